Context: an optimization exercise on an open-source flow, tuned for small area. The choices shown serve that exercise and are no tape-out recipe. At most, simulation tests tie the RTL to the original design; equivalence was not proved. Order is by start time. A run may have started before the one above it ended, and the first run may already hold edits. The series may have gaps, and a smaller design here may also do less where the tests do not look. For runs 2, 3, 10, 11, 13 and 15, only the layout was checked, not whether the RTL still works. No activity file was given, so power comes from the tool's default toggle rates. The clock port is modelled as an ideal driver; clocking choices that lean on that would not hold on a real chip.

==> flow/design.v <==
module cpu_mem_stage #(
    parameter int WIDTH = 32,
    parameter int DEPTH = 32
) (
    input  logic             clk,
    input  logic             rst,
    input  logic             in_valid,
    input  logic             stall,
    input  logic [WIDTH-1:0] out_alu,
    input  logic [WIDTH-1:0] rdata2,
    input  logic             is_write_mem,
    input  logic             is_read_mem,
    input  logic [1:0]       mem_size,
    input  logic             is_unsigned,
    input  logic [4:0]       rd_in,
    input  logic             is_write_reg_in,
    output logic             out_valid,
    output logic [WIDTH-1:0] out_wb,
    output logic [WIDTH-1:0] out_memory,
    output logic [4:0]       rd_out,
    output logic             is_write_reg_out,
    output logic             misaligned
);
    localparam int IDX_W = $clog2(DEPTH);
    logic [DEPTH-1:0][31:0] mem;
    logic [IDX_W-1:0] idx;
    logic [1:0]       lane;
    logic             sz_byte;
    logic             sz_half;
    logic             addr_bad;
    logic             active;
    logic             mis;
    logic             is_load;
    logic             store_en;
    logic             load_en;
    logic [31:0]      rd_word;
    logic [7:0]       byte_sel;
    logic [15:0]      half_sel;
    logic [31:0]      load_ext;
    logic [31:0]      load_data;
    logic [3:0]       wr_be;
    logic [31:0]      wr_data;
    logic [WIDTH-1:0] wb_next;
    assign idx     = out_alu[IDX_W+1:2];
    assign lane    = out_alu[1:0];
    assign sz_byte = (mem_size == 2'b00);
    assign sz_half = (mem_size == 2'b01);
    assign addr_bad = (sz_half & lane[0]) | (~sz_byte & ~sz_half & (lane != 2'b00));
    assign active   = in_valid & ~stall;
    assign mis      = active & (is_write_mem | is_read_mem) & addr_bad;
    assign is_load  = active & is_read_mem & ~is_write_mem;
    assign store_en = active & is_write_mem & ~addr_bad;
    assign load_en  = is_load & ~addr_bad;
    assign rd_word  = mem[idx];
    always_comb begin
        byte_sel = 8'h00;
        case (lane)
            2'd0:    byte_sel = rd_word[7:0];
            2'd1:    byte_sel = rd_word[15:8];
            2'd2:    byte_sel = rd_word[23:16];
            default: byte_sel = rd_word[31:24];
        endcase
        half_sel = lane[1] ? rd_word[31:16] : rd_word[15:0];
        if (sz_byte) begin
            load_ext = {{24{~is_unsigned & byte_sel[7]}}, byte_sel};
        end else if (sz_half) begin
            load_ext = {{16{~is_unsigned & half_sel[15]}}, half_sel};
        end else begin
            load_ext = rd_word;
        end
    end
    assign load_data = load_en ? load_ext : 32'h0;
    assign wb_next   = is_load ? load_data : out_alu;
    always_comb begin
        wr_be   = 4'b1111;
        wr_data = rdata2;
        if (sz_byte) begin
            wr_be   = 4'b0001 << lane;
            wr_data = {4{rdata2[7:0]}};
        end else if (sz_half) begin
            wr_be   = lane[1] ? 4'b1100 : 4'b0011;
            wr_data = {2{rdata2[15:0]}};
        end
    end
    always_ff @(posedge clk or posedge rst) begin
        if (rst) begin
            mem <= '0;
        end else if (store_en) begin
            for (int b = 0; b < 4; b++) begin
                if (wr_be[b]) begin
                    mem[idx][8*b +: 8] <= wr_data[8*b +: 8];
                end
            end
        end
    end
    always_ff @(posedge clk or posedge rst) begin
        if (rst) begin
            out_valid        <= 1'b0;
            out_wb           <= '0;
            out_memory       <= '0;
            rd_out           <= 5'd0;
            is_write_reg_out <= 1'b0;
            misaligned       <= 1'b0;
        end else if (!stall) begin
            out_valid        <= in_valid;
            out_wb           <= in_valid ? wb_next : '0;
            out_memory       <= load_data;
            rd_out           <= rd_in;
            is_write_reg_out <= in_valid & is_write_reg_in & ~mis;
            misaligned       <= mis;
        end
    end
endmodule
==> flow/run.sh <==
#!/bin/bash
# synth_recipe.tcl (not shown) runs the flow's synth.tcl, then flattens the netlist and writes it again
# the make line also repeats each setting of config.mk as NAME=value (left out here)
make -C /OpenROAD-flow-scripts/flow DESIGN_CONFIG=/design/flow/config.mk WORK_HOME=/design/flow/orfs CLKGATE_MAP_FILE= SYNTH_SCRIPT=/design/flow/synth_recipe.tcl finish
==> flow/config.mk <==
export PLATFORM = sky130hd
export DESIGN_NAME = cpu_mem_stage
export DESIGN_NICKNAME = cpu_mem_stage
export VERILOG_FILES = /design/flow/design.v
export SDC_FILE = /design/flow/constraint.sdc
export NUM_CORES = 4
export LEC_CHECK = 0
export CAP_MARGIN = 20
export CORE_MARGIN = 2
export CORE_UTILIZATION = 40
export SLEW_MARGIN = 20
==> flow/constraint.sdc <==
create_clock -name core_clock -period 7.0 [get_ports {clk}]
set_input_delay 1.4000 -clock core_clock [delete_from_list [all_inputs] [get_ports {clk}]]
set_output_delay 1.4000 -clock core_clock [all_outputs]
set_load 0.01 [all_outputs]
==> flow_summary.ini, run 1 <==
[sta]
slew_headroom_pct = 16.08
holdWs_ns = 0.4746
fin_crit_ns = 4.965
setup_viol = 0
finalCritPeriodShare_pct = 70.93
max_freq_ghz = 0.2014
grt_setup_unrepaired = no
slew_violations = 0
max_slew.worst_pin.slew_ns = 1.254
finalWorstSetupSlack_ns = 2.035
final.setup.tns_ns = 0
skew_ns = 0.04175
hold_violations = 0

[synthesis]
synth_seq_cells = 1096
ys_top_cells_by_count = dfrtp_1, a22o_1, nand2_1
syn_avg_cell_area_sq_um = 12.36
yosysSeqAreaShare_pct = 55.45
synth_edf_count = 0
synthArstFlopShare_pct = 100.0
synthAdderAreaFrac_pct = 0.2024
syn_area_sq_um = 49460
yosysMostFrequentCell = dfrtp_1
synth_top_area_share_pct = 55.45
ys_warn_count = 1
synthCells = 4000
ys.flop_type = dfrtp_1
synthSimpleGateAreaFrac_pct = 7.483
synth.distinct_cells = 76
synthMuxAreaShare_pct = 13.80
synth-xor-area-share_pct = 0.01771
synth_comb_area_leader = compound AO/OA/AOI/OAI gates
synth_compound_area_share_pct = 19.73
yosys.area.top_type = dfrtp_1
ys_top_cells_by_area = dfrtp_1, a22o_1, mux4_2

[cells_and_area]
layout-area-overhead-vs-synth_pct = 15.07
fillers = 11170
multi_input_area_sq_um = 20560
nets = 4188
regArea_sq_um = 27430
drive_above_1_share_pct = 14.86

[cts]
clock-sinks = 1096
postCtsHoldBufs = 0
post_cts_resize_count = 0
cts_max_path_buffers = 3
h-tree-depth = 3
tritoncts = built
cts_inserted_buffers = 115
cts_setup_buffers = 0
root_buffer = clkbuf_16
path_clk_slew_ns = 0.06
insertion_delay_ns = 0.77

[grt]
grt.total_usage_pct = 29.76
overflow = 0
grt_pass1_vias = 38040
grt_pass1_wl_um = 276800
grt_max_degree = 181
antenna_found_initial = 7

[job]
drv_cap = 0

[routing]
wirelength_um = 189300
detail-route-antenna-nets = 0
via_per_inst = 6.566
vias = 38340
wl_per_cell_um = 32.43
drc_errors = 0
initialDrtViolationCount = 4862
dr.pass1.iters = 8

[worst_setup_path]
cpPeakStageDelay_ns = 0.64
critPathTopFamily = simple AND/OR/NAND/NOR gates
worst-endpoint-arrival_ns = 5.61
critPathCaptureType = register
crit_type = input pin to register
path_buf_inv = 3
start_kind = input pin
worstPathCellList = buf_8 > inv_2 > ha_1 > and2_1 > ha_1 > nand4_1 > nor3_2 > buf_4 > nand2_1 > a32o_1
cp_common_cell = ha_1
slowest_stage = ha_1
path_max_fanout = 50
cp_data_required_time_ns = 7.65

[die]
ios = 151
die_area_sq_um = 126500
dieWidth_um = 355.6
die_height_um = 355.6
initial_core_util_pct = 40.16
core.rowCount = 129
fp.coreArea_sq_um = 123200

[place]
place_ws_ns = 1.307
port_buffers = 150
gp_congestion = 0.9926
hpwl_um = 122300

[power]
p_leak_nw = 25.78
peakVddDrop_mv = 0.2241
power.density_nw_per_um2 = 256.0

[run_status]
status = finished clean

[min_path]
min_path_type = register to register
[power breakdown]
part | switching [W] | total [W] | internal, W
Combinational | 0.000831 | 0.00127 | 0.000435
Clock | 0.00273 | 0.00667 | 0.00394
Sequential | 0.000108 | 0.00663 | 0.00652
[kinds of logic after synthesis]
logic type                 after synthesis
DFF                                   1096
and+or+nand+nor                        840
AOI/OAI and AO/OA                     1261
xor gates and xnor gates                 1
buffers and inverters                  326
adders and majority gates                8
muxes                                  468
[cell type report]
type                            instances  share of cell area (%)
Antenna cell                            3                 0.01319
Clock buffer                          164                   5.841
Clock inverter                         51                   1.389
Inverter                               14                 0.09893
Multi-Input combinational cell       2578                   36.12
Sequential cell                      1096                   48.19
Tap cell                             1637                   3.599
Timing Repair Buffer                  296                   4.749
[flip-flops by register name (all words and copies together), names as in the netlist]
register and cells:
mem 1024, out_memory 32, out_wb 32, rd_out 5, is_write_reg_out 1, misaligned 1, out_valid 1
[cells in the final DEF (no fill, tap or decap), types with 11 or more instances in the layout]
cell	synthesis	routed
mux2_2	72	72
a221oi_1	13	13
clkbuf_16	0	117
a22o_1	633	633
nor3_1	17	11
a32o_1	97	97
clkdlybuf4s50_1	0	141
clkbuf_8	0	23
a21oi_1	34	34
bufinv_16	0	17
clkbuf_1	206	25
or4_1	14	14
clkinv_2	0	25
nor2_1	118	105
buf_4	15	135
o21ai_0	287	287
mux4_2	151	151
a32oi_1	12	12
a22oi_1	90	90
and3_1	15	15
nand2_1	522	522
mux2i_1	235	235
a2111o_1	12	12
nand4_1	12	12
nor2b_1	14	11
and2_1	19	21
dfrtp_1	1096	1096
o22ai_1	41	41
nand3_1	36	36
[per-layer routing]
metal / share of wire [%] / GRT usage (%)
met1: 40 / 39.89
met4: 5.5 / 14.75
met3: 12 / 9.552
met5: 0.053 / 0.7925
met2: 43 / 43.37
[stage by stage]
stage	cells	power, W	cell area [sq um]	util [%]
3_3_place_gp	5618	0.007958	52740	42.83
4_1_cts	5834	0.01458	56880	46.19
2_1_floorplan	4000	0.007460	49460	-
6_report	5839	0.01457	56910	46.21
3_5_place_dp	5619	0.007972	52770	42.85
5_1_grt	5836	0.01496	56900	46.21
[path summary, 6_finish.rpt]
kind | to | cells past startpoint | slack (ns) | startpoint
worst max-delay path | mem[224] | 10 | 2.04 | out_alu[2]
worst min-delay path | mem[249] | 2 | 0.47 | mem[249]
worst max register to register | out_wb[17] | 7 | 3.56 | mem[495]
worst min register to register | mem[249] | 2 | 0.47 | mem[249]
max in group asynchronous | mem[457] | 3 | 4.25 | rst
min in group asynchronous | mem[870] | 2 | 1.24 | rst
[worst min-delay path, delay by kind of cell (launching register included)]
kind             cells  cell delay (ns)
flip-flops           1             0.33
AO/OA/AOI/OAI        1             0.06
AND/OR/NAND/NOR      1             0.04
==> inputs of run 2 (changes only) <==
--- a/flow/design.v
+++ b/flow/design.v
@@ -24,4 +24,6 @@
     localparam int IDX_W = $clog2(DEPTH);
     logic [DEPTH-1:0][31:0] mem;
+    logic [DEPTH-1:0]       vld;
+    logic                   ld_q;
     logic [IDX_W-1:0] idx;
     logic [1:0]       lane;
@@ -31,5 +33,5 @@
     logic             active;
     logic             mis;
-    logic             is_load;
+    logic             ld_op;
     logic             store_en;
     logic             load_en;
@@ -38,5 +40,4 @@
     logic [15:0]      half_sel;
     logic [31:0]      load_ext;
-    logic [31:0]      load_data;
     logic [3:0]       wr_be;
     logic [31:0]      wr_data;
@@ -49,10 +50,14 @@
     assign active   = in_valid & ~stall;
     assign mis      = active & (is_write_mem | is_read_mem) & addr_bad;
-    assign is_load  = active & is_read_mem & ~is_write_mem;
+    assign ld_op    = is_read_mem & ~is_write_mem;
     assign store_en = active & is_write_mem & ~addr_bad;
-    assign load_en  = is_load & ~addr_bad;
-    assign rd_word  = mem[idx];
+    assign load_en  = in_valid & ld_op & ~addr_bad;
     always_comb begin
-        byte_sel = 8'h00;
+        rd_word = '0;
+        for (int w = 0; w < DEPTH; w++) begin
+            if (idx == w[IDX_W-1:0] && vld[w] && load_en) rd_word = rd_word | mem[w];
+        end
+    end
+    always_comb begin
         case (lane)
             2'd0:    byte_sel = rd_word[7:0];
@@ -70,6 +75,5 @@
         end
     end
-    assign load_data = load_en ? load_ext : 32'h0;
-    assign wb_next   = is_load ? load_data : out_alu;
+    assign wb_next = load_ext | (out_alu & {WIDTH{in_valid & ~ld_op}});
     always_comb begin
         wr_be   = 4'b1111;
@@ -82,14 +86,33 @@
             wr_data = {2{rdata2[15:0]}};
         end
+        for (int b = 0; b < 4; b++) begin
+            if (!wr_be[b]) wr_data[8*b +: 8] = 8'h00;
+        end
+    end
+    logic [DEPTH-1:0] wsel;
+    logic [DEPTH-1:0][3:0] wen;
+    logic [DEPTH-1:0][3:0] whold;
+    always_comb begin
+        for (int w = 0; w < DEPTH; w++) begin
+            wsel[w] = store_en & (idx == w[IDX_W-1:0]);
+            for (int b = 0; b < 4; b++) begin
+                wen[w][b]   = wsel[w] & (wr_be[b] | ~vld[w]);
+                whold[w][b] = ~wsel[w] | (~wr_be[b] & vld[w]);
+            end
+        end
+    end
+    always_ff @(posedge clk) begin
+        for (int w = 0; w < DEPTH; w++) begin
+            for (int b = 0; b < 4; b++) begin
+                mem[w][8*b +: 8] <= (wr_data[8*b +: 8] & {8{wen[w][b]}})
+                                  | (mem[w][8*b +: 8] & {8{whold[w][b]}});
+            end
+        end
     end
     always_ff @(posedge clk or posedge rst) begin
         if (rst) begin
-            mem <= '0;
+            vld <= '0;
         end else if (store_en) begin
-            for (int b = 0; b < 4; b++) begin
-                if (wr_be[b]) begin
-                    mem[idx][8*b +: 8] <= wr_data[8*b +: 8];
-                end
-            end
+            vld[idx] <= 1'b1;
         end
     end
@@ -98,5 +121,5 @@
             out_valid        <= 1'b0;
             out_wb           <= '0;
-            out_memory       <= '0;
+            ld_q             <= 1'b0;
             rd_out           <= 5'd0;
             is_write_reg_out <= 1'b0;
@@ -104,6 +127,6 @@
         end else if (!stall) begin
             out_valid        <= in_valid;
-            out_wb           <= in_valid ? wb_next : '0;
-            out_memory       <= load_data;
+            out_wb           <= wb_next;
+            ld_q             <= load_en;
             rd_out           <= rd_in;
             is_write_reg_out <= in_valid & is_write_reg_in & ~mis;
@@ -111,3 +134,4 @@
         end
     end
+    assign out_memory = out_wb & {WIDTH{ld_q}};
 endmodule
==> flow_summary.ini, run 2 <==
[sta]
setup_viol = 0
hold_violations = 0
skew_ns = 0.03191
max_freq_ghz = 0.1758
max_slew.worst_pin.slew_ns = 1.273
fin_crit_ns = 5.688
slew_violations = 0
slew_headroom_pct = 15.16
finalCritPeriodShare_pct = 81.26
finalWorstSetupSlack_ns = 1.312
grt_setup_unrepaired = no
holdWs_ns = 0.4884
final.setup.tns_ns = 0

[place]
port_buffers = 150
placed_area_sq_um = 47670
place_ws_ns = 0.8083
hpwl_um = 121600
gp_congestion = 0.9769

[cts]
tritoncts = built
post_cts_resize_count = 0
cts_setup_buffers = 0
root_buffer = clkbuf_16
clock-sinks = 1097
insertion_delay_ns = 0.71
cts_inserted_buffers = 105
h-tree-depth = 3
cts_max_path_buffers = 3
postCtsHoldBufs = 0
path_clk_slew_ns = 0.06

[synthesis]
synth.distinct_cells = 73
syn_area_sq_um = 42510
ys.flop_type = edfxtp_1
yosys.area.top_type = edfxtp_1
syn_avg_cell_area_sq_um = 16.14
yosysSeqAreaShare_pct = 76.63
ys_top_cells_by_area = edfxtp_1, dfrtp_1, a22oi_1
ys_warn_count = 1
ys_top_cells_by_count = edfxtp_1, a22oi_1, a21oi_1
synthArstFlopShare_pct = 6.655
synth_top_area_share_pct = 72.33
yosysMostFrequentCell = edfxtp_1
synth_seq_cells = 1097
synthCells = 2634
synth_edf_count = 1024

[die]
dieWidth_um = 330.0
ios = 151
core.rowCount = 119
die_area_sq_um = 108900
die_height_um = 330.0
fp.coreArea_sq_um = 105400
initial_core_util_pct = 40.33

[grt]
overflow = 0
grt_max_degree = 58
grt.total_usage_pct = 31.81
grt_pass1_vias = 28620
grt_pass1_wl_um = 237300
antenna_found_initial = 2

[routing]
detail-route-antenna-nets = 0
drc_errors = 0
wl_met1_um = 63860
via_per_inst = 6.707
dr_wl_met3_um = 25760
wl_per_cell_um = 39.22
wirelength_um = 175100
initialDrtViolationCount = 5350
vias = 29950
highest_layer = met4
wl_met2_um = 75610
dr.pass1.iters = 27

[power]
peakVddDrop_mv = 0.1795
swShare_pct = 22.24
clkPwrFrac_pct = 41.4
intPower_w = 0.01065
power.density_nw_per_um2 = 268.1
p_comb_share_pct = 4.7
p_leak_nw = 16.06
p_sw_w = 0.003045
pwr-share-seq_pct = 53.9

[min_path]
whs_path_depth = 1
min_path_type = register to register

[worst_setup_path]
cp_data_required_time_ns = 7.55
path_max_fanout = 16
critPathCaptureType = register
r2r_slack_ns = 2.73
worst-endpoint-arrival_ns = 6.24
crit_type = input pin to register
start_kind = input pin
ff2ff_path_depth = 10

[cells_and_area]
layout_common_cells = edfxtp_1, buf_4, a22oi_1
layout-area-overhead-vs-synth_pct = 20.16
layout_commonest_cell = edfxtp_1
nets = 3068
fin_area_sq_um = 51080
drive_above_1_share_pct = 17.88
fillers = 8900

[run_status]
status = finished clean

[job]
drv_cap = 0
-- run 2: cell count changes after synthesis, moves of 135 or more --
cell      change
edfxtp_1   +1024
o21ai_0     -258
nand2_1     -382
mux2i_1     -227
dfrtp_1    -1023
a21oi_1     +161
a22o_1      -563
a22oi_1     +135
mux4_2      -151
-- run 2: cells by family after synthesis --
logic type                 after synthesis  share of synthesized area (%)
adders and majority gates                6                         0.1766
DFF                                   1097                          76.63
muxes                                   13                         0.3208
AOI/OAI and AO/OA                      835                          14.57
and+or+nand+nor                        481                          6.322
xor gates and xnor gates                 2                        0.04121
buffers and inverters                  200                          1.945
-- run 2: through the flow --
stage / utilization [%] / instances / power (W)
floorplan: - / 2634 / 0.007724
global placement: 45.13 / 4264 / 0.008115
detailed placement: 45.22 / 4267 / 0.008133
CTS: 48.42 / 4462 / 0.01367
global route: 48.45 / 4462 / 0.01397
finish: 48.46 / 4465 / 0.01369
-- run 2: power by group through the flow --
| stage | combinational, W | sequential (W) | clock (W) |
|---|---|---|---|
| after detailed placement | 0.000623 | 0.00751 | 0 |
| final | 0.000643 | 0.00738 | 0.00567 |
| after floorplan | 0.000259 | 0.00747 | 0 |
| after CTS | 0.000625 | 0.00737 | 0.00567 |
| after global routing | 0.000667 | 0.00737 | 0.00593 |
| after global placement | 0.000605 | 0.00751 | 0 |
-- run 2: per-layer routing --
metal | up-vias | track usage [%]
li1 | 11620 | -
met1 | 15210 | 43.17
met2 | 2659 | 47.08
met3 | 459 | 9.182
met4 | 0 | 15.50
met5 | - | 0
-- run 2: path summary, 6_finish.rpt --
kind | to | startpoint
max | out_wb[24] | out_alu[3]
min | out_valid | out_valid
max reg2reg | out_wb[24] | vld[9]
min reg2reg | out_valid | out_valid
max in group asynchronous | vld[30] | rst
min in group asynchronous | out_wb[21] | rst
-- run 2: critical path, cell delays in order --
cell and delay, ns:
clkdlybuf4s50_1 0.66, inv_1 0.14, ha_1 0.42, and4b_1 0.63, buf_4 0.32, a22oi_1 0.39, and3_1 0.23, a21o_1 0.17
nand3_1 0.26, o211ai_1 0.38, inv_1 0.17, o41ai_4 0.86, a2bb2oi_1 0.18
-- run 2: final cells by class --
class	instances	area (sq um)	area share, %
well taps	1391	1740	3.407
clock buffers	131	2768	5.418
flip-flops and latches	1097	32580	63.77
clock inverters	64	609.3	1.193
repair buffers	425	3603	7.054
inverters	17	65.06	0.1274
diodes	3	7.507	0.01470
multi-input cells	1337	9712	19.01
==> inputs of run 3 (changes only) <==
--- a/flow/config.mk
+++ b/flow/config.mk
@@ -8,4 +8,4 @@
 export CAP_MARGIN = 20
 export CORE_MARGIN = 2
-export CORE_UTILIZATION = 40
+export CORE_UTILIZATION = 65
 export SLEW_MARGIN = 20
==> flow_summary.ini, run 3 <==
[synthesis]
synth_compound_area_share_pct = 14.57
synthAdderAreaFrac_pct = 0.1766
synthMuxAreaShare_pct = 0.3208
yosysSeqAreaShare_pct = 76.63
synth_edf_count = 1024
synth_comb_area_leader = compound AO/OA/AOI/OAI gates
yosysMostFrequentCell = edfxtp_1
synth.distinct_cells = 73
synthCells = 2634
syn_avg_cell_area_sq_um = 16.14
synthSimpleGateAreaFrac_pct = 6.322
synth-xor-area-share_pct = 0.04120
ys_top_cells_by_area = edfxtp_1, dfrtp_1, a22oi_1
synthArstFlopShare_pct = 6.655
ys_warn_count = 1
syn_area_sq_um = 42510
synth_seq_cells = 1097
ys_top_cells_by_count = edfxtp_1, a22oi_1, a21oi_1
yosys.area.top_type = edfxtp_1
ys.flop_type = edfxtp_1
synth_top_area_share_pct = 72.33

[worst_setup_path]
critPathLaunch = out_alu[2]
r2r-end = out_wb[14]
worst-endpoint-arrival_ns = 6.94
crit_type = input pin to register
ff2ff_path_depth = 10
path_max_fanout = 15
r2r_slack_ns = 2.18
critPathCaptureType = register
critPathCapture = out_wb[14]
cp_data_required_time_ns = 7.59
start_kind = input pin
r2r_start = vld[31]

[cells_and_area]
layout_common_cells = edfxtp_1, buf_4, a22oi_1
layout_commonest_cell = edfxtp_1
nets = 3046
fillers = 3520
utilization_pct = 77.99
layout-area-overhead-vs-synth_pct = 18.47
drive_above_1_share_pct = 17.80

[power]
finalPower_w = 0.01380
intPower_w = 0.01072
p_sw_w = 0.003077
clkPwrFrac_pct = 41.9
power.density_nw_per_um2 = 273.9
peakVddDrop_mv = 0.2651
p_leak_nw = 15.99
pwr-share-seq_pct = 53.4
swShare_pct = 22.31
p_comb_share_pct = 4.7

[die]
core.rowCount = 93
ios = 151
die_area_sq_um = 67460
die_height_um = 259.7
fp.coreArea_sq_um = 64580
initial_core_util_pct = 65.83
dieWidth_um = 259.7

[cts]
cts_setup_buffers = 0
root_buffer = clkbuf_16
postCtsHoldBufs = 0
cts_inserted_buffers = 103
path_clk_slew_ns = 0.06
clock-sinks = 1097
tritoncts = built
post_cts_resize_count = 0
h-tree-depth = 3
insertion_delay_ns = 0.70
cts_max_path_buffers = 3

[routing]
vias = 31240
wirelength_um = 167900
via_per_inst = 7.964
drc_errors = 0
wl_per_cell_um = 42.81
initialDrtViolationCount = 6607
detail-route-antenna-nets = 0
dr.pass1.iters = 7

[grt]
grt_pass1_wl_um = 229200
grt_pass1_vias = 29700
grt.total_usage_pct = 50.13
antenna_found_initial = 13
grt_max_degree = 61
overflow = 0

[job]
drv_cap = 0

[place]
hpwl_um = 113100
port_buffers = 150
gp_congestion = 1.083
place_ws_ns = 0.6816

[sta]
fin_crit_ns = 6.352
hold_violations = 0
skew_ns = 0.03005
finalWorstSetupSlack_ns = 0.6480
setup_viol = 0
slew_headroom_pct = 11.58
max_slew.worst_pin.slew_ns = 1.314
grt_setup_unrepaired = no
slew_violations = 0
finalCritPeriodShare_pct = 90.74
max_freq_ghz = 0.1574
final.setup.tns_ns = 0

[min_path]
min_path_type = register to register

[run_status]
status = finished clean
-- run 3: metal layers --
| metal | up-vias | track usage [%] | part of all wire (%) |
|---|---|---|---|
| li1 | 11600 | - | - |
| met1 | 14940 | 64.25 | 31 |
| met2 | 3809 | 68.52 | 41 |
| met3 | 881 | 25.41 | 20 |
| met4 | 10 | 30.16 | 7.8 |
| met5 | - | 0 | 0.073 |
-- run 3: cell type report --
cell class	instances	area [sq um]	share of cell area [%]
Antenna cell	16	40.04	0.07950
Clock buffer	119	2710	5.381
Clock inverter	76	772.0	1.533
Inverter	17	65.06	0.1292
Multi-Input combinational cell	1337	9683	19.23
Sequential cell	1097	32580	64.68
Tap cell	855	1070	2.124
Timing Repair Buffer	405	3448	6.847
-- run 3: cell families after synthesis --
family,after synthesis
flops,1097
compound gates,835
simple gates,481
buf+inv,200
mux,13
fa+ha+maj,6
xor+xnor,2
-- run 3: critical path: stages --
cell             delay, ns
clkdlybuf4s50_1       0.78
ha_1                  0.65
and4_1                1.00
nor4b_2               0.86
buf_4                 0.48
nand2_1               0.13
o21ai_0               0.41
nor4_1                0.13
buf_4                 0.21
nand3_1               0.49
a221oi_1              0.17
o211ai_1              0.20
-- run 3: power groups by stage --
stage,combinational (W),clock (W),sequential (W)
after floorplan,0.000259,0,0.00747
after global placement,0.000594,0,0.00750
after detailed placement,0.000607,0,0.00750
after CTS,0.000611,0.00572,0.00736
after global routing,0.000659,0.00595,0.00737
final,0.000644,0.00578,0.00737
-- run 3: worst min path at each step --
stage / from / slack [ns] / to / cells past startpoint
2_1_floorplan: vld[16] / 0.50 / vld[16] / 1
3_3_place_gp: misaligned / 0.47 / misaligned / 2
3_5_place_dp: out_valid / 0.47 / out_valid / 1
4_1_cts: misaligned / 0.49 / misaligned / 2
5_1_grt: misaligned / 0.52 / misaligned / 2
6_report: misaligned / 0.49 / misaligned / 2
-- run 3: per-stage QoR --
stage / instances / hold WS [ns] / area [sq um]
5_1_grt: 3906 / 0.5169 / 50320
2_1_floorplan: 2634 / 0.5018 / 42510
6_report: 3922 / 0.4940 / 50360
4_1_cts: 3902 / 0.4928 / 50240
3_5_place_dp: 3707 / 0.4734 / 46760
3_3_place_gp: 3702 / 0.4738 / 46660
==> inputs of run 4 (changes only) <==
--- a/flow/design.v
+++ b/flow/design.v
@@ -40,4 +40,5 @@
     logic [15:0]      half_sel;
     logic [31:0]      load_ext;
+    logic [31:0]      load_data;
     logic [3:0]       wr_be;
     logic [31:0]      wr_data;
@@ -53,9 +54,26 @@
     assign store_en = active & is_write_mem & ~addr_bad;
     assign load_en  = in_valid & ld_op & ~addr_bad;
+    localparam int NGRP = (DEPTH + 2) / 3;
+    logic [3*NGRP-1:0]            rsel;
+    logic [3*NGRP-1:0][31:0]      rmem;
+    logic [31:0][NGRP-1:0]        rgrp_n;
     always_comb begin
-        rd_word = '0;
+        rsel = '0;
+        rmem = '0;
         for (int w = 0; w < DEPTH; w++) begin
-            if (idx == w[IDX_W-1:0] && vld[w] && load_en) rd_word = rd_word | mem[w];
+            rsel[w] = (idx == w[IDX_W-1:0]) & vld[w];
+            rmem[w] = mem[w];
         end
+    end
+    for (genvar i = 0; i < 32; i++) begin : g_rbit
+        for (genvar g = 0; g < NGRP; g++) begin : g_grp
+            cms_aoi222 u_aoi (
+                .a0(rsel[3*g]),   .b0(rmem[3*g][i]),
+                .a1(rsel[3*g+1]), .b1(rmem[3*g+1][i]),
+                .a2(rsel[3*g+2]), .b2(rmem[3*g+2][i]),
+                .y (rgrp_n[i][g])
+            );
+        end
+        assign rd_word[i] = ~&rgrp_n[i];
     end
     always_comb begin
@@ -75,5 +93,6 @@
         end
     end
-    assign wb_next = load_ext | (out_alu & {WIDTH{in_valid & ~ld_op}});
+    assign load_data = load_ext & {32{load_en}};
+    assign wb_next   = load_data | (out_alu & {WIDTH{in_valid & ~ld_op}});
     always_comb begin
         wr_be   = 4'b1111;
@@ -87,26 +106,27 @@
         end
         for (int b = 0; b < 4; b++) begin
-            if (!wr_be[b]) wr_data[8*b +: 8] = 8'h00;
+            if (!wr_be[b]) wr_data[8*b +: 8] = rd_word[8*b +: 8];
         end
     end
-    logic [DEPTH-1:0] wsel;
-    logic [DEPTH-1:0][3:0] wen;
-    logic [DEPTH-1:0][3:0] whold;
+    logic [DEPTH-1:0]           wen;
+    logic [DEPTH-1:0]           whold;
+    logic [DEPTH-1:0][31:0]     mem_d;
     always_comb begin
         for (int w = 0; w < DEPTH; w++) begin
-            wsel[w] = store_en & (idx == w[IDX_W-1:0]);
-            for (int b = 0; b < 4; b++) begin
-                wen[w][b]   = wsel[w] & (wr_be[b] | ~vld[w]);
-                whold[w][b] = ~wsel[w] | (~wr_be[b] & vld[w]);
-            end
+            wen[w]   = store_en & (idx == w[IDX_W-1:0]);
+            whold[w] = ~wen[w];
+        end
+    end
+    for (genvar w = 0; w < DEPTH; w++) begin : g_ww
+        for (genvar i = 0; i < 32; i++) begin : g_wb
+            cms_ao22 u_ao (
+                .a0(wen[w]),   .b0(wr_data[i]),
+                .a1(whold[w]), .b1(mem[w][i]),
+                .y (mem_d[w][i])
+            );
         end
     end
     always_ff @(posedge clk) begin
-        for (int w = 0; w < DEPTH; w++) begin
-            for (int b = 0; b < 4; b++) begin
-                mem[w][8*b +: 8] <= (wr_data[8*b +: 8] & {8{wen[w][b]}})
-                                  | (mem[w][8*b +: 8] & {8{whold[w][b]}});
-            end
-        end
+        mem <= mem_d;
     end
     always_ff @(posedge clk or posedge rst) begin
@@ -136,2 +156,14 @@
     assign out_memory = out_wb & {WIDTH{ld_q}};
 endmodule
+module cms_aoi222 (
+    input  logic a0, b0, a1, b1, a2, b2,
+    output logic y
+);
+    assign y = ~((a0 & b0) | (a1 & b1) | (a2 & b2));
+endmodule
+module cms_ao22 (
+    input  logic a0, b0, a1, b1,
+    output logic y
+);
+    assign y = (a0 & b0) | (a1 & b1);
+endmodule
--- a/flow/config.mk
+++ b/flow/config.mk
@@ -8,4 +8,8 @@
 export CAP_MARGIN = 20
 export CORE_MARGIN = 2
-export CORE_UTILIZATION = 65
+export CORE_UTILIZATION = 50
+export CTS_BUF_LIST = sky130_fd_sc_hd__clkbuf_4 sky130_fd_sc_hd__clkbuf_8
+export GPL_TIMING_DRIVEN = 0
 export SLEW_MARGIN = 20
+export SYNTH_HIERARCHICAL = 1
+export SYNTH_MINIMUM_KEEP_SIZE = 0
==> flow_summary.ini, run 4 <==
[sta]
finalCritPeriodShare_pct = 93.10
max_freq_ghz = 0.1534
slew_violations = 0
slew_headroom_pct = 19.79
grt_setup_unrepaired = no
fin_crit_ns = 6.517
max_slew.worst_pin.slew_ns = 1.194
holdWs_ns = 0.4604
setup_viol = 0
skew_ns = 0.04541
finalWorstSetupSlack_ns = 0.4829
hold_violations = 0

[cts]
cts_inserted_buffers = 176
path_clk_slew_ns = 0.07
insertion_delay_ns = 0.86
h-tree-depth = 4
clock-sinks = 1097
postCtsHoldBufs = 0
tritoncts = built
cts_setup_buffers = 0
cts_max_path_buffers = 3
post_cts_resize_count = 0
root_buffer = clkbuf_8

[cells_and_area]
nets = 3734
largest_register_ffs = 1024
layout_common_cells = a22o_1, dfxtp_1, a222oi_1
fillers = 5948
multi_input_area_sq_um = 17040
reg_top3 = mem x1024, out_wb x32, vld x32
layout-area-overhead-vs-synth_pct = 26.62
layout_commonest_cell = a22o_1
regArea_sq_um = 22330
fin_area_sq_um = 49270
drive_above_1_share_pct = 16.20
regMostFlops = mem

[synthesis]
synth_top_area_share_pct = 52.68
syn_avg_cell_area_sq_um = 12.39
synthCells = 3140
ys_warn_count = 7
synth_seq_cells = 1097
synthMuxAreaShare_pct = 0.7942
yosysSeqAreaShare_pct = 57.37
synthSimpleGateAreaFrac_pct = 5.128
ys_top_cells_by_area = dfxtp_1, a22o_1, a222oi_1
synth.distinct_cells = 59
synthArstFlopShare_pct = 6.655
synth_edf_count = 0
synth_compound_area_share_pct = 35.41
ys_top_cells_by_count = a22o_1, dfxtp_1, a222oi_1
ys.flop_type = dfxtp_1
synth_comb_area_leader = compound AO/OA/AOI/OAI gates
yosysMostFrequentCell = a22o_1
synthAdderAreaFrac_pct = 0.2251
yosys.area.top_type = dfxtp_1
syn_area_sq_um = 38910
synth-xor-area-share_pct = 0.04501

[worst_setup_path]
crit_type = input pin to register
critPathCaptureType = register
slowest_stage = nor3_1
worstPathCellList = clkdlybuf4s50_1 > inv_1 > ha_1 > clkbuf_1 > clkbuf_1 > and2_1 > ha_1 > and2_2 > buf_16 > a222oi_1 > nand4_1 > nor3_1 > a221oi_2 > nand3_2 > buf_6 > o21ai_2
start_kind = input pin
cpPeakStageDelay_ns = 0.90
r2r_start = vld[2]
path_max_fanout = 21
ff2ff_path_depth = 9
cp_data_required_time_ns = 7.71
r2r_slack_ns = 2.91
r2r-end = mem[349]
worst-endpoint-arrival_ns = 7.23

[die]
initial_core_util_pct = 50.40
fp.coreArea_sq_um = 77210
dieWidth_um = 283.0
die_area_sq_um = 80080
core.rowCount = 102
die_height_um = 283.0
ios = 151

[routing]
wl_per_cell_um = 34.07
drc_errors = 0
initialDrtViolationCount = 6128
via_per_inst = 7.325
detail-route-antenna-nets = 0
wirelength_um = 164600
vias = 35390
dr.pass1.iters = 8

[place]
port_buffers = 146
hpwl_um = 108700
placed_area_sq_um = 45400
place_ws_ns = -0.1084
gp_congestion = 0.9404

[job]
drv_cap = 0

[min_path]
holdPathEnd = vld[4]
hp-start = vld[4]
whs_path_depth = 1
min_path_type = register to register

[power]
intPower_w = 0.01035
clkPwrFrac_pct = 43.0
p_comb_share_pct = 8.0
swShare_pct = 25.05
power.density_nw_per_um2 = 280.4
p_sw_w = 0.003461
peakVddDrop_mv = 0.2052
pwr-share-seq_pct = 49.0
p_leak_nw = 19.37

[grt]
met2_usage_pct = 57.68
grt_pass1_vias = 34530
overflow = 0
grt_use_met3_pct = 11.05
grt_pass1_wl_um = 235700
antenna_found_initial = 4
grt_max_degree = 67
grt-busiest-layer = met2
use_met1_pct = 51.64
grt.total_usage_pct = 39.31

[run_status]
status = finished clean
## run 4: changes by cell type in the layout (fill, tap and decap cells not counted), sizes merged, moves of 33 or more
cell,change
a21oi,-169
a221oi,-90
a222oi,+287
a22o,+961
a22oi,-192
buf,-115
clkbuf,+189
conb,+64
dfxtp,+1024
edfxtp,-1024
nand2,-117
nor2,-33
## run 4: cell families (layout without fill, tap and decap cells)
family / after synthesis / after routing
xor+xnor: 2 / 2
buf+inv: 91 / 672
compound gates: 1560 / 1560
mux: 29 / 29
simple gates: 353 / 353
other cells: 1 / 71
fa+ha+maj: 7 / 7
flops: 1097 / 1097
## run 4: per-module statistics from Yosys (local to each module, per instance)
module         flip-flops and latches  times used
cpu_mem_stage                    1097           1
cms_aoi222                          0         352
cms_ao22                            0        1024
## run 4: stage by stage
stage	total power (W)	std cells	setup TNS (ns)	utilization, %
after floorplan	0.007357	3203	0	-
after global routing	0.01423	4826	0	63.80
final	0.01382	4831	0	63.81
after CTS	0.01380	4824	0	63.77
after global placement	0.007735	4389	-2146.09	54.28
after detailed placement	0.007953	4510	-3.053	58.80
## run 4: how the worst max path moves through the flow
| stage | from | endpoint | slack (ns) |
|---|---|---|---|
| after floorplan | out_alu[2] | mem[103] | 1.43 |
| after global placement | out_alu[2] | mem[512] | -3.34 |
| after detailed placement | out_alu[2] | mem[125] | -0.11 |
| after CTS | out_alu[2] | mem[349] | 0.75 |
| after global routing | out_alu[2] | out_wb[16] | 0.59 |
| final | out_alu[2] | out_wb[16] | 0.48 |
## run 4: routing by layer
layer  vias up  wire length, um
met2      2720            70220
li1      14640                -
met5         -               13
met3       511            20870
met4         2            10240
met1     17510            63260
## run 4: power groups by stage
| stage | registers, W | clock network [W] | logic (W) |
|---|---|---|---|
| 2_1_floorplan | 0.00684 | 0 | 0.000519 |
| 3_3_place_gp | 0.00687 | 0 | 0.000868 |
| 3_5_place_dp | 0.00689 | 0 | 0.00107 |
| 4_1_cts | 0.00676 | 0.00597 | 0.00107 |
| 5_1_grt | 0.00679 | 0.00629 | 0.00114 |
| 6_report | 0.00677 | 0.00594 | 0.00110 |
## run 4: critical path, delay by kind of cell
kind	cells	cell delay, ns
adders and majority gates	2	0.45
and+or+nand+nor	5	2.45
AOI/OAI and AO/OA	3	0.72
buffers and inverters	6	2.18
## run 4: layout make-up
class / instances / share of cell area [%]
Sequential cell: 1097 / 45.31
Multi-Input combinational cell: 2015 / 34.58
Timing Repair Buffer: 267 / 8.827
Clock buffer: 280 / 7.009
Tap cell: 1040 / 2.641
Clock inverter: 34 / 0.7770
Buffer: 51 / 0.5003
Inverter: 40 / 0.3149
Antenna cell: 7 / 0.03555
==> inputs of run 5 (changes only) <==
--- a/flow/config.mk
+++ b/flow/config.mk
@@ -8,7 +8,5 @@
 export CAP_MARGIN = 20
 export CORE_MARGIN = 2
-export CORE_UTILIZATION = 50
-export CTS_BUF_LIST = sky130_fd_sc_hd__clkbuf_4 sky130_fd_sc_hd__clkbuf_8
-export GPL_TIMING_DRIVEN = 0
+export CORE_UTILIZATION = 60
 export SLEW_MARGIN = 20
 export SYNTH_HIERARCHICAL = 1
==> flow_summary.ini, run 5 <==
[sta]
holdWs_ns = 0.4608
final.setup.tns_ns = 0
hold_violations = 0
finalCritPeriodShare_pct = 82.60
skew_ns = 0.02395
max_slew.worst_pin.slew_ns = 1.176
fin_crit_ns = 5.782
slew_headroom_pct = 21.58
slew_violations = 0
setup_viol = 0
grt_setup_unrepaired = no
finalWorstSetupSlack_ns = 1.218
max_freq_ghz = 0.1730

[cells_and_area]
largest_register_ffs = 1024
nets = 3688
utilization_pct = 72.85
layout-area-overhead-vs-synth_pct = 20.25
drive_above_1_share_pct = 11.26
regMostFlops = mem
layout_common_cells = a22o_1, dfxtp_1, a222oi_1
reg_top3 = mem x1024, out_wb x32, vld x32
layout_commonest_cell = a22o_1

[cts]
root_buffer = clkbuf_16
post_cts_resize_count = 0
path_clk_slew_ns = 0.06
h-tree-depth = 3
tritoncts = built
cts_max_path_buffers = 3
cts_inserted_buffers = 105
cts_setup_buffers = 0
insertion_delay_ns = 0.68
clock-sinks = 1097
postCtsHoldBufs = 0

[synthesis]
yosysSeqAreaShare_pct = 57.37
ys_warn_count = 7
yosysMostFrequentCell = a22o_1
synthArstFlopShare_pct = 6.655
yosys.area.top_type = dfxtp_1
ys.flop_type = dfxtp_1
synth_top_area_share_pct = 52.68
ys_top_cells_by_area = dfxtp_1, a22o_1, a222oi_1
synth.distinct_cells = 59
syn_avg_cell_area_sq_um = 12.39
synth_seq_cells = 1097
syn_area_sq_um = 38910
synthCells = 3140
synth_edf_count = 0
ys_top_cells_by_count = a22o_1, dfxtp_1, a222oi_1

[place]
gp_congestion = 0.9812
place_ws_ns = 0.6825
port_buffers = 150
hpwl_um = 100100

[power]
power.density_nw_per_um2 = 287.1
p_leak_nw = 18.67
peakVddDrop_mv = 0.2755

[routing]
initialDrtViolationCount = 7046
wl_per_cell_um = 34.65
via_per_inst = 7.893
dr.pass1.iters = 12
wirelength_um = 157500
vias = 35860
drc_errors = 0
detail-route-antenna-nets = 0

[worst_setup_path]
start_kind = input pin
critPathTopFamily = buffers and inverters
cpPeakStageDelay_ns = 0.82
cp_data_required_time_ns = 7.55
slowest_stage = a222oi_1
critPathCaptureType = register
path_buf_inv = 4
crit_type = input pin to register
worstPathCellList = clkdlybuf4s50_1 > inv_1 > ha_1 > and2_1 > ha_1 > and2_1 > buf_4 > a222oi_1 > nand4_1 > nor3_1 > o21ai_2 > buf_4 > a22o_1
path_max_fanout = 20
worst-endpoint-arrival_ns = 6.33

[grt]
grt_max_degree = 66
grt.total_usage_pct = 45.33
overflow = 0
grt_pass1_vias = 34580
antenna_found_initial = 4
grt_pass1_wl_um = 228700

[die]
core.rowCount = 93
ios = 151
dieWidth_um = 258.7
fp.coreArea_sq_um = 64230
die_height_um = 258.7
initial_core_util_pct = 60.59
die_area_sq_um = 66910

[job]
drv_cap = 0

[run_status]
status = finished clean

[min_path]
min_path_type = register to register
-- run 5: cell counts after synthesis --
No cell type changed its count.
-- run 5: cell families (layout without fill, tap and decap cells) --
kind of cell	count (synthesis)	count (layout)	share of synthesized area (%)
DFF	1097	1097	57.37
muxes	29	29	0.7941
xor gates and xnor gates	2	2	0.04502
adders and majority gates	7	7	0.2251
buffers and inverters	91	575	1.013
AOI/OAI and AO/OA	1560	1560	35.41
other	1	66	0.009636
and+or+nand+nor	353	353	5.128
-- run 5: cell type report --
cell class	count	area (sq um)
diodes	2	5.005
clock buffers	163	3171
clock inverters	29	240.2
fillers	4483	17440
inverters	40	151.4
multi-input cells	2015	16660
flip-flops and latches	1097	22330
well taps	855	1070
repair buffers	343	3173
-- run 5: worst paths after layout --
check                            from    endpoint  slack [ns]  cells past startpoint
max                        out_alu[2]    mem[198]        1.22                     13
min                           vld[12]     vld[12]        0.46                      1
max reg2reg                    vld[3]    mem[306]        3.11                      8
min reg2reg                   vld[12]     vld[12]        0.46                      1
max in group asynchronous         rst  out_wb[19]        4.80                      3
min in group asynchronous         rst   rd_out[3]        0.94                      2
-- run 5: Yosys stat by module (local to each module, per instance) --
module | flip-flops and latches | cells inside | copies in the design | area (sq um)
cms_ao22 | 0 | 1 | 1024 | 8.758
cms_aoi222 | 0 | 1 | 352 | 10.01
cpu_mem_stage | 1097 | 1764 | 1 | 26420
-- run 5: where the power goes --
part	internal, W	switching, W	leakage, nW
logic	0.000411	0.000602	7.70
clock network	0.00322	0.00244	1.70
registers	0.00657	0.000192	9.27
-- run 5: stage by stage --
step | area [sq um] | power [W] | instances
final | 46790 | 0.01343 | 4544
after detailed placement | 43330 | 0.007846 | 4348
after global routing | 46790 | 0.01373 | 4542
after CTS | 46740 | 0.01337 | 4540
after floorplan | 39150 | 0.007357 | 3203
after global placement | 43310 | 0.007794 | 4348
-- run 5: worst register-to-register path: cells and delay by family (launching register included) --
kind	cells	cell delay (ns)
and+or+nand+nor	3	1.56
DFF	1	0.38
buffers and inverters	2	0.79
AOI/OAI and AO/OA	3	1.05
-- run 5: routing by layer --
metal	track usage (%)	wire length, um
met5	0	45
met4	27.75	10590
met3	13.82	24440
met2	63.75	64190
met1	61.09	58180
==> inputs of run 6 (changes only) <==
--- a/flow/design.v
+++ b/flow/design.v
@@ -24,5 +24,5 @@
     localparam int IDX_W = $clog2(DEPTH);
     logic [DEPTH-1:0][31:0] mem;
-    logic [DEPTH-1:0]       vld;
+    logic                   vld;
     logic                   ld_q;
     logic [IDX_W-1:0] idx;
@@ -54,14 +54,12 @@
     assign store_en = active & is_write_mem & ~addr_bad;
     assign load_en  = in_valid & ld_op & ~addr_bad;
-    localparam int NGRP = (DEPTH + 2) / 3;
-    logic [3*NGRP-1:0]            rsel;
-    logic [3*NGRP-1:0][31:0]      rmem;
+    localparam int NGRP = DEPTH / 3;
+    localparam int NREM = DEPTH - 3 * NGRP;
+    logic [DEPTH-1:0]             rsel;
     logic [31:0][NGRP-1:0]        rgrp_n;
+    logic [31:0]                  rrem;
     always_comb begin
-        rsel = '0;
-        rmem = '0;
         for (int w = 0; w < DEPTH; w++) begin
-            rsel[w] = (idx == w[IDX_W-1:0]) & vld[w];
-            rmem[w] = mem[w];
+            rsel[w] = (idx == w[IDX_W-1:0]) & vld;
         end
     end
@@ -69,11 +67,22 @@
         for (genvar g = 0; g < NGRP; g++) begin : g_grp
             cms_aoi222 u_aoi (
-                .a0(rsel[3*g]),   .b0(rmem[3*g][i]),
-                .a1(rsel[3*g+1]), .b1(rmem[3*g+1][i]),
-                .a2(rsel[3*g+2]), .b2(rmem[3*g+2][i]),
+                .a0(rsel[3*g]),   .b0(mem[3*g][i]),
+                .a1(rsel[3*g+1]), .b1(mem[3*g+1][i]),
+                .a2(rsel[3*g+2]), .b2(mem[3*g+2][i]),
                 .y (rgrp_n[i][g])
             );
         end
-        assign rd_word[i] = ~&rgrp_n[i];
+        if (NREM == 2) begin : g_r2
+            cms_ao22 u_ao (
+                .a0(rsel[DEPTH-2]), .b0(mem[DEPTH-2][i]),
+                .a1(rsel[DEPTH-1]), .b1(mem[DEPTH-1][i]),
+                .y (rrem[i])
+            );
+        end else if (NREM == 1) begin : g_r1
+            assign rrem[i] = rsel[DEPTH-1] & mem[DEPTH-1][i];
+        end else begin : g_r0
+            assign rrem[i] = 1'b0;
+        end
+        assign rd_word[i] = ~&rgrp_n[i] | rrem[i];
     end
     always_comb begin
@@ -115,5 +124,5 @@
         for (int w = 0; w < DEPTH; w++) begin
             wen[w]   = store_en & (idx == w[IDX_W-1:0]);
-            whold[w] = ~wen[w];
+            whold[w] = vld & ~wen[w];
         end
     end
@@ -132,7 +141,7 @@
     always_ff @(posedge clk or posedge rst) begin
         if (rst) begin
-            vld <= '0;
+            vld <= 1'b0;
         end else if (store_en) begin
-            vld[idx] <= 1'b1;
+            vld <= 1'b1;
         end
     end
==> flow/flow/run.sh (new file) <==
#!/bin/bash
# The standard ORFS flow (standard.sh), with two changes:
#  - the port buffers are the smallest buffer, sky130_fd_sc_hd__buf_1;
#  - clock tree synthesis uses clkbuf_8, clusters up to 16 sinks per leaf
#    buffer and adds no dummy loads.
# ORFS writes each step's full log under orfs/logs/; make's own output goes to
# flow_make.log in this folder.
set -euo pipefail
export BUFFER_PORTS_ARGS="-buffer_cell sky130_fd_sc_hd__buf_1"
export CTS_ARGS="-sink_clustering_enable -repair_clock_nets -dont_use_dummy_load -buf_list sky130_fd_sc_hd__clkbuf_8 -sink_clustering_size 16 -sink_clustering_max_diameter 50"
bash standard.sh finish > flow_make.log 2>&1
==> flow/standard.sh (new file) <==
#!/bin/bash
# synth_recipe.tcl (not shown) runs the flow's synth.tcl, then flattens the netlist and writes it again
# the make line also repeats each setting of config.mk as NAME=value (left out here)
make -C /OpenROAD-flow-scripts/flow DESIGN_CONFIG=/design/flow/config.mk WORK_HOME=/design/flow/orfs CLKGATE_MAP_FILE= SYNTH_SCRIPT=/design/flow/synth_recipe.tcl "${@:-finish}"
--- a/flow/config.mk
+++ b/flow/config.mk
@@ -8,5 +8,5 @@
 export CAP_MARGIN = 20
 export CORE_MARGIN = 2
-export CORE_UTILIZATION = 60
+export CORE_UTILIZATION = 55
 export SLEW_MARGIN = 20
 export SYNTH_HIERARCHICAL = 1
removed: flow/run.sh
==> flow_summary.ini, run 6 <==
[grt]
grt_pass1_vias = 32420
grt_max_degree = 44
grt_pass1_wl_um = 216900
grt.total_usage_pct = 40.69
antenna_found_initial = 6
overflow = 0

[power]
swShare_pct = 26.12
p_sw_w = 0.002722
clkPwrFrac_pct = 31.3
p_comb_share_pct = 8.7
peakVddDrop_mv = 0.1666
p_leak_nw = 15.76
power.density_nw_per_um2 = 245.4
intPower_w = 0.007701
pwr-share-seq_pct = 59.9

[worst_setup_path]
ff2ff_path_depth = 10
r2r_slack_ns = 2.40
r2r_start = vld
crit_type = input pin to register
critPathLaunch = out_alu[6]
critPathCaptureType = register
start_kind = input pin
critPathCapture = mem[584]
r2r-end = mem[474]
cp_data_required_time_ns = 7.59
worst-endpoint-arrival_ns = 5.82
path_max_fanout = 20

[routing]
initialDrtViolationCount = 6084
via_per_inst = 7.755
wl_per_cell_um = 34.55
dr.pass1.iters = 9
vias = 33570
wirelength_um = 149600
detail-route-antenna-nets = 0
drc_errors = 0

[synthesis]
ys.flop_type = dfxtp_1
ys_top_cells_by_area = dfxtp_1, a22o_1, a222oi_1
synthArstFlopShare_pct = 3.940
synthSimpleGateAreaFrac_pct = 5.600
synthCells = 3095
synth_edf_count = 0
synth.distinct_cells = 46
yosysMostFrequentCell = a22o_1
yosys.area.top_type = dfxtp_1
ys_top_cells_by_count = a22o_1, dfxtp_1, a222oi_1
synthMuxAreaShare_pct = 0.7579
syn_area_sq_um = 37810
synth-xor-area-share_pct = 0
ys_warn_count = 7
synth_top_area_share_pct = 54.22
synth_seq_cells = 1066
syn_avg_cell_area_sq_um = 12.22
synthAdderAreaFrac_pct = 0
yosysSeqAreaShare_pct = 57.00
synth_compound_area_share_pct = 36.06
synth_comb_area_leader = compound AO/OA/AOI/OAI gates

[die]
fp.coreArea_sq_um = 68350
initial_core_util_pct = 55.32
die_area_sq_um = 70850
die_height_um = 266.2
dieWidth_um = 266.2
core.rowCount = 96
ios = 151

[cells_and_area]
regArea_sq_um = 21550
layout-area-overhead-vs-synth_pct = 12.35
nets = 3524
layout_commonest_cell = a22o_1
drive_above_1_share_pct = 10.89
multi_input_area_sq_um = 16580
fillers = 5453
layout_common_cells = a22o_1, dfxtp_1, a222oi_1
reg_top3 = mem x1024, out_wb x32, rd_out x5
largest_register_ffs = 1024
regMostFlops = mem

[sta]
fin_crit_ns = 5.227
finalCritPeriodShare_pct = 74.67
slew_violations = 0
slew_headroom_pct = 17.87
skew_ns = 0.1064
grt_setup_unrepaired = no
max_slew.worst_pin.slew_ns = 1.229
setup_viol = 0
finalWorstSetupSlack_ns = 1.773
max_freq_ghz = 0.1913
hold_violations = 0
final.setup.tns_ns = 0

[cts]
tritoncts = built
cts_max_path_buffers = 3
h-tree-depth = 3
insertion_delay_ns = 0.76
clock-sinks = 1066
root_buffer = clkbuf_8
path_clk_slew_ns = 0.06
cts_inserted_buffers = 103
post_cts_resize_count = 0
cts_setup_buffers = 0
postCtsHoldBufs = 0

[place]
port_buffers = 150
place_ws_ns = 1.225
hpwl_um = 91870
gp_congestion = 0.9181

[min_path]
min_path_type = register to register
whs_path_depth = 1

[run_status]
status = finished clean

[job]
drv_cap = 0
-- run 6: critical path, cell delays in order --
cell      delay [ns]
buf_1           0.22
nand2b_1        0.92
nor2_2          0.38
buf_4           0.35
a222oi_1        0.37
nand4b_1        0.57
nor3_1          0.57
a21oi_2         0.36
buf_4           0.39
a22o_1          0.25
-- run 6: logic make-up (layout without fill, tap and decap cells) --
logic type	after synthesis	in the layout
other	0	4
AOI/OAI and AO/OA	1556	1556
muxes	28	28
buffers and inverters	51	399
and+or+nand+nor	394	394
DFF	1066	1066
-- run 6: power groups by stage --
| stage | registers [W] | clock network, W | logic [W] |
|---|---|---|---|
| 6_report | 0.00625 | 0.00327 | 0.000909 |
| 3_5_place_dp | 0.00638 | 0 | 0.000854 |
| 3_3_place_gp | 0.00637 | 0 | 0.000834 |
| 4_1_cts | 0.00624 | 0.00328 | 0.000856 |
| 2_1_floorplan | 0.00637 | 0 | 0.000419 |
| 5_1_grt | 0.00626 | 0.00352 | 0.000929 |
-- run 6: metal layers --
metal	vias up	wire [um]	GRT usage (%)
li1	13970	-	-
met1	16660	57280	53.13
met2	2478	64830	60.54
met3	458	19220	12.68
met4	6	8197	21.14
met5	-	46	0
-- run 6: area by class of cell --
class | count | area share [%]
diodes | 4 | 0.02357
flip-flops and latches | 1066 | 50.74
well taps | 882 | 2.598
repair buffers | 293 | 4.248
inverters | 3 | 0.02651
multi-input cells | 1978 | 39.03
clock buffers | 103 | 3.338
-- run 6: worst min-delay path by stage --
stage / from / endpoint / slack (ns)
6_report: mem[436] / mem[436] / 0.47
5_1_grt: mem[280] / mem[280] / 0.48
4_1_cts: mem[669] / mem[669] / 0.47
3_5_place_dp: mem[750] / mem[750] / 0.45
3_3_place_gp: mem[119] / mem[119] / 0.45
2_1_floorplan: mem[0] / mem[0] / 0.44
-- run 6: modules after synthesis (local to each module, per instance) --
module,flip-flops and latches,cell area (sq um),times used,cells
cms_aoi222,0,10.01,320,1
cpu_mem_stage,1066,25350,1,1719
cms_ao22,0,8.758,1056,1
-- run 6: through the flow --
stage | cell area [sq um] | total power (W) | hold WS (ns) | cells | util [%]
after floorplan | 37810 | 0.006787 | 0.4383 | 3095 | -
after global placement | 40810 | 0.007209 | 0.4505 | 4213 | 59.72
after detailed placement | 40850 | 0.007234 | 0.4526 | 4215 | 59.78
after CTS | 42270 | 0.01038 | 0.4724 | 4318 | 61.85
after global routing | 42470 | 0.01070 | 0.4818 | 4326 | 62.14
final | 42470 | 0.01042 | 0.4699 | 4329 | 62.15
==> inputs of run 7 (changes only) <==
==> flow/run.sh (new file) <==
#!/bin/bash
# synth_recipe.tcl (not shown) runs the flow's synth.tcl, then flattens the netlist and writes it again
# the make line also repeats each setting of config.mk as NAME=value (left out here)
make -C /OpenROAD-flow-scripts/flow DESIGN_CONFIG=/design/flow/config.mk WORK_HOME=/design/flow/orfs CLKGATE_MAP_FILE= SYNTH_SCRIPT=/design/flow/synth_recipe.tcl finish
--- a/flow/config.mk
+++ b/flow/config.mk
@@ -9,4 +9,6 @@
 export CORE_MARGIN = 2
 export CORE_UTILIZATION = 55
+export CTS_CLUSTER_DIAMETER = 60
+export CTS_CLUSTER_SIZE = 20
 export SLEW_MARGIN = 20
 export SYNTH_HIERARCHICAL = 1
removed: flow/flow/run.sh
removed: flow/standard.sh
==> flow_summary.ini, run 7 <==
[routing]
dr_wl_met3_um = 21250
wirelength_um = 153300
wl_met2_um = 64200
wl_met1_um = 57880
detail-route-antenna-nets = 0
drc_errors = 0
initialDrtViolationCount = 6250
highest_layer = met5
wl_per_cell_um = 35.22
via_per_inst = 7.849
vias = 34160
dr.pass1.iters = 8

[power]
p_leak_nw = 16.58
clkPwrFrac_pct = 37.3
power.density_nw_per_um2 = 259.5
swShare_pct = 25.77
p_sw_w = 0.002968
p_comb_share_pct = 8.5
pwr-share-seq_pct = 54.2
peakVddDrop_mv = 0.2099
intPower_w = 0.008548

[place]
gp_congestion = 0.9587
port_buffers = 150
hpwl_um = 91850
place_ws_ns = 1.106

[cells_and_area]
largest_register_ffs = 1024
layout_common_cells = a22o_1, dfxtp_1, a222oi_1
reg_top3 = mem x1024, out_wb x32, rd_out x5
regMostFlops = mem
layout_commonest_cell = a22o_1
nets = 3510
fillers = 5254
layout-area-overhead-vs-synth_pct = 17.41
drive_above_1_share_pct = 11.28

[synthesis]
yosysMostFrequentCell = a22o_1
synth-xor-area-share_pct = 0
synthMuxAreaShare_pct = 0.7579
ys.flop_type = dfxtp_1
synthCells = 3095
synth_compound_area_share_pct = 36.06
synthArstFlopShare_pct = 3.940
synth_comb_area_leader = compound AO/OA/AOI/OAI gates
synth_top_area_share_pct = 54.22
synth_seq_cells = 1066
ys_warn_count = 7
syn_area_sq_um = 37810
synth_edf_count = 0
yosysSeqAreaShare_pct = 57.00
synthSimpleGateAreaFrac_pct = 5.600
synthAdderAreaFrac_pct = 0
syn_avg_cell_area_sq_um = 12.22
yosys.area.top_type = dfxtp_1
ys_top_cells_by_count = a22o_1, dfxtp_1, a222oi_1
synth.distinct_cells = 46
ys_top_cells_by_area = dfxtp_1, a22o_1, a222oi_1

[cts]
cts_max_path_buffers = 3
clock-sinks = 1066
post_cts_resize_count = 0
postCtsHoldBufs = 0
root_buffer = clkbuf_16
path_clk_slew_ns = 0.08
cts_inserted_buffers = 71
cts_setup_buffers = 0
tritoncts = built
insertion_delay_ns = 0.65
h-tree-depth = 3

[worst_setup_path]
cp_data_required_time_ns = 7.54
critPathCaptureType = register
path_max_fanout = 20
worst-endpoint-arrival_ns = 6.09
crit_type = input pin to register
start_kind = input pin

[sta]
final.setup.tns_ns = 0
holdWs_ns = 0.4737
max_slew.worst_pin.slew_ns = 1.219
slew_violations = 0
setup_viol = 0
finalWorstSetupSlack_ns = 1.449
finalCritPeriodShare_pct = 79.30
hold_violations = 0
grt_setup_unrepaired = no
slew_headroom_pct = 18.75
skew_ns = 0.02685
fin_crit_ns = 5.551
max_freq_ghz = 0.1801

[grt]
grt_pass1_wl_um = 223300
antenna_found_initial = 12
grt_max_degree = 48
grt.total_usage_pct = 41.95
overflow = 0
grt_pass1_vias = 32980

[die]
ios = 151
die_height_um = 266.2
dieWidth_um = 266.2
fp.coreArea_sq_um = 68350
initial_core_util_pct = 55.32
die_area_sq_um = 70850
core.rowCount = 96

[job]
drv_cap = 0

[min_path]
min_path_type = register to register

[run_status]
status = finished clean
run 7: per-stage QoR:
step                      total power (W)  utilization, %  instances  cell area [sq um]
final                             0.01152           64.95       4352              44390
after floorplan                  0.006787               -       3095              37810
after detailed placement         0.007307           61.43       4234              41980
after global placement           0.007281           61.38       4232              41950
after CTS                         0.01148           64.70       4343              44220
after global routing              0.01178           64.93       4349              44380
run 7: path summary, 6_finish.rpt:
check	cells after the start	end	from	slack [ns]
setup / recovery	10	mem[702]	out_alu[6]	1.45
hold / removal	1	mem[542]	mem[542]	0.47
setup reg to reg	9	mem[702]	vld	2.48
hold reg to reg	1	mem[542]	mem[542]	0.47
max in group asynchronous	3	is_write_reg_out	rst	5.44
min in group asynchronous	2	out_wb[24]	rst	1.07
run 7: routing by layer:
metal	GRT usage [%]	up-vias
li1	-	14010
met1	55.62	16910
met2	60.68	2692
met3	12.44	538
met4	24.37	16
met5	0	-
run 7: layout make-up:
| cell class | instances | area (sq um) | share of cell area, % |
|---|---|---|---|
| clock inverters | 22 | 256.5 | 0.5779 |
| multi-input cells | 1978 | 16510 | 37.20 |
| well taps | 882 | 1104 | 2.486 |
| repair buffers | 311 | 2963 | 6.675 |
| diodes | 3 | 7.507 | 0.01691 |
| inverters | 3 | 11.26 | 0.02537 |
| flip-flops and latches | 1066 | 21550 | 48.55 |
| clock buffers | 87 | 1983 | 4.468 |
run 7: power by group through the flow:
stage               registers, W  logic, W  clock network [W]
global route             0.00626  0.000996            0.00453
finish                   0.00624  0.000978            0.00429
global placement         0.00638  0.000905                  0
CTS                      0.00624  0.000928            0.00431
floorplan                0.00637  0.000419                  0
detailed placement       0.00638  0.000925                  0
run 7: worst max-delay path, stage by stage:
cell,delay (ns)
clkdlybuf4s50_1,0.57
nand2b_1,0.68
nor2_2,0.37
buf_4,0.34
a222oi_1,0.46
nand4b_1,0.51
nor3_1,0.77
mux2i_4,0.33
buf_4,0.35
a22o_1,0.25
run 7: modules after synthesis, one instance, submodules excluded:
module / times used / flops+latches / area [sq um]
cms_aoi222: 320 / 0 / 10.01
cpu_mem_stage: 1 / 1066 / 25350
cms_ao22: 1056 / 0 / 8.758
run 7: kinds of logic (layout without fill, tap and decap cells):
family / count (synthesis) / after routing
buf+inv: 51 / 423
other cells: 0 / 3
flops: 1066 / 1066
compound gates: 1556 / 1556
mux: 28 / 28
simple gates: 394 / 394
==> inputs of run 8 (changes only) <==
==> flow/flow/run.sh (new file) <==
#!/bin/bash
# The standard ORFS flow (standard.sh), with two changes:
#  - the port buffers are the smallest buffer, sky130_fd_sc_hd__buf_1;
#  - clock tree synthesis uses clkbuf_16, clusters up to 26 sinks per leaf
#    buffer and adds no dummy loads.
# ORFS writes each step's full log under orfs/logs/; make's own output goes to
# flow_make.log in this folder.
set -euo pipefail
export BUFFER_PORTS_ARGS="-buffer_cell sky130_fd_sc_hd__buf_1"
export CTS_ARGS="-sink_clustering_enable -repair_clock_nets -dont_use_dummy_load -buf_list sky130_fd_sc_hd__clkbuf_16 -sink_clustering_size 26 -sink_clustering_max_diameter 70"
bash standard.sh finish > flow_make.log 2>&1
==> flow/standard.sh (new file) <==
#!/bin/bash
# synth_recipe.tcl (not shown) runs the flow's synth.tcl, then flattens the netlist and writes it again
# the make line also repeats each setting of config.mk as NAME=value (left out here)
make -C /OpenROAD-flow-scripts/flow DESIGN_CONFIG=/design/flow/config.mk WORK_HOME=/design/flow/orfs CLKGATE_MAP_FILE= SYNTH_SCRIPT=/design/flow/synth_recipe.tcl "${@:-finish}"
--- a/flow/config.mk
+++ b/flow/config.mk
@@ -9,6 +9,4 @@
 export CORE_MARGIN = 2
 export CORE_UTILIZATION = 55
-export CTS_CLUSTER_DIAMETER = 60
-export CTS_CLUSTER_SIZE = 20
 export SLEW_MARGIN = 20
 export SYNTH_HIERARCHICAL = 1
removed: flow/run.sh
==> flow_summary.ini, run 8 <==
[run_status]
status = finished clean

[job]
drv_cap = 0

[cells_and_area]
nets = 3473
drive_above_1_share_pct = 9.552
reg_top3 = mem x1024, out_wb x32, rd_out x5
regMostFlops = mem
regArea_sq_um = 21550
largest_register_ffs = 1024
layout_commonest_cell = a22o_1
fillers = 5441
multi_input_area_sq_um = 16580
layout-area-overhead-vs-synth_pct = 12.03
layout_common_cells = a22o_1, dfxtp_1, a222oi_1

[die]
fp.coreArea_sq_um = 68350
ios = 151
core.rowCount = 96
die_area_sq_um = 70850
die_height_um = 266.2
dieWidth_um = 266.2
initial_core_util_pct = 55.32

[cts]
tritoncts = built
post_cts_resize_count = 0
postCtsHoldBufs = 0
h-tree-depth = 2
root_buffer = clkbuf_16
cts_inserted_buffers = 52
clock-sinks = 1066
cts_setup_buffers = 0
path_clk_slew_ns = 0.07
cts_max_path_buffers = 3
insertion_delay_ns = 0.66

[routing]
drc_errors = 0
dr.pass1.iters = 7
vias = 33460
wirelength_um = 148800
via_per_inst = 7.823
detail-route-antenna-nets = 0
initialDrtViolationCount = 5804
wl_per_cell_um = 34.78

[place]
port_buffers = 150
gp_congestion = 0.9181
place_ws_ns = 1.225
hpwl_um = 91870

[worst_setup_path]
cp_data_required_time_ns = 7.51
critPathCaptureType = register
crit_type = input pin to register
path_max_fanout = 23
worst-endpoint-arrival_ns = 5.83
start_kind = input pin

[synthesis]
synth_edf_count = 0
synth.distinct_cells = 46
syn_avg_cell_area_sq_um = 12.22
synthArstFlopShare_pct = 3.940
synth_top_area_share_pct = 54.22
syn_area_sq_um = 37810
yosys.area.top_type = dfxtp_1
yosysMostFrequentCell = a22o_1
synth_seq_cells = 1066
ys_warn_count = 7
yosysSeqAreaShare_pct = 57.00
ys.flop_type = dfxtp_1
synthCells = 3095
ys_top_cells_by_area = dfxtp_1, a22o_1, a222oi_1
ys_top_cells_by_count = a22o_1, dfxtp_1, a222oi_1

[grt]
grt.total_usage_pct = 40.35
grt_pass1_wl_um = 215500
overflow = 0
grt_pass1_vias = 31970
grt_max_degree = 44
antenna_found_initial = 8

[power]
peakVddDrop_mv = 0.1979
power.density_nw_per_um2 = 244.9
p_leak_nw = 15.67

[sta]
max_freq_ghz = 0.1882
final.setup.tns_ns = 0
max_slew.worst_pin.slew_ns = 1.201
slew_headroom_pct = 19.75
finalWorstSetupSlack_ns = 1.688
slew_violations = 0
hold_violations = 0
fin_crit_ns = 5.312
setup_viol = 0
finalCritPeriodShare_pct = 75.89
grt_setup_unrepaired = no
skew_ns = 0.06190

[min_path]
min_path_type = register to register
==> run 8: changes by cell type in the layout (fill, tap and decap cells not counted), sizes merged <==
cell,delta
buf,+129
bufinv,-1
clkbuf,-33
clkdlybuf4s50,-149
clkinv,-9
clkinvlp,-3
inv,-9
==> run 8: critical path: stages <==
cell      delay (ns)
buf_1           0.22
nand2b_1        0.88
nor2_2          0.47
buf_4           0.38
a222oi_1        0.41
nand4b_1        0.40
nor3_1          0.77
mux2i_4         0.26
buf_4           0.34
a22o_1          0.25
==> run 8: path summary, 6_finish.rpt <==
check | start | end | slack [ns] | depth (start not counted)
max | out_alu[6] | mem[317] | 1.69 | 10
max reg2reg | vld | mem[317] | 2.39 | 9
min in group asynchronous | rst | out_wb[27] | 0.97 | 2
min reg2reg | mem[570] | mem[570] | 0.47 | 1
min | mem[570] | mem[570] | 0.47 | 1
max in group asynchronous | rst | out_wb[3] | 5.35 | 2
==> run 8: cell families after synthesis <==
family | share of synthesized area [%]
mux | 0.7579
compound gates | 36.06
buf+inv | 0.5791
simple gates | 5.600
flops | 57.00
==> run 8: metrics by stage <==
stage	utilization (%)	hold slack (ns)	std cells	instance area, sq um	total power (W)
floorplan	-	0.4383	3095	37810	0.006787
global placement	59.72	0.4505	4213	40810	0.007209
detailed placement	59.78	0.4526	4215	40850	0.007234
CTS	61.68	0.4726	4267	42160	0.01033
global route	61.96	0.4792	4274	42350	0.01063
finish	61.97	0.4744	4277	42360	0.01037
==> run 8: area by class of cell <==
cell class	count	area share (%)
diodes	3	0.01772
clock buffers	52	3.072
inverters	3	0.02659
multi-input cells	1978	39.14
flip-flops and latches	1066	50.88
well taps	882	2.605
repair buffers	293	4.260
==> run 8: per-module statistics from Yosys, one instance, submodules excluded <==
module / flops+latches / cells / area (sq um) / copies in the design
cms_aoi222: 0 / 1 / 10.01 / 320
cms_ao22: 0 / 1 / 8.758 / 1056
cpu_mem_stage: 1066 / 1719 / 25350 / 1
==> run 8: per-layer routing <==
layer | part of all wire [%] | wire (um) | up-vias | track usage, %
met4 | 5.6 | 8375 | 10 | 21.41
met2 | 43 | 64610 | 2401 | 60.23
met1 | 38 | 56730 | 16750 | 53.07
li1 | - | - | 13880 | -
met3 | 13 | 18990 | 428 | 11.46
met5 | 0.041 | 61 | - | 0
==> run 8: report_power, final <==
part           internal [W]  switching (W)  total, W
clock network       0.00133        0.00189   0.00322
registers           0.00617      0.0000717   0.00625
logic              0.000222       0.000687  0.000908
==> inputs of run 9 (changes only) <==
--- a/flow/config.mk
+++ b/flow/config.mk
@@ -9,4 +9,5 @@
 export CORE_MARGIN = 2
 export CORE_UTILIZATION = 55
+export PLACE_DENSITY = 0.75
 export SLEW_MARGIN = 20
 export SYNTH_HIERARCHICAL = 1
==> flow_summary.ini, run 9 <==
[run_status]
status = finished clean

[cts]
cts_max_path_buffers = 3
postCtsHoldBufs = 0
cts_inserted_buffers = 50
path_clk_slew_ns = 0.09
post_cts_resize_count = 0
clock-sinks = 1066
insertion_delay_ns = 0.66
tritoncts = built
root_buffer = clkbuf_16
cts_setup_buffers = 0
h-tree-depth = 2

[sta]
fin_crit_ns = 5.311
finalCritPeriodShare_pct = 75.87
slew_headroom_pct = 20.72
hold_violations = 0
grt_setup_unrepaired = no
max_slew.worst_pin.slew_ns = 1.188
slew_violations = 0
max_freq_ghz = 0.1883
setup_viol = 0
finalWorstSetupSlack_ns = 1.689
final.setup.tns_ns = 0
skew_ns = 0.06577

[synthesis]
syn_avg_cell_area_sq_um = 12.22
ys.flop_type = dfxtp_1
synth_top_area_share_pct = 54.22
yosysSeqAreaShare_pct = 57.00
ys_warn_count = 7
synthArstFlopShare_pct = 3.940
synth_seq_cells = 1066
syn_area_sq_um = 37810
yosys.area.top_type = dfxtp_1
synthCells = 3095
ys_top_cells_by_area = dfxtp_1, a22o_1, a222oi_1
synth_edf_count = 0
ys_top_cells_by_count = a22o_1, dfxtp_1, a222oi_1
synth.distinct_cells = 46
yosysMostFrequentCell = a22o_1

[routing]
wl_per_cell_um = 33.90
via_per_inst = 7.990
wirelength_um = 144700
drc_errors = 0
initialDrtViolationCount = 6494
vias = 34120
detail-route-antenna-nets = 0
dr.pass1.iters = 15

[worst_setup_path]
cp_common_cell = buf_4
path_max_fanout = 20
slowest_stage = nor2_2
critPathCaptureType = register
cpPeakStageDelay_ns = 0.89
worst-endpoint-arrival_ns = 5.90
cp_data_required_time_ns = 7.59
worstPathCellList = buf_1 > nor2b_1 > nand3_1 > nor2_2 > buf_4 > a222oi_1 > nand4b_1 > nor3_1 > a21oi_2 > buf_4 > a22o_1
crit_type = input pin to register
start_kind = input pin

[die]
dieWidth_um = 266.2
fp.coreArea_sq_um = 68350
die_height_um = 266.2
core.rowCount = 96
die_area_sq_um = 70850
ios = 151
initial_core_util_pct = 55.32

[cells_and_area]
fin_cells = 4270
nets = 3467
largest_register_ffs = 1024
drive_above_1_share_pct = 9.598
layout-area-overhead-vs-synth_pct = 11.57
reg_top3 = mem x1024, out_wb x32, rd_out x5
regMostFlops = mem
layout_common_cells = a22o_1, dfxtp_1, a222oi_1
layout_commonest_cell = a22o_1

[place]
hpwl_um = 87910
place_inst = 4214
place_ws_ns = 1.186
gp_congestion = 1.009
port_buffers = 150

[grt]
grt_use_met3_pct = 13.53
grt_max_degree = 44
grt.total_usage_pct = 39.33
grt-busiest-layer = met2
grt_pass1_vias = 32630
overflow = 0
grt_pass1_wl_um = 212300
antenna_found_initial = 5
met2_usage_pct = 57.12
use_met1_pct = 50.44

[min_path]
min_path_type = register to register

[power]
p_leak_nw = 15.60
finalPower_w = 0.01030
pwr-share-seq_pct = 60.7
p_comb_share_pct = 8.7
peakVddDrop_mv = 0.2250
power.density_nw_per_um2 = 244.2
intPower_w = 0.007669
swShare_pct = 25.54
p_sw_w = 0.002630
clkPwrFrac_pct = 30.6

[job]
drv_cap = 0
[run 9: cell counts after synthesis]
No cell type changed its count.
[run 9: layout make-up]
cell class | count | area, sq um
well taps | 882 | 1104
multi-input cells | 1978 | 16510
flip-flops and latches | 1066 | 21550
repair buffers | 289 | 1753
fillers | 5378 | 26160
inverters | 3 | 12.51
diodes | 2 | 5.005
clock buffers | 50 | 1251
[run 9: critical path: cells and delay by family]
family                 cells  cell delay, ns
AO/OA/AOI/OAI              3            1.20
buffers and inverters      3            1.16
AND/OR/NAND/NOR            5            2.09
[run 9: worst paths after layout]
| path | from | endpoint | slack, ns | depth (start not counted) |
|---|---|---|---|---|
| max | out_alu[3] | mem[712] | 1.69 | 11 |
| min | mem[341] | mem[341] | 0.47 | 1 |
| max reg2reg | vld | mem[712] | 1.90 | 10 |
| min reg2reg | mem[341] | mem[341] | 0.47 | 1 |
| max in group asynchronous | rst | out_wb[4] | 5.53 | 2 |
| min in group asynchronous | rst | out_wb[0] | 0.89 | 2 |
[run 9: through the flow]
| stage | instance area [sq um] | util [%] | hold slack, ns |
|---|---|---|---|
| after floorplan | 37810 | - | 0.4383 |
| after global placement | 40740 | 59.61 | 0.4506 |
| after global routing | 42180 | 61.71 | 0.4823 |
| final | 42180 | 61.72 | 0.4744 |
| after CTS | 42060 | 61.54 | 0.4728 |
| after detailed placement | 40810 | 59.71 | 0.4515 |
[run 9: metal layers]
| metal | vias to the layer above | part of all wire, % | wire [um] |
|---|---|---|---|
| li1 | 13860 | - | - |
| met1 | 16760 | 36 | 52040 |
| met2 | 2868 | 42 | 60620 |
| met3 | 625 | 15 | 21560 |
| met4 | 6 | 7.2 | 10440 |
| met5 | - | 0.055 | 79 |
[run 9: power groups by stage]
stage / clock [W] / sequential [W] / combinational (W)
after floorplan: 0 / 0.00637 / 0.000419
after global placement: 0 / 0.00637 / 0.000810
after detailed placement: 0 / 0.00638 / 0.000839
after CTS: 0.00315 / 0.00624 / 0.000842
after global routing: 0.00334 / 0.00626 / 0.000916
final: 0.00315 / 0.00625 / 0.000901
[run 9: logic make-up (layout without fill, tap and decap cells)]
kind of cell / count (synthesis) / in the layout / share of synthesized area (%)
AOI/OAI and AO/OA: 1556 / 1556 / 36.06
buffers and inverters: 51 / 342 / 0.5791
DFF: 1066 / 1066 / 57.00
muxes: 28 / 28 / 0.7579
other: 0 / 2 / 0
and+or+nand+nor: 394 / 394 / 5.600
[run 9: per-module statistics from Yosys (local to each module, per instance)]
module | cells inside | flops+latches
cpu_mem_stage | 1719 | 1066
cms_aoi222 | 1 | 0
cms_ao22 | 1 | 0
==> inputs of run 10 (changes only) <==
--- a/flow/design.v
+++ b/flow/design.v
@@ -40,5 +40,4 @@
     logic [15:0]      half_sel;
     logic [31:0]      load_ext;
-    logic [31:0]      load_data;
     logic [3:0]       wr_be;
     logic [31:0]      wr_data;
@@ -102,6 +101,15 @@
         end
     end
-    assign load_data = load_ext & {32{load_en}};
-    assign wb_next   = load_data | (out_alu & {WIDTH{in_valid & ~ld_op}});
+    logic wb_ld, wb_alu;
+    assign wb_ld  = ~stall & load_en;
+    assign wb_alu = ~stall & in_valid & ~ld_op;
+    for (genvar i = 0; i < WIDTH; i++) begin : g_wb
+        cms_ao222 u_ao (
+            .a0(stall),  .b0(out_wb[i]),
+            .a1(wb_ld),  .b1(load_ext[i]),
+            .a2(wb_alu), .b2(out_alu[i]),
+            .y (wb_next[i])
+        );
+    end
     always_comb begin
         wr_be   = 4'b1111;
@@ -148,6 +156,12 @@
     always_ff @(posedge clk or posedge rst) begin
         if (rst) begin
+            out_wb           <= '0;
+        end else begin
+            out_wb           <= wb_next;
+        end
+    end
+    always_ff @(posedge clk or posedge rst) begin
+        if (rst) begin
             out_valid        <= 1'b0;
-            out_wb           <= '0;
             ld_q             <= 1'b0;
             rd_out           <= 5'd0;
@@ -156,5 +170,4 @@
         end else if (!stall) begin
             out_valid        <= in_valid;
-            out_wb           <= wb_next;
             ld_q             <= load_en;
             rd_out           <= rd_in;
@@ -177,2 +190,8 @@
     assign y = (a0 & b0) | (a1 & b1);
 endmodule
+module cms_ao222 (
+    input  logic a0, b0, a1, b1, a2, b2,
+    output logic y
+);
+    assign y = (a0 & b0) | (a1 & b1) | (a2 & b2);
+endmodule
--- a/flow/config.mk
+++ b/flow/config.mk
@@ -9,5 +9,4 @@
 export CORE_MARGIN = 2
 export CORE_UTILIZATION = 55
-export PLACE_DENSITY = 0.75
 export SLEW_MARGIN = 20
 export SYNTH_HIERARCHICAL = 1
==> flow_summary.ini, run 10 <==
[synthesis]
synth_compound_area_share_pct = 35.94
ys_top_cells_by_area = dfxtp_1, a22o_1, a222oi_1
yosysMostFrequentCell = a22o_1
syn_avg_cell_area_sq_um = 12.41
synth_edf_count = 0
synthCells = 3037
synth-xor-area-share_pct = 0
synth.distinct_cells = 46
ys.flop_type = dfxtp_1
ys_top_cells_by_count = a22o_1, dfxtp_1, a222oi_1
synthSimpleGateAreaFrac_pct = 5.076
synth_top_area_share_pct = 54.39
yosysSeqAreaShare_pct = 57.18
syn_area_sq_um = 37690
synth_seq_cells = 1066
synthMuxAreaShare_pct = 1.026
yosys.area.top_type = dfxtp_1
ys_warn_count = 7
synth_comb_area_leader = compound AO/OA/AOI/OAI gates
synthArstFlopShare_pct = 3.940
synthAdderAreaFrac_pct = 0

[sta]
setup_viol = 0
skew_ns = 0.08949
max_freq_ghz = 0.1851
final.setup.tns_ns = 0
fin_crit_ns = 5.402
slew_violations = 0
finalWorstSetupSlack_ns = 1.598
finalCritPeriodShare_pct = 77.18
hold_violations = 0
max_slew.worst_pin.slew_ns = 1.277
grt_setup_unrepaired = no
slew_headroom_pct = 14.19

[grt]
grt_pass1_wl_um = 220300
grt_max_degree = 44
use_met1_pct = 54.08
overflow = 0
grt_pass1_vias = 31850
met2_usage_pct = 61.91
antenna_found_initial = 5
grt_use_met3_pct = 11.06
grt.total_usage_pct = 41.42
grt-busiest-layer = met2

[cells_and_area]
layout_common_cells = a22o_1, dfxtp_1, a222oi_1
multi_input_area_sq_um = 16500
drive_above_1_share_pct = 11.18
reg_top3 = mem x1024, out_wb x32, rd_out x5
regArea_sq_um = 21550
fillers = 5335
largest_register_ffs = 1024
layout_commonest_cell = a22o_1
nets = 3461
regMostFlops = mem
layout-area-overhead-vs-synth_pct = 13.01

[place]
place_ws_ns = 1.115
port_buffers = 150
hpwl_um = 95100
gp_congestion = 0.9938

[min_path]
min_path_type = register to register
whs_path_depth = 1

[cts]
postCtsHoldBufs = 0
tritoncts = built
cts_setup_buffers = 0
cts_inserted_buffers = 52
path_clk_slew_ns = 0.09
post_cts_resize_count = 0
h-tree-depth = 2
cts_max_path_buffers = 3
clock-sinks = 1066
root_buffer = clkbuf_16
insertion_delay_ns = 0.68

[die]
core.rowCount = 95
fp.coreArea_sq_um = 67510
die_area_sq_um = 70630
die_height_um = 265.8
ios = 151
initial_core_util_pct = 55.82
dieWidth_um = 265.8

[power]
swShare_pct = 25.46
p_comb_share_pct = 8.7
p_leak_nw = 16.08
clkPwrFrac_pct = 30.9
power.density_nw_per_um2 = 245.0
p_sw_w = 0.002657
pwr-share-seq_pct = 60.4
intPower_w = 0.007776
peakVddDrop_mv = 0.2640

[routing]
detail-route-antenna-nets = 0
dr.pass1.iters = 10
wl_per_cell_um = 35.65
vias = 33480
via_per_inst = 7.865
wirelength_um = 151700
initialDrtViolationCount = 6062
drc_errors = 0

[worst_setup_path]
critPathTopFamily = simple AND/OR/NAND/NOR gates
cp_common_cell = buf_4
ff2ff_path_depth = 12
critPathCaptureType = register
crit_type = input pin to register
slowest_stage = nor3_1
path_buf_inv = 5
cp_data_required_time_ns = 7.54
worstPathCellList = buf_1 > inv_1 > nand2_1 > buf_4 > nor2_2 > buf_4 > a222oi_1 > nand4b_1 > nor3_1 > a21oi_4 > buf_4 > a22o_1
start_kind = input pin
cpPeakStageDelay_ns = 0.85
path_max_fanout = 21
cp_num_cells = 12
worst-endpoint-arrival_ns = 5.94

[job]
drv_cap = 0

[run_status]
status = finished clean
## run 10: changes by cell type after synthesis, sizes merged, moves of 12 or more
cell     delta
inv        +33
nor3       +12
o2111ai    +17
a311oi     -12
nand2      -33
clkbuf     -26
a222oi     +32
nand2b     -12
o21a       -14
o21ai      -45
o211ai     -13
a22oi      -30
nor2b      +20
nor4       -21
## run 10: metal layers
layer,wire length [um],vias up
met1,57250,16800
met3,18650,478
li1,-,13790
met4,9900,6
met2,65880,2396
met5,37,-
## run 10: logic make-up after synthesis
group	count (synthesis)
buf+inv	67
compound gates	1514
mux	37
flops	1066
simple gates	353
## run 10: power by group through the flow
stage          logic (W)  clock network, W  registers [W]
2_1_floorplan   0.000418                 0        0.00641
3_3_place_gp    0.000835                 0        0.00643
3_5_place_dp    0.000860                 0        0.00643
4_1_cts         0.000862           0.00325        0.00629
5_1_grt         0.000930           0.00345        0.00631
6_report        0.000907           0.00323        0.00630
## run 10: layout make-up
type,count,share of cell area [%]
sequential,1066,50.60
clock buffer,52,3.055
tap,873,2.565
antenna,3,0.01763
multi-input combinational,1904,38.74
timing repair buffer,321,4.694
inverter,37,0.3261
## run 10: final timing paths
path	start	endpoint	slack (ns)
setup / recovery	out_alu[6]	mem[366]	1.60
min in group asynchronous	rst	is_write_reg_out	0.88
setup reg to reg	vld	mem[634]	1.81
hold reg to reg	mem[226]	mem[226]	0.47
hold / removal	mem[226]	mem[226]	0.47
max in group asynchronous	rst	out_wb[8]	5.68
## run 10: through the flow
step | total power, W | area (sq um) | utilization [%] | instances | hold slack (ns)
6_report | 0.01043 | 42590 | 63.08 | 4256 | 0.4680
5_1_grt | 0.01069 | 42580 | 63.07 | 4253 | 0.4850
4_1_cts | 0.01040 | 42480 | 62.92 | 4250 | 0.4689
3_5_place_dp | 0.007291 | 41180 | 60.99 | 4198 | 0.4515
3_3_place_gp | 0.007260 | 41110 | 60.90 | 4196 | 0.4504
2_1_floorplan | 0.006831 | 37690 | - | 3037 | 0.4383
## run 10: Yosys stat by module, one instance, submodules excluded
module | area, sq um | copies in the design | cells inside | flip-flops and latches
cpu_mem_stage | 24800 | 1 | 1597 | 1066
cms_ao22 | 8.758 | 1056 | 1 | 0
cms_aoi222 | 10.01 | 320 | 1 | 0
cms_ao222 | 13.76 | 32 | 2 | 0
==> inputs of run 11 (changes only) <==
--- a/flow/config.mk
+++ b/flow/config.mk
@@ -9,4 +9,5 @@
 export CORE_MARGIN = 2
 export CORE_UTILIZATION = 55
+export PLACE_DENSITY = 0.85
 export SLEW_MARGIN = 20
 export SYNTH_HIERARCHICAL = 1
==> flow_summary.ini, run 11 <==
[worst_setup_path]
worstPathCellList = buf_1 > inv_1 > nand2_1 > nor2_2 > buf_4 > a222oi_1 > nand4b_1 > nor3_1 > o22a_1 > o21ai_0 > a222oi_1 > inv_1
critPathCaptureType = register
r2r_slack_ns = 1.79
slowest_stage = nor3_1
cp_data_required_time_ns = 7.55
crit_type = input pin to register
worst-endpoint-arrival_ns = 6.47
path_max_fanout = 19
path_buf_inv = 4
start_kind = input pin
critPathTopFamily = simple AND/OR/NAND/NOR gates
cpPeakStageDelay_ns = 1.08

[sta]
slew_headroom_pct = 21.35
skew_ns = 0.1128
max_slew.worst_pin.slew_ns = 1.175
grt_setup_unrepaired = no
fin_crit_ns = 5.919
max_freq_ghz = 0.1689
slew_violations = 0
setup_viol = 0
finalCritPeriodShare_pct = 84.56
hold_violations = 0
final.setup.tns_ns = 0
holdWs_ns = 0.4704
finalWorstSetupSlack_ns = 1.081

[synthesis]
synth_edf_count = 0
synthAdderAreaFrac_pct = 0
synthSimpleGateAreaFrac_pct = 5.076
synthMuxAreaShare_pct = 1.026
ys_warn_count = 7
ys_top_cells_by_count = a22o_1, dfxtp_1, a222oi_1
yosysSeqAreaShare_pct = 57.18
syn_avg_cell_area_sq_um = 12.41
synth_seq_cells = 1066
synthArstFlopShare_pct = 3.940
synthCells = 3037
synth_compound_area_share_pct = 35.94
synth-xor-area-share_pct = 0
synth_comb_area_leader = compound AO/OA/AOI/OAI gates
synth.distinct_cells = 46
syn_area_sq_um = 37690
synth_top_area_share_pct = 54.39
ys.flop_type = dfxtp_1
yosysMostFrequentCell = a22o_1
ys_top_cells_by_area = dfxtp_1, a22o_1, a222oi_1
yosys.area.top_type = dfxtp_1

[min_path]
min_path_type = register to register

[routing]
wirelength_um = 146300
dr.pass1.iters = 14
initialDrtViolationCount = 7393
via_per_inst = 8.066
vias = 34230
wl_per_cell_um = 34.47
detail-route-antenna-nets = 0
drc_errors = 0

[grt]
grt_pass1_wl_um = 213600
antenna_found_initial = 12
grt_max_degree = 43
grt-busiest-layer = met2
grt_use_met3_pct = 19.70
met2_usage_pct = 54.29
grt.total_usage_pct = 39.98
use_met1_pct = 49.56
overflow = 0
grt_pass1_vias = 32580

[power]
peakVddDrop_mv = 0.1948
p_leak_nw = 15.94
finalPower_w = 0.01043
power.density_nw_per_um2 = 247.2

[cts]
h-tree-depth = 2
tritoncts = built
clock-sinks = 1066
cts_setup_buffers = 0
post_cts_resize_count = 0
cts_inserted_buffers = 52
insertion_delay_ns = 0.68
path_clk_slew_ns = 0.09
postCtsHoldBufs = 0
root_buffer = clkbuf_16
cts_max_path_buffers = 3

[cells_and_area]
layout-area-overhead-vs-synth_pct = 11.94
layout_common_cells = a22o_1, dfxtp_1, a222oi_1
nets = 3440
largest_register_ffs = 1024
regMostFlops = mem
utilization_pct = 62.49
layout_commonest_cell = a22o_1
drive_above_1_share_pct = 10.66
reg_top3 = mem x1024, out_wb x32, rd_out x5

[place]
hpwl_um = 86870
gp_congestion = 1.018
port_buffers = 150
place_ws_ns = 1.235

[die]
die_area_sq_um = 70630
core.rowCount = 95
initial_core_util_pct = 55.82
dieWidth_um = 265.8
ios = 151
die_height_um = 265.8
fp.coreArea_sq_um = 67510

[job]
drv_cap = 0

[run_status]
status = finished clean
## run 11: cell families after synthesis
group	count (synthesis)
buf+inv	67
mux	37
simple gates	353
flops	1066
compound gates	1514
## run 11: final cells by class
| class | instances | area, sq um |
|---|---|---|
| Clock buffer | 52 | 1301 |
| Antenna cell | 11 | 27.53 |
| Tap cell | 873 | 1092 |
| Timing Repair Buffer | 300 | 1769 |
| Multi-Input combinational cell | 1904 | 16310 |
| Fill cell | 5183 | 25320 |
| Sequential cell | 1066 | 21550 |
| Inverter | 37 | 138.9 |
## run 11: modules after synthesis (local to each module, per instance)
module / flops+latches / copies in the design / cell area [sq um] / cells inside
cpu_mem_stage: 1066 / 1 / 24800 / 1597
cms_ao222: 0 / 32 / 13.76 / 2
cms_aoi222: 0 / 320 / 10.01 / 1
cms_ao22: 0 / 1056 / 8.758 / 1
## run 11: power breakdown
group | total (W) | internal (W) | switching, W
sequential | 0.00631 | 0.00621 | 0.0000979
combinational | 0.000900 | 0.000230 | 0.000670
clock | 0.00322 | 0.00132 | 0.00190
## run 11: worst paths after layout
path                              end       start  depth (start not counted)
min                          mem[482]    mem[482]                          1
min reg2reg                  mem[482]    mem[482]                          1
max                        out_wb[13]  out_alu[6]                         12
max in group asynchronous   rd_out[2]         rst                          3
max reg2reg                out_wb[13]         vld                         10
min in group asynchronous  out_wb[22]         rst                          3
## run 11: metal layers
layer  vias to the layer above  wire length, um
li1                      13750                -
met1                     16420            50610
met2                      3265            57020
met3                       778            26340
met4                        15            12060
met5                         -              254
## run 11: metrics by stage
| stage | instances | area (sq um) |
|---|---|---|
| finish | 4243 | 42190 |
| global route | 4233 | 42170 |
| CTS | 4228 | 42040 |
| detailed placement | 4176 | 40740 |
| global placement | 4176 | 40720 |
| floorplan | 3037 | 37690 |
==> inputs of run 12 (changes only) <==
--- a/flow/design.v
+++ b/flow/design.v
@@ -40,4 +40,5 @@
     logic [15:0]      half_sel;
     logic [31:0]      load_ext;
+    logic [31:0]      load_data;
     logic [3:0]       wr_be;
     logic [31:0]      wr_data;
@@ -101,15 +102,6 @@
         end
     end
-    logic wb_ld, wb_alu;
-    assign wb_ld  = ~stall & load_en;
-    assign wb_alu = ~stall & in_valid & ~ld_op;
-    for (genvar i = 0; i < WIDTH; i++) begin : g_wb
-        cms_ao222 u_ao (
-            .a0(stall),  .b0(out_wb[i]),
-            .a1(wb_ld),  .b1(load_ext[i]),
-            .a2(wb_alu), .b2(out_alu[i]),
-            .y (wb_next[i])
-        );
-    end
+    assign load_data = load_ext & {32{load_en}};
+    assign wb_next   = load_data | (out_alu & {WIDTH{in_valid & ~ld_op}});
     always_comb begin
         wr_be   = 4'b1111;
@@ -156,12 +148,6 @@
     always_ff @(posedge clk or posedge rst) begin
         if (rst) begin
+            out_valid        <= 1'b0;
             out_wb           <= '0;
-        end else begin
-            out_wb           <= wb_next;
-        end
-    end
-    always_ff @(posedge clk or posedge rst) begin
-        if (rst) begin
-            out_valid        <= 1'b0;
             ld_q             <= 1'b0;
             rd_out           <= 5'd0;
@@ -170,4 +156,5 @@
         end else if (!stall) begin
             out_valid        <= in_valid;
+            out_wb           <= wb_next;
             ld_q             <= load_en;
             rd_out           <= rd_in;
@@ -190,8 +177,2 @@
     assign y = (a0 & b0) | (a1 & b1);
 endmodule
-module cms_ao222 (
-    input  logic a0, b0, a1, b1, a2, b2,
-    output logic y
-);
-    assign y = (a0 & b0) | (a1 & b1) | (a2 & b2);
-endmodule
==> flow/flow/run.sh (replaced) <==
#!/bin/bash
# The standard ORFS flow (standard.sh), with two changes:
#  - the port buffers are the smallest buffer, sky130_fd_sc_hd__buf_1;
#  - clock tree synthesis uses clkbuf_16, clusters up to 28 sinks per leaf
#    buffer and adds no dummy loads.
# ORFS writes each step's full log under orfs/logs/; make's own output goes to
# flow_make.log in this folder.
set -euo pipefail
export BUFFER_PORTS_ARGS="-buffer_cell sky130_fd_sc_hd__buf_1"
export CTS_ARGS="-sink_clustering_enable -repair_clock_nets -dont_use_dummy_load -buf_list sky130_fd_sc_hd__clkbuf_16 -sink_clustering_size 28 -sink_clustering_max_diameter 75"
bash standard.sh finish > flow_make.log 2>&1
--- a/flow/config.mk
+++ b/flow/config.mk
@@ -9,5 +9,5 @@
 export CORE_MARGIN = 2
 export CORE_UTILIZATION = 55
-export PLACE_DENSITY = 0.85
+export PLACE_DENSITY = 0.75
 export SLEW_MARGIN = 20
 export SYNTH_HIERARCHICAL = 1
==> flow_summary.ini, run 12 <==
[sta]
max_slew.worst_pin.slew_ns = 1.210
hold_violations = 0
grt_setup_unrepaired = no
setup_viol = 0
final.setup.tns_ns = 0
max_freq_ghz = 0.1873
finalCritPeriodShare_pct = 76.27
fin_crit_ns = 5.339
skew_ns = 0.07440
slew_violations = 0
slew_headroom_pct = 19.25

[cells_and_area]
fin_area_sq_um = 42110
reg_top3 = mem x1024, out_wb x32, rd_out x5
layout_commonest_cell = a22o_1
drive_above_1_share_pct = 9.518
layout-area-overhead-vs-synth_pct = 11.38
regMostFlops = mem
nets = 3464
largest_register_ffs = 1024
utilization_pct = 61.61
layout_common_cells = a22o_1, dfxtp_1, a222oi_1

[synthesis]
synth_top_area_share_pct = 54.22
synth.distinct_cells = 46
ys_top_cells_by_area = dfxtp_1, a22o_1, a222oi_1
syn_area_sq_um = 37810
syn_avg_cell_area_sq_um = 12.22
yosys.area.top_type = dfxtp_1
ys_warn_count = 7
synth_seq_cells = 1066
synth_edf_count = 0
synthCells = 3095
synthArstFlopShare_pct = 3.940
yosysMostFrequentCell = a22o_1
yosysSeqAreaShare_pct = 57.00
ys.flop_type = dfxtp_1
ys_top_cells_by_count = a22o_1, dfxtp_1, a222oi_1

[worst_setup_path]
crit_type = input pin to register
start_kind = input pin
r2r_slack_ns = 1.83
path_max_fanout = 20
cp_data_required_time_ns = 7.52
ff2ff_path_depth = 10
worst-endpoint-arrival_ns = 5.86
critPathCaptureType = register

[routing]
via_per_inst = 7.940
wl_per_cell_um = 34.00
vias = 33880
detail-route-antenna-nets = 0
drc_errors = 0
initialDrtViolationCount = 6133
wirelength_um = 145100
dr.pass1.iters = 10

[cts]
cts_setup_buffers = 0
post_cts_resize_count = 0
path_clk_slew_ns = 0.04
tritoncts = built
h-tree-depth = 2
cts_inserted_buffers = 47
postCtsHoldBufs = 0
root_buffer = clkbuf_16
cts_max_path_buffers = 3
clock-sinks = 1066
insertion_delay_ns = 0.65

[job]
drv_cap = 0

[die]
die_area_sq_um = 70850
initial_core_util_pct = 55.32
dieWidth_um = 266.2
core.rowCount = 96
fp.coreArea_sq_um = 68350
ios = 151
die_height_um = 266.2

[run_status]
status = finished clean

[power]
intPower_w = 0.007600
clkPwrFrac_pct = 30.0
power.density_nw_per_um2 = 242.7
swShare_pct = 25.63
p_comb_share_pct = 8.8
pwr-share-seq_pct = 61.1
p_leak_nw = 15.57
peakVddDrop_mv = 0.2344
p_sw_w = 0.002619

[place]
gp_congestion = 1.009
placed_area_sq_um = 40810
hpwl_um = 87910
port_buffers = 150

[min_path]
min_path_type = register to register
whs_path_depth = 1

[grt]
overflow = 0
antenna_found_initial = 5
grt_max_degree = 44
grt_pass1_vias = 32710
grt.total_usage_pct = 39.45
grt_pass1_wl_um = 212800
[run 12: cell types whose count changed after synthesis, sizes merged, moves of 17 or more]
cell,change
o2111ai,-17
o21ai,+45
nor4,+21
a22oi,+30
nor2b,-20
clkbuf,+26
nand2,+33
a222oi,-32
inv,-33
[run 12: cell families after synthesis]
logic type | after synthesis | synth area share, %
AO/OA/AOI/OAI | 1556 | 36.06
flip-flops | 1066 | 57.00
AND/OR/NAND/NOR | 394 | 5.600
buffers and inverters | 51 | 0.5791
multiplexers | 28 | 0.7579
[run 12: metrics by stage]
step           setup slack, ns  instances  power, W  hold slack, ns
2_1_floorplan            1.525       3095  0.006787          0.4383
3_3_place_gp             1.278       4212  0.007184          0.4506
3_5_place_dp             1.186       4214  0.007220          0.4515
4_1_cts                  1.794       4261   0.01015          0.4745
5_1_grt                  1.557       4265   0.01044          0.4887
6_report                 1.661       4267   0.01022          0.4718
[run 12: area by class of cell]
type	count	area, sq um
fill	5380	26240
sequential	1066	21550
multi-input combinational	1978	16510
timing repair buffer	289	1755
clock buffer	47	1176
tap	882	1104
inverter	3	12.51
antenna	2	5.005
[run 12: power by group through the flow]
stage          combinational [W]  clock [W]  sequential [W]
3_3_place_gp            0.000810          0         0.00637
3_5_place_dp            0.000839          0         0.00638
6_report                0.000902    0.00307         0.00625
5_1_grt                 0.000917    0.00326         0.00626
4_1_cts                 0.000842    0.00306         0.00624
2_1_floorplan           0.000419          0         0.00637
[run 12: modules after synthesis (local to each module, per instance)]
module,times used,flip-flops and latches,area [sq um],cells
cms_ao22,1056,0,8.758,1
cms_aoi222,320,0,10.01,1
cpu_mem_stage,1,1066,25350,1719
[run 12: path summary, 6_finish.rpt]
check | end | from
hold / removal | mem[904] | mem[904]
hold reg to reg | mem[904] | mem[904]
setup reg to reg | mem[904] | vld
min in group asynchronous | out_valid | rst
setup / recovery | mem[904] | out_alu[3]
max in group asynchronous | out_wb[24] | rst
[run 12: critical path, cell delays in order]
cell and delay (ns):
buf_1 0.27, nor2b_1 0.35, nand3_1 0.29, nor2_2 0.88, buf_4 0.45, a222oi_1 0.14
nand4b_1 0.42, nor3_1 0.14, a21oi_2 0.85, buf_4 0.44, a22o_1 0.20
[run 12: routing by layer]
layer  wire, um  up-vias  global-route usage, %
li1           -    13860                      -
met1      52620    16580                  50.20
met2      60250     2813                  56.89
met3      21380      630                  14.09
met4      10810        4                  24.57
met5         27        -                 0.7623
==> inputs of run 13 (changes only) <==
--- a/flow/design.v
+++ b/flow/design.v
@@ -56,10 +56,30 @@
     localparam int NGRP = DEPTH / 3;
     localparam int NREM = DEPTH - 3 * NGRP;
-    logic [DEPTH-1:0]             rsel;
+    localparam int NLO  = 4;
+    localparam int NHI  = DEPTH / NLO;
+    logic [NLO-1:0]               lo_rd_n;
+    logic [NLO-1:0]               lo_st_n;
+    logic                         vld_n;
+    logic [NHI-1:0]               hi_n;
+    logic [1:0][DEPTH-1:0]        rsel;
+    logic [1:0][DEPTH-1:0]        wen;
+    logic [1:0][DEPTH-1:0]        whold;
     logic [31:0][NGRP-1:0]        rgrp_n;
     logic [31:0]                  rrem;
+    assign vld_n = ~vld;
     always_comb begin
-        for (int w = 0; w < DEPTH; w++) begin
-            rsel[w] = (idx == w[IDX_W-1:0]) & vld;
+        for (int k = 0; k < NLO; k++) begin
+            lo_rd_n[k] = ~((idx[1:0] == k[1:0]) & vld);
+            lo_st_n[k] = ~((idx[1:0] == k[1:0]) & store_en);
+        end
+        for (int j = 0; j < NHI; j++) begin
+            hi_n[j] = ~(idx[IDX_W-1:2] == j[IDX_W-3:0]);
+        end
+    end
+    for (genvar h = 0; h < 2; h++) begin : g_half
+        for (genvar w = 0; w < DEPTH; w++) begin : g_word
+            cms_nor2 u_rsel (.a(lo_rd_n[w % NLO]), .b(hi_n[w / NLO]), .y(rsel[h][w]));
+            cms_nor2 u_wen  (.a(lo_st_n[w % NLO]), .b(hi_n[w / NLO]), .y(wen[h][w]));
+            cms_nor2 u_whold (.a(wen[h][w]), .b(vld_n), .y(whold[h][w]));
         end
     end
@@ -67,7 +87,7 @@
         for (genvar g = 0; g < NGRP; g++) begin : g_grp
             cms_aoi222 u_aoi (
-                .a0(rsel[3*g]),   .b0(mem[3*g][i]),
-                .a1(rsel[3*g+1]), .b1(mem[3*g+1][i]),
-                .a2(rsel[3*g+2]), .b2(mem[3*g+2][i]),
+                .a0(rsel[i/16][3*g]),   .b0(mem[3*g][i]),
+                .a1(rsel[i/16][3*g+1]), .b1(mem[3*g+1][i]),
+                .a2(rsel[i/16][3*g+2]), .b2(mem[3*g+2][i]),
                 .y (rgrp_n[i][g])
             );
@@ -75,10 +95,10 @@
         if (NREM == 2) begin : g_r2
             cms_ao22 u_ao (
-                .a0(rsel[DEPTH-2]), .b0(mem[DEPTH-2][i]),
-                .a1(rsel[DEPTH-1]), .b1(mem[DEPTH-1][i]),
+                .a0(rsel[i/16][DEPTH-2]), .b0(mem[DEPTH-2][i]),
+                .a1(rsel[i/16][DEPTH-1]), .b1(mem[DEPTH-1][i]),
                 .y (rrem[i])
             );
         end else if (NREM == 1) begin : g_r1
-            assign rrem[i] = rsel[DEPTH-1] & mem[DEPTH-1][i];
+            assign rrem[i] = rsel[i/16][DEPTH-1] & mem[DEPTH-1][i];
         end else begin : g_r0
             assign rrem[i] = 1'b0;
@@ -118,18 +138,10 @@
         end
     end
-    logic [DEPTH-1:0]           wen;
-    logic [DEPTH-1:0]           whold;
     logic [DEPTH-1:0][31:0]     mem_d;
-    always_comb begin
-        for (int w = 0; w < DEPTH; w++) begin
-            wen[w]   = store_en & (idx == w[IDX_W-1:0]);
-            whold[w] = vld & ~wen[w];
-        end
-    end
     for (genvar w = 0; w < DEPTH; w++) begin : g_ww
         for (genvar i = 0; i < 32; i++) begin : g_wb
             cms_ao22 u_ao (
-                .a0(wen[w]),   .b0(wr_data[i]),
-                .a1(whold[w]), .b1(mem[w][i]),
+                .a0(wen[i/16][w]),   .b0(wr_data[i]),
+                .a1(whold[i/16][w]), .b1(mem[w][i]),
                 .y (mem_d[w][i])
             );
@@ -177,2 +189,8 @@
     assign y = (a0 & b0) | (a1 & b1);
 endmodule
+module cms_nor2 (
+    input  logic a, b,
+    output logic y
+);
+    assign y = ~(a | b);
+endmodule
==> flow_summary.ini, run 13 <==
[routing]
vias = 33770
via_per_inst = 7.762
wirelength_um = 139500
wl_per_cell_um = 32.08
drc_errors = 0
initialDrtViolationCount = 7110
detail-route-antenna-nets = 0
dr.pass1.iters = 7

[worst_setup_path]
critPathLaunch = out_alu[6]
cp_common_cell = buf_4
cpPeakStageDelay_ns = 0.89
crit_type = input pin to register
cp_data_required_time_ns = 7.52
worst-endpoint-arrival_ns = 5.96
r2r_slack_ns = 2.39
r2r-end = mem[328]
start_kind = input pin
r2r_start = vld
path_max_fanout = 21
critPathCapture = mem[328]
ff2ff_path_depth = 10
worstPathCellList = buf_1 > nand3b_1 > nor2_1 > buf_4 > a222oi_1 > nand4b_1 > nor3_1 > a21oi_4 > buf_4 > a22o_1
critPathCaptureType = register
slowest_stage = nor3_1

[synthesis]
yosysSeqAreaShare_pct = 56.84
synth_top_area_share_pct = 54.07
synthCells = 3123
synthArstFlopShare_pct = 3.940
syn_avg_cell_area_sq_um = 12.14
synthSimpleGateAreaFrac_pct = 6.168
ys_top_cells_by_area = dfxtp_1, a22o_1, a222oi_1
synthMuxAreaShare_pct = 0.7887
synth-xor-area-share_pct = 0
synth_edf_count = 0
synthAdderAreaFrac_pct = 0
yosysMostFrequentCell = a22o_1
synth_compound_area_share_pct = 35.68
ys_warn_count = 7
ys.flop_type = dfxtp_1
syn_area_sq_um = 37920
synth_comb_area_leader = compound AO/OA/AOI/OAI gates
synth.distinct_cells = 50
synth_seq_cells = 1066
ys_top_cells_by_count = a22o_1, dfxtp_1, a222oi_1
yosys.area.top_type = dfxtp_1

[cells_and_area]
layout-area-overhead-vs-synth_pct = 11.97
layout_commonest_cell = a22o_1
nets = 3541
drive_above_1_share_pct = 10.29
fillers = 5410
reg_top3 = mem x1024, out_wb x32, rd_out x5
utilization_pct = 62.01
regMostFlops = mem
layout_common_cells = a22o_1, dfxtp_1, a222oi_1
largest_register_ffs = 1024

[min_path]
min_path_type = register to register

[sta]
skew_ns = 0.04652
slew_headroom_pct = 16.25
slew_violations = 0
holdWs_ns = 0.4730
hold_violations = 0
setup_viol = 0
fin_crit_ns = 5.444
max_slew.worst_pin.slew_ns = 1.253
finalCritPeriodShare_pct = 77.77
finalWorstSetupSlack_ns = 1.556
final.setup.tns_ns = 0
grt_setup_unrepaired = no
max_freq_ghz = 0.1837

[grt]
grt.total_usage_pct = 37.55
grt_max_degree = 65
grt_pass1_wl_um = 204300
antenna_found_initial = 10
overflow = 0
grt_pass1_vias = 31470

[place]
place_ws_ns = 1.288
gp_congestion = 1.007
hpwl_um = 90650
port_buffers = 150

[die]
die_height_um = 266.6
initial_core_util_pct = 55.38
die_area_sq_um = 71050
ios = 151
dieWidth_um = 266.6
core.rowCount = 96
fp.coreArea_sq_um = 68470

[job]
drv_cap = 0

[cts]
post_cts_resize_count = 0
cts_inserted_buffers = 47
path_clk_slew_ns = 0.09
h-tree-depth = 2
root_buffer = clkbuf_16
tritoncts = built
clock-sinks = 1066
postCtsHoldBufs = 0
cts_max_path_buffers = 3
cts_setup_buffers = 0
insertion_delay_ns = 0.65

[run_status]
status = finished clean

[power]
power.density_nw_per_um2 = 241.0
peakVddDrop_mv = 0.1942
finalPower_w = 0.01023
p_leak_nw = 15.77
-- run 13: logic make-up after synthesis --
logic type | Yosys count
AND/OR/NAND/NOR | 459
flip-flops | 1066
AO/OA/AOI/OAI | 1530
multiplexers | 28
buffers and inverters | 40
-- run 13: stage by stage --
stage,instances,area [sq um]
floorplan,3123,37920
global placement,4283,40950
detailed placement,4293,41100
CTS,4340,42280
global route,4345,42440
finish,4350,42450
-- run 13: metal layers --
metal | up-vias | GRT usage [%] | share of wire [%]
li1 | 14080 | - | -
met1 | 16630 | 51.63 | 38
met2 | 2635 | 52.77 | 41
met3 | 412 | 10.23 | 14
met4 | 6 | 21.86 | 6.8
met5 | - | 1.247 | 0.12
-- run 13: how the worst min path moves through the flow --
stage	startpoint	to	slack, ns	depth (start not counted)
after floorplan	mem[0]	mem[0]	0.44	1
after global placement	mem[780]	mem[780]	0.45	1
after detailed placement	mem[845]	mem[845]	0.45	1
after CTS	mem[326]	mem[326]	0.47	1
after global routing	mem[571]	mem[571]	0.49	1
final	mem[334]	mem[334]	0.47	1
-- run 13: final cells by class --
cell class              instances  area, sq um  area share, %
flip-flops and latches       1066        21550          50.76
multi-input cells            2017        16660          39.23
repair buffers                326         1933          4.553
clock buffers                  47         1176          2.770
well taps                     882         1104          2.599
diodes                          8        20.02        0.04715
inverters                       4        15.01        0.03537
-- run 13: where the power goes --
group	internal (W)	leakage (nW)	switching (W)
Sequential	0.00618	8.80	0.0000779
Clock	0.00121	0.579	0.00187
Combinational	0.000216	6.39	0.000686
Total	0.00760	15.8	0.00263
-- run 13: worst max-delay path, delay by kind of cell --
kind | cells | cell delay (ns)
simple gates | 4 | 2.44
buf+inv | 3 | 0.91
compound gates | 3 | 1.19
-- run 13: modules after synthesis, one instance, submodules excluded --
module,cells inside,times used,cell area [sq um],flip-flops and latches
cpu_mem_stage,1555,1,24740,1066
cms_aoi222,1,320,10.01,0
cms_ao22,1,1056,8.758,0
cms_nor2,1,192,3.754,0
==> inputs of run 14 (changes only) <==
==> flow/design.v: back to that of run 6 <==
--- a/flow/config.mk
+++ b/flow/config.mk
@@ -6,9 +6,9 @@
 export NUM_CORES = 4
 export LEC_CHECK = 0
-export CAP_MARGIN = 20
+export CAP_MARGIN = 12
 export CORE_MARGIN = 2
 export CORE_UTILIZATION = 55
 export PLACE_DENSITY = 0.75
-export SLEW_MARGIN = 20
+export SLEW_MARGIN = 12
 export SYNTH_HIERARCHICAL = 1
 export SYNTH_MINIMUM_KEEP_SIZE = 0
==> flow_summary.ini, run 14 <==
[sta]
final.setup.tns_ns = 0
setup_viol = 0
max_freq_ghz = 0.1793
fin_crit_ns = 5.577
max_slew.worst_pin.slew_ns = 1.385
grt_setup_unrepaired = no
slew_violations = 0
hold_violations = 0
skew_ns = 0.07161
slew_headroom_pct = 7.577
finalCritPeriodShare_pct = 79.67

[synthesis]
ys_top_cells_by_area = dfxtp_1, a22o_1, a222oi_1
yosysMostFrequentCell = a22o_1
syn_area_sq_um = 37810
yosysSeqAreaShare_pct = 57.00
synth_compound_area_share_pct = 36.06
synth_seq_cells = 1066
synth_top_area_share_pct = 54.22
synthArstFlopShare_pct = 3.940
synthMuxAreaShare_pct = 0.7579
ys_warn_count = 7
syn_avg_cell_area_sq_um = 12.22
synth_edf_count = 0
synth-xor-area-share_pct = 0
ys_top_cells_by_count = a22o_1, dfxtp_1, a222oi_1
synthAdderAreaFrac_pct = 0
synth_comb_area_leader = compound AO/OA/AOI/OAI gates
yosys.area.top_type = dfxtp_1
synthSimpleGateAreaFrac_pct = 5.600
synth.distinct_cells = 46
ys.flop_type = dfxtp_1
synthCells = 3095

[worst_setup_path]
ff2ff_path_depth = 10
r2r-end = mem[782]
r2r_slack_ns = 1.73
r2r_start = vld
cp_data_required_time_ns = 7.52
path_max_fanout = 32
worst-endpoint-arrival_ns = 6.10
critPathCaptureType = register
start_kind = input pin
crit_type = input pin to register

[cells_and_area]
fillers = 5338
layout_common_cells = a22o_1, dfxtp_1, a222oi_1
regMostFlops = mem
layout-area-overhead-vs-synth_pct = 11.13
drive_above_1_share_pct = 9.408
fin_area_sq_um = 42020
reg_top3 = mem x1024, out_wb x32, rd_out x5
largest_register_ffs = 1024
nets = 3461
layout_commonest_cell = a22o_1

[grt]
grt_max_degree = 44
antenna_found_initial = 4
grt_pass1_wl_um = 210800
grt.total_usage_pct = 39.03
overflow = 0
grt_pass1_vias = 32360

[cts]
root_buffer = clkbuf_16
path_clk_slew_ns = 0.08
insertion_delay_ns = 0.65
clock-sinks = 1066
h-tree-depth = 2
cts_inserted_buffers = 47
postCtsHoldBufs = 0
cts_max_path_buffers = 3
post_cts_resize_count = 0
cts_setup_buffers = 0
tritoncts = built

[die]
die_height_um = 266.2
ios = 151
die_area_sq_um = 70850
fp.coreArea_sq_um = 68350
initial_core_util_pct = 55.32
core.rowCount = 96
dieWidth_um = 266.2

[routing]
wirelength_um = 144200
vias = 34010
dr.pass1.iters = 20
via_per_inst = 7.970
wl_per_cell_um = 33.79
detail-route-antenna-nets = 0
drc_errors = 0
initialDrtViolationCount = 6704

[min_path]
whs_path_depth = 1
holdPathEnd = mem[242]
min_path_type = register to register
hp-start = mem[242]

[job]
drv_cap = 0

[power]
power.density_nw_per_um2 = 242.4
p_leak_nw = 15.53
finalPower_w = 0.01019
peakVddDrop_mv = 0.2499

[place]
gp_congestion = 1.009
hpwl_um = 87620
placed_area_sq_um = 40740
port_buffers = 150

[run_status]
status = finished clean
## run 14: changes by cell type in the layout (fill, tap and decap cells not counted), moves of 16 or more
cell / change
buf_4: -38
a211oi_1: -18
o21ai_1: +16
nor2b_2: +16
nand2_1: +36
nor2_1: -118
## run 14: critical path: stages
cell      delay (ns)
buf_1           0.20
nand2b_1        0.89
nor2_2          0.48
buf_4           0.39
a222oi_1        1.05
nand4_1         0.40
or3_1           0.53
nand2_1         0.10
o21ai_2         0.05
buf_4           0.29
a22o_1          0.28
## run 14: metal layers
layer | GRT usage [%] | wire (um)
met2 | 56.19 | 60340
met3 | 13.67 | 21690
met4 | 23.29 | 9887
met1 | 50.30 | 52030
met5 | 1.040 | 227
## run 14: logic make-up after synthesis
family | after synthesis
DFF | 1066
and+or+nand+nor | 394
AOI/OAI and AO/OA | 1556
muxes | 28
buffers and inverters | 51
## run 14: modules after synthesis (local to each module, per instance)
| module | area (sq um) | copies in the design | cells | flip-flops and latches |
|---|---|---|---|---|
| cms_ao22 | 8.758 | 1056 | 1 | 0 |
| cms_aoi222 | 10.01 | 320 | 1 | 0 |
| cpu_mem_stage | 25350 | 1 | 1719 | 1066 |
## run 14: where the power goes
part / total [W] / internal [W] / switching [W]
combinational: 0.000887 / 0.000209 / 0.000678
sequential: 0.00625 / 0.00617 / 0.0000730
clock: 0.00305 / 0.00121 / 0.00184
total: 0.0102 / 0.00759 / 0.00260
## run 14: area by class of cell
cell class	instances	area, sq um	area share (%)
inverters	3	11.26	0.02680
flip-flops and latches	1066	21550	51.29
repair buffers	286	1673	3.982
clock buffers	47	1176	2.799
multi-input cells	1978	16490	39.24
well taps	882	1104	2.627
diodes	5	12.51	0.02978
## run 14: how the worst max path moves through the flow
stage / start / cells after the start / endpoint / slack (ns)
floorplan: out_alu[6] / 9 / mem[103] / 1.53
detailed placement: out_alu[6] / 10 / mem[680] / 1.22
finish: out_alu[6] / 11 / mem[209] / 1.42
global placement: out_alu[6] / 10 / mem[750] / 1.28
CTS: out_alu[6] / 10 / mem[680] / 1.88
global route: out_alu[3] / 11 / mem[776] / 1.49
## run 14: through the flow
step / cells / hold slack [ns] / utilization, % / setup WS, ns
final: 4267 / 0.4753 / 61.47 / 1.423
after detailed placement: 4212 / 0.4515 / 59.61 / 1.216
after CTS: 4259 / 0.4761 / 61.33 / 1.875
after global routing: 4262 / 0.4893 / 61.46 / 1.490
after floorplan: 3095 / 0.4383 / - / 1.525
after global placement: 4212 / 0.4506 / 59.61 / 1.278
==> inputs of run 15 (changes only) <==
--- a/flow/design.v
+++ b/flow/design.v
@@ -40,5 +40,4 @@
     logic [15:0]      half_sel;
     logic [31:0]      load_ext;
-    logic [31:0]      load_data;
     logic [3:0]       wr_be;
     logic [31:0]      wr_data;
@@ -102,6 +101,15 @@
         end
     end
-    assign load_data = load_ext & {32{load_en}};
-    assign wb_next   = load_data | (out_alu & {WIDTH{in_valid & ~ld_op}});
+    logic wb_ld, wb_alu;
+    assign wb_ld  = ~stall & load_en;
+    assign wb_alu = ~stall & in_valid & ~ld_op;
+    for (genvar i = 0; i < WIDTH; i++) begin : g_wb
+        cms_ao222 u_ao (
+            .a0(stall),  .b0(out_wb[i]),
+            .a1(wb_ld),  .b1(load_ext[i]),
+            .a2(wb_alu), .b2(out_alu[i]),
+            .y (wb_next[i])
+        );
+    end
     always_comb begin
         wr_be   = 4'b1111;
@@ -148,6 +156,12 @@
     always_ff @(posedge clk or posedge rst) begin
         if (rst) begin
+            out_wb           <= '0;
+        end else begin
+            out_wb           <= wb_next;
+        end
+    end
+    always_ff @(posedge clk or posedge rst) begin
+        if (rst) begin
             out_valid        <= 1'b0;
-            out_wb           <= '0;
             ld_q             <= 1'b0;
             rd_out           <= 5'd0;
@@ -156,5 +170,4 @@
         end else if (!stall) begin
             out_valid        <= in_valid;
-            out_wb           <= wb_next;
             ld_q             <= load_en;
             rd_out           <= rd_in;
@@ -177,2 +190,8 @@
     assign y = (a0 & b0) | (a1 & b1);
 endmodule
+module cms_ao222 (
+    input  logic a0, b0, a1, b1, a2, b2,
+    output logic y
+);
+    assign y = (a0 & b0) | (a1 & b1) | (a2 & b2);
+endmodule
==> flow_summary.ini, run 15 <==
[cells_and_area]
drive_above_1_share_pct = 10.73
fillers = 5226
layout-area-overhead-vs-synth_pct = 11.79
largest_register_ffs = 1024
reg_top3 = mem x1024, out_wb x32, rd_out x5
nets = 3446
layout_common_cells = a22o_1, dfxtp_1, a222oi_1
regMostFlops = mem
layout_commonest_cell = a22o_1
fin_cells = 4239
fin_area_sq_um = 42130

[job]
drv_cap = 0

[synthesis]
synthCells = 3037
ys_warn_count = 7
synth_edf_count = 0
yosysMostFrequentCell = a22o_1
synthArstFlopShare_pct = 3.940
yosys.area.top_type = dfxtp_1
synth-xor-area-share_pct = 0
synth_top_area_share_pct = 54.39
synthMuxAreaShare_pct = 1.026
synth.distinct_cells = 46
synth_seq_cells = 1066
synth_comb_area_leader = compound AO/OA/AOI/OAI gates
syn_area_sq_um = 37690
ys.flop_type = dfxtp_1
syn_avg_cell_area_sq_um = 12.41
ys_top_cells_by_area = dfxtp_1, a22o_1, a222oi_1
ys_top_cells_by_count = a22o_1, dfxtp_1, a222oi_1
synth_compound_area_share_pct = 35.94
synthSimpleGateAreaFrac_pct = 5.076
synthAdderAreaFrac_pct = 0
yosysSeqAreaShare_pct = 57.18

[sta]
setup_viol = 0
slew_violations = 0
final.setup.tns_ns = 0
finalWorstSetupSlack_ns = 1.030
grt_setup_unrepaired = no
skew_ns = 0.06859
max_freq_ghz = 0.1675
finalCritPeriodShare_pct = 85.29
fin_crit_ns = 5.970
hold_violations = 0
max_slew.worst_pin.slew_ns = 1.385
slew_headroom_pct = 6.950

[die]
fp.coreArea_sq_um = 67510
ios = 151
initial_core_util_pct = 55.82
die_height_um = 265.8
dieWidth_um = 265.8
die_area_sq_um = 70630
core.rowCount = 95

[power]
peakVddDrop_mv = 0.1917
finalPower_w = 0.01032
power.density_nw_per_um2 = 245.0
p_leak_nw = 15.93

[cts]
root_buffer = clkbuf_16
h-tree-depth = 2
post_cts_resize_count = 0
cts_setup_buffers = 0
clock-sinks = 1066
cts_inserted_buffers = 48
insertion_delay_ns = 0.66
cts_max_path_buffers = 3
postCtsHoldBufs = 0
tritoncts = built
path_clk_slew_ns = 0.11

[grt]
grt.total_usage_pct = 41.68
overflow = 0
grt_pass1_wl_um = 220900
antenna_found_initial = 8
grt_pass1_vias = 32450
grt_max_degree = 44

[routing]
dr.pass1.iters = 9
wirelength_um = 153400
via_per_inst = 8.070
vias = 34210
initialDrtViolationCount = 7414
detail-route-antenna-nets = 0
wl_per_cell_um = 36.18
drc_errors = 0

[run_status]
status = finished clean

[min_path]
holdPathEnd = mem[846]
hp-start = mem[846]
whs_path_depth = 1
min_path_type = register to register

[place]
hpwl_um = 95570
place_ws_ns = 0.8948
placed_area_sq_um = 40860
place_inst = 4188
gp_congestion = 1.003
port_buffers = 150

[worst_setup_path]
r2r_start = vld
cp_data_required_time_ns = 7.53
slowest_stage = nor3_1
path_buf_inv = 5
critPathCaptureType = register
cpPeakStageDelay_ns = 1.24
critPathTopFamily = simple AND/OR/NAND/NOR gates
worstPathCellList = buf_1 > buf_4 > inv_1 > nand2_1 > nor2_2 > buf_4 > a222oi_1 > nand4_1 > nor3_1 > mux2i_1 > a211o_1 > a222oi_1 > inv_1
crit_type = input pin to register
ff2ff_path_depth = 10
r2r-end = out_wb[5]
start_kind = input pin
path_max_fanout = 16
r2r_slack_ns = 1.50
worst-endpoint-arrival_ns = 6.50
-- run 15: kinds of logic after synthesis --
group / count (synthesis)
compound gates: 1514
buf+inv: 67
flops: 1066
mux: 37
simple gates: 353
-- run 15: stage by stage --
step / util [%] / hold WS (ns)
after floorplan: - / 0.4383
after global placement: 60.46 / 0.4503
after detailed placement: 60.52 / 0.4527
after CTS: 62.30 / 0.4694
after global routing: 62.40 / 0.4874
final: 62.40 / 0.4690
-- run 15: layout make-up --
type	count	area [sq um]	share of cell area (%)
Clock buffer	48	1201	2.851
Antenna cell	1	2.502	0.005940
Multi-Input combinational cell	1904	16280	38.63
Sequential cell	1066	21550	51.15
Tap cell	873	1092	2.593
Timing Repair Buffer	310	1868	4.434
Inverter	37	138.9	0.3297
-- run 15: power breakdown --
part           internal [W]  total, W  switching, W
Combinational      0.000232  0.000904      0.000672
Clock               0.00123   0.00311       0.00188
Sequential          0.00621   0.00631     0.0000993
-- run 15: worst max path at each step --
stage / from / end / cells after the start
6_report: out_alu[6] / out_wb[5] / 13
5_1_grt: out_alu[6] / out_wb[5] / 13
4_1_cts: out_alu[6] / out_wb[5] / 13
3_5_place_dp: out_alu[6] / out_wb[5] / 13
3_3_place_gp: out_alu[6] / out_wb[4] / 13
2_1_floorplan: out_alu[6] / mem[130] / 9
-- run 15: worst register-to-register path: cells and delay by family, from the launching register on --
kind	cells	cell delay, ns
compound gates	3	1.16
mux	1	0.43
buf+inv	2	0.33
flops	1	0.56
simple gates	4	2.95
-- run 15: metal layers --
| metal | wire length (um) | global-route usage, % | vias up |
|---|---|---|---|
| met1 | 55560 | 54.87 | 16760 |
| met3 | 24640 | 14.50 | 602 |
| met4 | 10170 | 21.89 | 10 |
| met2 | 62740 | 60.23 | 3072 |
| met5 | 270 | 0.9702 | - |
| li1 | - | - | 13770 |
-- run 15: per-module statistics from Yosys (local to each module, per instance) --
module / area [sq um] / flops+latches / times used
cms_ao22: 8.758 / 0 / 1056
cpu_mem_stage: 24800 / 1066 / 1
cms_aoi222: 10.01 / 0 / 320
cms_ao222: 13.76 / 0 / 32
==> inputs of run 16 (changes only) <==
--- a/flow/design.v
+++ b/flow/design.v
@@ -40,4 +40,5 @@
     logic [15:0]      half_sel;
     logic [31:0]      load_ext;
+    logic [31:0]      load_data;
     logic [3:0]       wr_be;
     logic [31:0]      wr_data;
@@ -101,15 +102,6 @@
         end
     end
-    logic wb_ld, wb_alu;
-    assign wb_ld  = ~stall & load_en;
-    assign wb_alu = ~stall & in_valid & ~ld_op;
-    for (genvar i = 0; i < WIDTH; i++) begin : g_wb
-        cms_ao222 u_ao (
-            .a0(stall),  .b0(out_wb[i]),
-            .a1(wb_ld),  .b1(load_ext[i]),
-            .a2(wb_alu), .b2(out_alu[i]),
-            .y (wb_next[i])
-        );
-    end
+    assign load_data = load_ext & {32{load_en}};
+    assign wb_next   = load_data | (out_alu & {WIDTH{in_valid & ~ld_op}});
     always_comb begin
         wr_be   = 4'b1111;
@@ -156,12 +148,6 @@
     always_ff @(posedge clk or posedge rst) begin
         if (rst) begin
+            out_valid        <= 1'b0;
             out_wb           <= '0;
-        end else begin
-            out_wb           <= wb_next;
-        end
-    end
-    always_ff @(posedge clk or posedge rst) begin
-        if (rst) begin
-            out_valid        <= 1'b0;
             ld_q             <= 1'b0;
             rd_out           <= 5'd0;
@@ -170,4 +156,5 @@
         end else if (!stall) begin
             out_valid        <= in_valid;
+            out_wb           <= wb_next;
             ld_q             <= load_en;
             rd_out           <= rd_in;
@@ -190,8 +177,2 @@
     assign y = (a0 & b0) | (a1 & b1);
 endmodule
-module cms_ao222 (
-    input  logic a0, b0, a1, b1, a2, b2,
-    output logic y
-);
-    assign y = (a0 & b0) | (a1 & b1) | (a2 & b2);
-endmodule
--- a/flow/config.mk
+++ b/flow/config.mk
@@ -9,5 +9,5 @@
 export CORE_MARGIN = 2
 export CORE_UTILIZATION = 55
-export PLACE_DENSITY = 0.75
+export PLACE_DENSITY = 0.8
 export SLEW_MARGIN = 12
 export SYNTH_HIERARCHICAL = 1
==> flow_summary.ini, run 16 <==
[worst_setup_path]
ff2ff_path_depth = 10
critPathCaptureType = register
start_kind = input pin
slowest_stage = nor2_2
cpPeakStageDelay_ns = 1.10
crit_type = input pin to register
worst-endpoint-arrival_ns = 6.01
path_max_fanout = 23
cp_data_required_time_ns = 7.56
worstPathCellList = buf_1 > nor2b_1 > nand2_1 > nor2_2 > a222oi_1 > nand4b_1 > nor3_1 > a21oi_2 > buf_4 > a22o_1

[cells_and_area]
fin_area_sq_um = 42090
nets = 3468
layout_commonest_cell = a22o_1
layout_common_cells = a22o_1, dfxtp_1, a222oi_1
largest_register_ffs = 1024
reg_top3 = mem x1024, out_wb x32, rd_out x5
drive_above_1_share_pct = 9.448
layout-area-overhead-vs-synth_pct = 11.34
regMostFlops = mem

[place]
place_ws_ns = 1.269
placed_area_sq_um = 40730
hpwl_um = 87610
port_buffers = 150
gp_congestion = 0.9834

[die]
die_area_sq_um = 70850
die_height_um = 266.2
initial_core_util_pct = 55.32
dieWidth_um = 266.2
core.rowCount = 96
fp.coreArea_sq_um = 68350
ios = 151

[routing]
wirelength_um = 143700
vias = 34100
dr.pass1.iters = 10
initialDrtViolationCount = 6863
via_per_inst = 7.987
drc_errors = 0
wl_per_cell_um = 33.65
detail-route-antenna-nets = 0

[synthesis]
yosys.area.top_type = dfxtp_1
ys_top_cells_by_count = a22o_1, dfxtp_1, a222oi_1
synthArstFlopShare_pct = 3.940
yosysSeqAreaShare_pct = 57.00
synth_top_area_share_pct = 54.22
synth.distinct_cells = 46
ys_warn_count = 7
synth_edf_count = 0
syn_avg_cell_area_sq_um = 12.22
yosysMostFrequentCell = a22o_1
synthCells = 3095
ys.flop_type = dfxtp_1
syn_area_sq_um = 37810
synth_seq_cells = 1066
ys_top_cells_by_area = dfxtp_1, a22o_1, a222oi_1

[sta]
skew_ns = 0.1119
slew_violations = 0
grt_setup_unrepaired = no
max_slew.worst_pin.slew_ns = 1.306
finalWorstSetupSlack_ns = 1.547
fin_crit_ns = 5.453
setup_viol = 0
slew_headroom_pct = 12.81
max_freq_ghz = 0.1834
holdWs_ns = 0.4710
finalCritPeriodShare_pct = 77.89
hold_violations = 0
final.setup.tns_ns = 0

[cts]
tritoncts = built
postCtsHoldBufs = 0
insertion_delay_ns = 0.65
path_clk_slew_ns = 0.06
cts_inserted_buffers = 47
root_buffer = clkbuf_16
post_cts_resize_count = 0
cts_max_path_buffers = 3
h-tree-depth = 2
clock-sinks = 1066
cts_setup_buffers = 0

[grt]
grt_max_degree = 43
grt_pass1_wl_um = 210200
overflow = 0
grt.total_usage_pct = 38.77
antenna_found_initial = 4
grt_pass1_vias = 32680

[min_path]
min_path_type = register to register
whs_path_depth = 1

[power]
p_leak_nw = 15.57
power.density_nw_per_um2 = 242.5
peakVddDrop_mv = 0.2114
finalPower_w = 0.01021

[run_status]
status = finished clean

[job]
drv_cap = 0
run 16: changes by cell type after synthesis, sizes merged, moves of 13 or more:
| cell | delta |
|---|---|
| o21ai | +45 |
| o211ai | +13 |
| nor2b | -20 |
| o21a | +14 |
| clkbuf | +26 |
| o2111ai | -17 |
| inv | -33 |
| nor4 | +21 |
| nand2 | +33 |
| a22oi | +30 |
| a222oi | -32 |
run 16: worst paths after layout:
kind	start	endpoint	slack (ns)
hold / removal	mem[584]	mem[584]	0.47
min in group asynchronous	rst	rd_out[3]	1.00
setup / recovery	out_alu[4]	mem[622]	1.55
setup reg to reg	vld	mem[622]	1.85
max in group asynchronous	rst	ld_q	5.22
hold reg to reg	mem[584]	mem[584]	0.47
run 16: metal layers:
| metal | global-route usage [%] | vias to the layer above | wire length (um) |
|---|---|---|---|
| met5 | 0 | - | 29 |
| met4 | 23.19 | 4 | 10230 |
| met3 | 13.48 | 647 | 23370 |
| met2 | 56.14 | 3080 | 59290 |
| met1 | 49.82 | 16500 | 50760 |
| li1 | - | 13880 | - |
run 16: modules after synthesis (local to each module, per instance):
module,cell area [sq um],flip-flops and latches
cpu_mem_stage,25350,1066
cms_ao22,8.758,0
cms_aoi222,10.01,0
run 16: worst max-delay path, delay by kind of cell:
family / cells / cell delay [ns]
buf+inv: 2 / 0.75
compound gates: 3 / 1.39
simple gates: 5 / 2.46
run 16: cell families (layout without fill, tap and decap cells):
kind of cell / after synthesis / count (layout) / share of synthesized area (%)
other: 0 / 1 / 0
buffers and inverters: 51 / 343 / 0.5791
DFF: 1066 / 1066 / 57.00
AOI/OAI and AO/OA: 1556 / 1556 / 36.06
muxes: 28 / 28 / 0.7579
and+or+nand+nor: 394 / 394 / 5.600
run 16: final cells by class:
class	instances	area, sq um
antenna	1	2.502
clock buffer	47	1176
fill	5210	26250
inverter	3	11.26
multi-input combinational	1978	16480
sequential	1066	21550
tap	882	1104
timing repair buffer	293	1772
run 16: power breakdown:
| part | switching (W) | internal (W) | leakage, nW |
|---|---|---|---|
| sequential | 0.0000770 | 0.00618 | 8.79 |
| clock | 0.00185 | 0.00121 | 0.579 |
| combinational | 0.000686 | 0.000218 | 6.20 |
| total | 0.00261 | 0.00760 | 15.6 |
run 16: stage by stage:
stage / std cells / utilization (%)
finish: 4270 / 61.59
global route: 4269 / 61.59
CTS: 4262 / 61.31
detailed placement: 4215 / 59.59
global placement: 4215 / 59.59
floorplan: 3095 / -
==> inputs of run 17 (changes only) <==
==> flow/flow/run.sh (replaced) <==
#!/bin/bash
# The standard ORFS flow (standard.sh), with two changes:
#  - the port buffers are the smallest buffer, sky130_fd_sc_hd__buf_1;
#  - clock tree synthesis uses clkbuf_16, clusters up to 32 sinks per leaf
#    buffer and adds no dummy loads.
# ORFS writes each step's full log under orfs/logs/; make's own output goes to
# flow_make.log in this folder.
set -euo pipefail
export BUFFER_PORTS_ARGS="-buffer_cell sky130_fd_sc_hd__buf_1"
export CTS_ARGS="-sink_clustering_enable -repair_clock_nets -dont_use_dummy_load -buf_list sky130_fd_sc_hd__clkbuf_16 -sink_clustering_size 32 -sink_clustering_max_diameter 85"
bash standard.sh finish > flow_make.log 2>&1
--- a/flow/config.mk
+++ b/flow/config.mk
@@ -9,5 +9,5 @@
 export CORE_MARGIN = 2
 export CORE_UTILIZATION = 55
-export PLACE_DENSITY = 0.8
+export PLACE_DENSITY = 0.75
 export SLEW_MARGIN = 12
 export SYNTH_HIERARCHICAL = 1
==> flow_summary.ini, run 17 <==
[run_status]
status = finished clean

[cells_and_area]
multi_input_area_sq_um = 16490
fin_cells = 4262
fin_area_sq_um = 41880
fillers = 5343
regArea_sq_um = 21550
nets = 3456
reg_top3 = mem x1024, out_wb x32, rd_out x5
drive_above_1_share_pct = 9.274
largest_register_ffs = 1024
layout-area-overhead-vs-synth_pct = 10.78
layout_common_cells = a22o_1, dfxtp_1, a222oi_1
regMostFlops = mem
layout_commonest_cell = a22o_1
utilization_pct = 61.28

[sta]
fin_crit_ns = 5.610
grt_setup_unrepaired = no
hold_violations = 0
skew_ns = 0.08212
max_slew.worst_pin.slew_ns = 1.393
final.setup.tns_ns = 0
slew_headroom_pct = 7.066
finalWorstSetupSlack_ns = 1.390
slew_violations = 0
finalCritPeriodShare_pct = 80.14
setup_viol = 0
max_freq_ghz = 0.1783

[worst_setup_path]
start_kind = input pin
slowest_stage = a222oi_1
worstPathCellList = buf_1 > nand2b_1 > nor2_2 > buf_4 > a222oi_1 > nand4_1 > or3_1 > nand2_1 > o21ai_2 > buf_4 > a22o_1
cp_data_required_time_ns = 7.52
critPathTopFamily = simple AND/OR/NAND/NOR gates
path_max_fanout = 32
cp_common_cell = buf_4
path_buf_inv = 3
crit_type = input pin to register
r2r_slack_ns = 1.68
r2r-end = mem[207]
critPathCaptureType = register
ff2ff_path_depth = 10
cpPeakStageDelay_ns = 1.05
worst-endpoint-arrival_ns = 6.13
r2r_start = vld

[die]
dieWidth_um = 266.2
die_area_sq_um = 70850
core.rowCount = 96
initial_core_util_pct = 55.32
die_height_um = 266.2
ios = 151
fp.coreArea_sq_um = 68350

[synthesis]
synth_top_area_share_pct = 54.22
ys_top_cells_by_area = dfxtp_1, a22o_1, a222oi_1
ys_top_cells_by_count = a22o_1, dfxtp_1, a222oi_1
synthArstFlopShare_pct = 3.940
ys_warn_count = 7
synthCells = 3095
ys.flop_type = dfxtp_1
synth_seq_cells = 1066
syn_avg_cell_area_sq_um = 12.22
yosysSeqAreaShare_pct = 57.00
synth_edf_count = 0
syn_area_sq_um = 37810
yosys.area.top_type = dfxtp_1
synth.distinct_cells = 46
yosysMostFrequentCell = a22o_1

[routing]
wl_per_cell_um = 33.94
dr.pass1.iters = 12
detail-route-antenna-nets = 0
highest_layer = met5
wl_met1_um = 51820
drc_errors = 0
via_per_inst = 8.001
initialDrtViolationCount = 6987
vias = 34100
dr_wl_met3_um = 22310
wirelength_um = 144700
wl_met2_um = 60470

[cts]
path_clk_slew_ns = 0.11
tritoncts = built
insertion_delay_ns = 0.65
post_cts_resize_count = 0
postCtsHoldBufs = 0
h-tree-depth = 2
clock-sinks = 1066
cts_setup_buffers = 0
cts_inserted_buffers = 41
root_buffer = clkbuf_16
cts_max_path_buffers = 3

[grt]
overflow = 0
grt.total_usage_pct = 39.11
grt_pass1_wl_um = 210900
grt_max_degree = 44
antenna_found_initial = 8
grt_pass1_vias = 32320

[min_path]
min_path_type = register to register
whs_path_depth = 1
hp-start = mem[600]
holdPathEnd = mem[600]

[place]
gp_congestion = 1.009
place_ws_ns = 1.216
hpwl_um = 87620
placed_area_sq_um = 40740
place_inst = 4212
port_buffers = 150

[power]
p_leak_nw = 15.46
peakVddDrop_mv = 0.2338
power.density_nw_per_um2 = 239.4

[job]
drv_cap = 0
run 17: worst max path at each step:
stage / start / to / slack (ns) / depth (start not counted)
final: out_alu[6] / mem[209] / 1.39 / 11
after detailed placement: out_alu[6] / mem[680] / 1.22 / 10
after global routing: out_alu[6] / mem[776] / 1.48 / 10
after CTS: out_alu[6] / mem[776] / 1.86 / 10
after global placement: out_alu[6] / mem[750] / 1.28 / 10
after floorplan: out_alu[6] / mem[103] / 1.53 / 9
run 17: metrics by stage:
step,power (W),hold WS (ns)
after detailed placement,0.007211,0.4515
final,0.01003,0.4724
after global routing,0.01025,0.4918
after CTS,0.009955,0.4730
after global placement,0.007184,0.4506
after floorplan,0.006787,0.4383
run 17: worst register-to-register path, stage by stage, from the launching register on:
cell      delay, ns
dfrtp_1        0.35
buf_4          0.37
nand2b_1       0.67
nor2_2         1.09
buf_4          0.47
a222oi_1       0.16
nand4b_1       0.46
nor3_1         0.18
a21oi_2        0.84
buf_4          0.43
a22o_1         0.22
run 17: area by class of cell:
class | count | area share, %
diodes | 5 | 0.02988
clock buffers | 41 | 2.450
inverters | 3 | 0.02689
multi-input cells | 1978 | 39.37
flip-flops and latches | 1066 | 51.46
well taps | 882 | 2.635
repair buffers | 287 | 4.030
run 17: logic make-up (layout without fill, tap and decap cells):
logic type	count (synthesis)	in the layout	share of synthesized area, %
AOI/OAI and AO/OA	1556	1556	36.06
buffers and inverters	51	331	0.5791
DFF	1066	1066	57.00
muxes	28	28	0.7579
other	0	5	0
and+or+nand+nor	394	394	5.600
run 17: per-module statistics from Yosys, one instance, submodules excluded:
| module | flip-flops and latches | cell area (sq um) | times used |
|---|---|---|---|
| cpu_mem_stage | 1066 | 25350 | 1 |
| cms_aoi222 | 0 | 10.01 | 320 |
| cms_ao22 | 0 | 8.758 | 1056 |
run 17: metal layers:
layer	up-vias	track usage [%]
met5	-	1.525
met4	12	22.65
met3	593	14.82
met2	2940	56.76
met1	16710	49.54
li1	13840	-
run 17: where the power goes:
group	switching (W)	internal, W
clock network	0.00182	0.00106
registers	0.0000733	0.00618
logic	0.000681	0.000209
total	0.00258	0.00745

-- what the ideal ports hide --
No port has a modelled driver above. Below, the same layouts with a new extraction and two added sets of constraints. Step 1: set_driving_cell puts a clkbuf_16 on clk and a buf_2 on each other input, an assumption about the parent block. Step 2 also shifts input and output timing later by t, the mid clock arrival at the registers, as if the neighbouring blocks saw the same clock. Three values: no drivers, after step 1, after step 2; two values: the first two.
run	t, ns	slack for setup (ns)	worst data-port slew with drivers (ns)
run 1	0.824	2.035 / 2.059 / 1.235	0.10
run 2	0.766	1.312 / 1.354 / 0.588	0.06
run 3	0.753	0.648 / 0.682 / -0.071	0.12
run 4	0.902	0.483 / 0.518 / -0.384	0.06
run 5	0.734	1.218 / 1.226 / 0.492	0.11
run 6	0.770	1.773 / 1.741 / 0.971	0.14
run 7	0.704	1.449 / 1.396 / 0.692	0.13
run 8	0.695	1.688 / 1.665 / 0.970	0.15
run 9	0.693	1.689 / 1.623 / 0.930	0.15
run 10	0.709	1.598 / 1.634 / 0.925	0.08
run 11	0.685	1.081 / 1.117 / 0.431	0.18
run 12	0.676	1.661 / 1.592 / 0.915	0.14
run 13	0.693	1.556 / 1.534 / 0.841	0.16
run 14	0.677	1.423 / 1.410 / 0.733	0.15
run 15	0.686	1.030 / 1.054 / 0.367	0.14
run 16	0.661	1.547 / 1.475 / 0.814	0.13
run 17	0.680	1.390 / 1.383 / 0.703	0.14
Met with ideal ports but missed after step 2: setup timing in run 3 and run 4. The setup slack of run 4, which loses most, moves by +0.035 ns with the drivers and by -0.867 ns with both steps.
